This is an optimization exercise on Yosys and OpenROAD, whose aim is small area, not a production implementation.
Function was checked by simulation only, so behaviour that the tests miss may differ from the original.
The runs stand in the order in which they began. Some may have run side by side, so a run need not build on the results above it, and the first need not be the original design.
Not every run is shown, and edits may drop behaviour that the tests do not exercise.
Power and IR drop assume default switching activity.

## flow/config.mk

```make
export PLATFORM = sky130hd
export DESIGN_NAME = iotdf_top
export DESIGN_NICKNAME = iotdf_top
export VERILOG_FILES = /design/flow/design.v
export SDC_FILE = /design/flow/constraint.sdc
export NUM_CORES = 4
export LEC_CHECK = 0
export CAP_MARGIN = 20
export CORE_MARGIN = 2
export CORE_UTILIZATION = 40
export SETUP_SLACK_MARGIN = 0.3
export SLEW_MARGIN = 20
```

## flow/design.v

```verilog
`timescale 1ns/1ps
module byte_loader (
  input  logic         i_clk,
  input  logic         i_rst,
  input  logic         i_in_en,
  input  logic [7:0]   i_iot_in,
  input  logic [2:0]   i_fn_sel,
  output logic [127:0] o_block,
  output logic         o_block_strobe,
  output logic         o_group_last,
  output logic [2:0]   o_fn,
  output logic         o_busy
);
  localparam int BYTE_W           = 8;
  localparam int BYTES_PER_BLOCK  = 16;
  localparam int BLOCKS_PER_GROUP = 8;
  localparam int BUSY_CYCLES      = 4;
  localparam logic [2:0] FN_CRC_GEN  = 3'd3;
  localparam logic [2:0] FN_TOP2MAX  = 3'd4;
  localparam logic [2:0] FN_LAST2MIN = 3'd5;
  logic [3:0]   byte_idx;
  logic [2:0]   block_idx;
  logic [2:0]   fn_q;
  logic [127:0] block_q;
  logic [1:0]   busy_cnt;
  logic         accept;
  logic         last_byte;
  logic         minmax;
  logic         group_end;
  assign accept    = i_in_en && !o_busy;
  assign last_byte = accept && (byte_idx == 4'(BYTES_PER_BLOCK - 1));
  assign minmax    = (fn_q == FN_TOP2MAX) || (fn_q == FN_LAST2MIN);
  assign group_end = !minmax || (block_idx == 3'(BLOCKS_PER_GROUP - 1));
  always_ff @(posedge i_clk) begin
    if (accept) begin
      block_q[byte_idx*BYTE_W +: BYTE_W] <= i_iot_in;
    end
  end
  always_ff @(posedge i_clk or posedge i_rst) begin
    if (i_rst) begin
      byte_idx       <= '0;
      block_idx      <= '0;
      fn_q           <= FN_CRC_GEN;
      o_block_strobe <= 1'b0;
      o_group_last   <= 1'b0;
    end else begin
      o_block_strobe <= last_byte;
      o_group_last   <= last_byte && group_end;
      if (accept) begin
        byte_idx <= byte_idx + 1'b1;
        if (byte_idx == '0 && block_idx == '0) begin
          fn_q <= i_fn_sel;
        end
      end
      if (last_byte) begin
        block_idx <= group_end ? '0 : block_idx + 1'b1;
      end
    end
  end
  always_ff @(posedge i_clk or posedge i_rst) begin
    if (i_rst) begin
      o_busy   <= 1'b0;
      busy_cnt <= '0;
    end else if (last_byte && minmax && group_end) begin
      o_busy   <= 1'b1;
      busy_cnt <= 2'(BUSY_CYCLES - 1);
    end else if (o_busy) begin
      if (busy_cnt == '0) begin
        o_busy <= 1'b0;
      end else begin
        busy_cnt <= busy_cnt - 1'b1;
      end
    end
  end
  assign o_block = block_q;
  assign o_fn    = fn_q;
endmodule
`timescale 1ns/1ps
module crc3_unit (
  input  logic         i_clk,
  input  logic         i_rst,
  input  logic [127:0] i_block,
  input  logic         i_block_strobe,
  input  logic [2:0]   i_fn,
  output logic [2:0]   o_crc,
  output logic         o_crc_valid
);
  localparam int BLOCK_W = 128;
  localparam int CRC_W   = 3;
  localparam logic [2:0] FN_CRC_GEN = 3'd3;
  logic [2:0] crc_next;
  logic [2:0] crc_q;
  logic       calc;
  logic [2:0] pw;
  assign calc = i_block_strobe && (i_fn == FN_CRC_GEN);
  always_comb begin
    crc_next = '0;
    pw       = '0;
    for (int i = 0; i < BLOCK_W; i++) begin
      case ((i + CRC_W) % 7)
        0:       pw = 3'b001;
        1:       pw = 3'b010;
        2:       pw = 3'b100;
        3:       pw = 3'b101;
        4:       pw = 3'b111;
        5:       pw = 3'b011;
        default: pw = 3'b110;
      endcase
      crc_next = crc_next ^ ({CRC_W{i_block[i]}} & pw);
    end
  end
  always_ff @(posedge i_clk) begin
    if (calc) begin
      crc_q <= crc_next;
    end
  end
  always_ff @(posedge i_clk or posedge i_rst) begin
    if (i_rst) begin
      o_crc_valid <= 1'b0;
    end else begin
      o_crc_valid <= calc;
    end
  end
  assign o_crc = crc_q;
endmodule
`timescale 1ns/1ps
module extreme_tracker (
  input  logic         i_clk,
  input  logic         i_rst,
  input  logic [127:0] i_block,
  input  logic         i_block_strobe,
  input  logic         i_group_last,
  input  logic [2:0]   i_fn,
  output logic [127:0] o_first,
  output logic [127:0] o_second,
  output logic         o_pair_valid
);
  localparam logic [2:0] FN_TOP2MAX  = 3'd4;
  localparam logic [2:0] FN_LAST2MIN = 3'd5;
  logic [127:0] first_q;
  logic [127:0] second_q;
  logic         seed_q;
  logic         is_max;
  logic         is_mm;
  logic         take;
  assign is_max = (i_fn == FN_TOP2MAX);
  assign is_mm  = is_max || (i_fn == FN_LAST2MIN);
  assign take   = i_block_strobe && is_mm;
  always_ff @(posedge i_clk or posedge i_rst) begin
    if (i_rst) begin
      seed_q       <= 1'b1;
      o_pair_valid <= 1'b0;
    end else begin
      o_pair_valid <= take && i_group_last;
      if (take) begin
        seed_q <= i_group_last;
      end
    end
  end
  always_ff @(posedge i_clk) begin
    if (take) begin
      if (seed_q) begin
        first_q  <= i_block;
        second_q <= is_max ? '0 : '1;
      end else if (is_max) begin
        if (i_block > first_q) begin
          second_q <= first_q;
          first_q  <= i_block;
        end else if (i_block > second_q) begin
          second_q <= i_block;
        end
      end else begin
        if (i_block < first_q) begin
          second_q <= first_q;
          first_q  <= i_block;
        end else if (i_block < second_q) begin
          second_q <= i_block;
        end
      end
    end
  end
  assign o_first  = first_q;
  assign o_second = second_q;
endmodule
`timescale 1ns/1ps
module output_stage (
  input  logic         i_clk,
  input  logic         i_rst,
  input  logic [2:0]   i_crc,
  input  logic         i_crc_valid,
  input  logic [127:0] i_first,
  input  logic [127:0] i_second,
  input  logic         i_pair_valid,
  output logic         o_valid,
  output logic [127:0] o_iot_out
);
  localparam int BLOCK_W = 128;
  localparam int CRC_W   = 3;
  logic [127:0] pend_q;
  logic         pend_valid;
  always_ff @(posedge i_clk) begin
    if (i_pair_valid) begin
      pend_q <= i_second;
    end
  end
  always_ff @(posedge i_clk or posedge i_rst) begin
    if (i_rst) begin
      o_valid    <= 1'b0;
      o_iot_out  <= '0;
      pend_valid <= 1'b0;
    end else begin
      pend_valid <= 1'b0;
      if (i_crc_valid) begin
        o_valid   <= 1'b1;
        o_iot_out <= {{(BLOCK_W - CRC_W){1'b0}}, i_crc};
      end else if (i_pair_valid) begin
        o_valid    <= 1'b1;
        o_iot_out  <= i_first;
        pend_valid <= 1'b1;
      end else if (pend_valid) begin
        o_valid   <= 1'b1;
        o_iot_out <= pend_q;
      end else begin
        o_valid   <= 1'b0;
        o_iot_out <= '0;
      end
    end
  end
endmodule
`timescale 1ns/1ps
module iotdf_top (
  input  logic         i_clk,
  input  logic         i_rst,
  input  logic         i_in_en,
  input  logic [7:0]   i_iot_in,
  input  logic [2:0]   i_fn_sel,
  output logic         o_busy,
  output logic         o_valid,
  output logic [127:0] o_iot_out
);
  logic [127:0] block;
  logic         block_strobe;
  logic         group_last;
  logic [2:0]   fn;
  logic [2:0]   crc;
  logic         crc_valid;
  logic [127:0] first;
  logic [127:0] second;
  logic         pair_valid;
  byte_loader u_byte_loader (
    .i_clk          (i_clk),
    .i_rst          (i_rst),
    .i_in_en        (i_in_en),
    .i_iot_in       (i_iot_in),
    .i_fn_sel       (i_fn_sel),
    .o_block        (block),
    .o_block_strobe (block_strobe),
    .o_group_last   (group_last),
    .o_fn           (fn),
    .o_busy         (o_busy)
  );
  crc3_unit u_crc3_unit (
    .i_clk          (i_clk),
    .i_rst          (i_rst),
    .i_block        (block),
    .i_block_strobe (block_strobe),
    .i_fn           (fn),
    .o_crc          (crc),
    .o_crc_valid    (crc_valid)
  );
  extreme_tracker u_extreme_tracker (
    .i_clk          (i_clk),
    .i_rst          (i_rst),
    .i_block        (block),
    .i_block_strobe (block_strobe),
    .i_group_last   (group_last),
    .i_fn           (fn),
    .o_first        (first),
    .o_second       (second),
    .o_pair_valid   (pair_valid)
  );
  output_stage u_output_stage (
    .i_clk        (i_clk),
    .i_rst        (i_rst),
    .i_crc        (crc),
    .i_crc_valid  (crc_valid),
    .i_first      (first),
    .i_second     (second),
    .i_pair_valid (pair_valid),
    .o_valid      (o_valid),
    .o_iot_out    (o_iot_out)
  );
endmodule
```

## flow/run.sh

```bash
#!/bin/bash
# synth_recipe.tcl (not shown) runs the flow's synth.tcl, then flattens the netlist and writes it again
# the make line also repeats each setting of config.mk as NAME=value (left out here)
make -C /OpenROAD-flow-scripts/flow DESIGN_CONFIG=/design/flow/config.mk WORK_HOME=/design/flow/orfs CLKGATE_MAP_FILE= SYNTH_SCRIPT=/design/flow/synth_recipe.tcl finish
```

## flow/constraint.sdc

```tcl
create_clock -name core_clock -period 5.5 [get_ports {i_clk}]
set_input_delay 1.1000 -clock core_clock [delete_from_list [all_inputs] [get_ports {i_clk}]]
set_output_delay 1.1000 -clock core_clock [all_outputs]
set_load 0.01 [all_outputs]
```

==> results of run 1 <==
[cells in the mapped netlist, drive strengths merged, types with 42 or more instances]
master	n	area share [%]
dfrtp	145	11
a21oi	95	1.5
nor2	42	0.49
edfxtp	515	48
ha	266	10
a22o	169	4.6
o22a	128	3.5
nand2	150	1.7
nor2b	135	2.6
clkbuf	53	0.61
inv	273	3.2
o21ai	107	1.7
nand4	50	0.96
xnor2	122	3.3
[layout by cell type (no fill, tap or decap), types with 14 or more instances in the layout]
master / netlist / final
ha_1: 266 / 262
xnor2_1: 122 / 122
mux2_2: 36 / 35
a21oi_1: 93 / 92
clkbuf_16: 0 / 79
edfxtp_1: 515 / 515
buf_4: 0 / 20
nand4_1: 50 / 50
a211oi_1: 17 / 16
a21o_1: 15 / 15
clkinv_2: 0 / 15
o21ai_0: 106 / 106
clkdlybuf4s50_1: 0 / 143
nor2b_1: 135 / 133
inv_1: 273 / 272
nand2_1: 150 / 150
dfrtp_1: 145 / 144
clkbuf_1: 53 / 19
xor2_1: 14 / 14
nand3_1: 29 / 29
nor2_1: 42 / 42
o22a_1: 128 / 128
a22o_1: 169 / 169
[flip-flops by register name, indices dropped and copies added (netlist names), 2 cells and up]
name	count
u_extreme_tracker.first_q	128
u_byte_loader.block_q	128
u_extreme_tracker.second_q	128
u_output_stage.pend_q	128
u_byte_loader.byte_idx	4
u_output_stage.o_iot_out	128
u_crc3_unit.crc_q	3
u_byte_loader.fn_q	3
u_byte_loader.busy_cnt	2
u_byte_loader.block_idx	3
[critical path, delay by kind of cell (launching register included)]
family                     cells  cell delay (ps)
and+or+nand+nor                6             1770
DFF                            1              620
adders and majority gates      1              420
buffers and inverters          2              600
AOI/OAI and AO/OA              3             1000
[cell type report]
class	instances	share of cell area, %
repair buffers	172	4.70
multi-input cells	1480	31.4
clock inverters	29	0.578
clock buffers	108	5.84
well taps	1060	3.54
inverters	273	2.75
flip-flops and latches	663	51.2
[path summary, 6_finish.rpt]
check,endpoint,slack (ps),depth (start not counted)
max in group asynchronous,u_output_stage.o_iot_out[60],3550,3
hold reg to reg,u_output_stage.pend_q[1],430,0
hold / removal,u_output_stage.pend_q[1],430,0
min in group asynchronous,u_byte_loader.o_busy,990,2
setup reg to reg,u_extreme_tracker.second_q[19],550,12
setup / recovery,u_extreme_tracker.second_q[19],550,12
[metal layers]
layer / up-vias / part of all wire (%) / global-route usage, % / wire [um]
met5: - / 0 / 0 / 0
met4: 0 / 3.1 / 7.50 / 2810
met3: 158 / 5.8 / 2.61 / 5270
met2: 732 / 46 / 35.0 / 42300
met1: 10612 / 45 / 30.7 / 40700
li1: 9545 / - / - / -
[power groups by stage]
stage	clock (W)	combinational [W]	sequential [W]
after floorplan	0	0.00467	0.00667
after global placement	0	0.00569	0.00698
after detailed placement	0	0.00577	0.00699
after CTS	0.00500	0.00581	0.00689
after global routing	0.00519	0.00633	0.00695
final	0.00491	0.00584	0.00690
[cell families (layout without fill, tap and decap cells)]
kind of cell | Yosys count | after routing | synth area share, %
DFF | 663 | 663 | 59.1
AOI/OAI and AO/OA | 577 | 577 | 13.0
and+or+nand+nor | 464 | 464 | 7.43
buffers and inverters | 361 | 582 | 5.13
adders and majority gates | 266 | 266 | 10.3
xor gates and xnor gates | 136 | 136 | 3.67
muxes | 37 | 37 | 1.32
[stage by stage]
step | power, W | hold slack (ps) | std cells | worst slack [ps] | TNS (ps)
6_report | 0.0176 | 431 | 3785 | 545 | 0
5_1_grt | 0.0185 | 448 | 3785 | 353 | 0
4_1_cts | 0.0177 | 433 | 3783 | 378 | 0
3_5_place_dp | 0.0128 | 437 | 3646 | 126 | 0
3_3_place_gp | 0.0127 | 434 | 3646 | 193 | 0
2_1_floorplan | 0.0113 | 426 | 2504 | -515 | -114570
[timing repair]
action	4_1_cts	5_1_grt
resized for setup	1	0
setup endpoints to repair	128	21
pin swaps	0	1
setup buffers	0	1
==> impl_metrics.tcl, run 1 <==
set metrics [dict create \
    ys_types 59 \
    worstPathRequired_ps 5750 \
    place_congestion 0.893 \
    n_antenna_cell 0 \
    max_freq_mhz 202 \
    cpPeakStageDelay_ps 630 \
    cp.arrival_ps 5200 \
    clkPwrFrac_pct 27.8 \
    drt-pass1-iter-count 6 \
    critPathLaunch "u_byte_loader.block_q[122]" \
    cp_common_cell "nand4_1" \
    start_util_pct 40.3 \
    crit_chain "ha_1 -> nand4_1 -> nor4_1 -> nand4_1 -> buf_4 -> nor4_2 -> o21ai_0 -> nand4_1 -> a211o_1 -> nand2_1 -> a221oi_4 -> buf_12" \
    async_reset_ff_share_pct 22.3 \
    worst_skew_pair.late_latency_ps 630 \
    core_area_um2 80400 \
    min_path_type "register to register" \
    totalWireLength_mm 91.1 \
    final_layout_size_suffix_gt1_share_pct 7.60 \
    pwr-share-seq_pct 39.1 \
    dieArea_um2 83300 \
    clk_pin_slew_ps 60 \
    synth_edf_count 515 \
    clockBufferDepth 3 \
    vias 21047 \
    final_max_slew_viol_count 0 \
    status "no timing/DRC/antenna violations" \
    fillCellCount 7185 \
    switchingPower_w 0.00609 \
    cts_buffers 74 \
    die_x_um 289 \
    die_h_um 289 \
    reg2reg_from "u_byte_loader.block_q[122]" \
    place.port_buffers 143 \
    hp-start "u_extreme_tracker.second_q[1]" \
    grt_pass1_wl_mm 137 \
    syn_to_final_growth_pct 15.5 \
    finish.utilization_pct 46.6 \
    grt_use_total_pct 21.8 \
    period_share_pct 90.1 \
    synth_area_um2 32400 \
    multi_input_area_um2 11800 \
    root_buffer "clkbuf_16" \
    intPower_w 0.0116 \
    place_area_um2 35000 \
    crit_slowest_cell "nor4_1" \
    clock-sinks 663 \
    rsz0062_at_grt "false" \
    fin_area_um2 37500 \
    wl_per_cell_um 24.1 \
    ys_dominant_reg_cell "edfxtp_1" \
    grt_pass1_vias 21112 \
    syn_nets 2784 \
    power.combinational.fraction_pct 33.1 \
    avgViaCountPerCell 5.56 \
    avgSynthCellArea_um2 12.9 \
    antenna_found_initial 1 \
    swShare_pct 34.5 \
    fin_skew_ps 32.2 \
    hold_violations 0 \
    htreeDepth 3 \
    drc_errors 0 \
    setup_viol 0 \
    ys_seq_area_share_pct 59.1 \
    fin_crit_ps 4950 \
    overflow 0 \
    tightest_slew_ps 1150 \
    syn_inst 2504 \
    dpl.hpwl_mm 61.5 \
    p_leak_nw 15.1 \
    critPathMaxFanout 69 \
    fin_nets 2944 \
    yosysWarningCount 4 \
    critPathKind "register to register" \
    start_kind "register" \
    cts_tree "done" \
    crit_path_end_kind "register" \
    ir_drop_mv 0.570 \
    max-slew-margin-rel_pct 23.0 \
    holdBufCountCts 0 \
    drv_cap 0 \
    ios 144 \
    synth_seq_cells 663 \
    power_density_nw_per_um2 471 \
    final_antenna_net_count 0 \
    grt_start_max_net_pins 129 \
    regArea_um2 19200 \
    drtIter0Drc 1982 \
    rows 104 \
]
==> inputs of run 2 (changes only) <==
==> flow/design.v (replaced) <==
`timescale 1ns/1ps
module byte_loader (
  input  logic       i_clk,
  input  logic       i_rst,
  input  logic       i_in_en,
  input  logic [2:0] i_fn_sel,
  output logic       o_accept,
  output logic       o_first_byte,    
  output logic       o_last_byte,     
  output logic [2:0] o_block_idx,
  output logic       o_is_min,
  output logic       o_mm_last,       
  output logic       o_busy,
  output logic       o_crc_show,      
  output logic       o_first_show,    
  output logic       o_second_show    
);
  localparam logic [2:0] FN_CRC_GEN  = 3'd3;
  localparam logic [2:0] FN_TOP2MAX  = 3'd4;
  localparam logic [2:0] FN_LAST2MIN = 3'd5;
  logic [3:0] byte_idx;
  logic [2:0] block_idx;
  logic       is_crc, is_mm, is_min;
  logic       accept, last_byte, group_end;
  logic       p1, p2, c1, c2, c3, vf, vs;
  assign accept    = i_in_en && !o_busy;
  assign last_byte = accept && (byte_idx == 4'd15);
  assign group_end = !is_mm || (block_idx == 3'd7);
  always_ff @(posedge i_clk or posedge i_rst) begin
    if (i_rst) begin
      byte_idx  <= '0;
      block_idx <= '0;
      is_crc    <= 1'b0;
      is_mm     <= 1'b0;
      is_min    <= 1'b0;
    end else begin
      if (accept) begin
        byte_idx <= byte_idx + 1'b1;
        if (byte_idx == '0 && block_idx == '0) begin
          is_crc <= (i_fn_sel == FN_CRC_GEN);
          is_mm  <= (i_fn_sel == FN_TOP2MAX) || (i_fn_sel == FN_LAST2MIN);
          is_min <= (i_fn_sel == FN_LAST2MIN);
        end
      end
      if (last_byte) begin
        block_idx <= group_end ? '0 : block_idx + 1'b1;
      end
    end
  end
  always_ff @(posedge i_clk or posedge i_rst) begin
    if (i_rst) begin
      p1 <= 1'b0;
      p2 <= 1'b0;
      vf <= 1'b0;
      vs <= 1'b0;
      c1 <= 1'b0;
      c2 <= 1'b0;
      c3 <= 1'b0;
    end else begin
      p1 <= last_byte && is_mm && (block_idx == 3'd7);
      p2 <= p1;
      vf <= p2;
      vs <= vf;
      c1 <= last_byte && is_crc;
      c2 <= c1;
      c3 <= c2;
    end
  end
  assign o_busy        = p1 | p2 | vf | vs;
  assign o_accept      = accept;
  assign o_first_byte  = byte_idx == 4'd0;
  assign o_last_byte   = byte_idx == 4'd15;
  assign o_block_idx   = block_idx;
  assign o_is_min      = is_min;
  assign o_mm_last     = last_byte && is_mm;
  assign o_crc_show    = c3;
  assign o_first_show  = vf;
  assign o_second_show = vs;
endmodule
`timescale 1ns/1ps
module crc3_unit (
  input  logic       i_clk,
  input  logic [7:0] i_byte,
  input  logic       i_accept,
  input  logic       i_first_byte,
  input  logic       i_last_byte,
  output logic [2:0] o_crc
);
  function automatic logic [2:0] mulx(input logic [2:0] v);
    mulx = {v[1] ^ v[2], v[0], v[2]};
  endfunction
  function automatic logic [2:0] mulxinv(input logic [2:0] v);
    logic [2:0] t;
    t = v;
    for (int i = 0; i < 6; i++) t = mulx(t);
    mulxinv = t;
  endfunction
  function automatic logic [2:0] byte_term(input logic [7:0] b);
    logic [2:0] t;
    logic [2:0] pw;
    t  = '0;
    pw = mulx(mulx(mulx(3'b001)));
    for (int j = 0; j < 8; j++) begin
      t  = t ^ ({3{b[j]}} & pw);
      pw = mulx(pw);
    end
    byte_term = t;
  endfunction
  logic [2:0] acc_q;
  logic [2:0] crc_q;
  logic [2:0] sum;
  assign sum = (i_first_byte ? 3'b000 : acc_q) ^ byte_term(i_byte);
  always_ff @(posedge i_clk) begin
    if (i_accept) begin
      acc_q <= mulxinv(sum);
      if (i_last_byte) begin
        crc_q <= mulx(sum);
      end
    end
  end
  assign o_crc = crc_q;
endmodule
`timescale 1ns/1ps
module extreme_tracker (
  input  logic         i_clk,
  input  logic         i_rst,
  input  logic [7:0]   i_byte,
  input  logic         i_accept,
  input  logic         i_first_byte,
  input  logic         i_mm_last,
  input  logic [2:0]   i_block_idx,
  input  logic         i_is_min,
  input  logic         i_first_show,
  input  logic         i_second_show,
  output logic [127:0] o_data
);
  logic [127:0] r0, r1, r2;
  logic [2:0]   is_f, is_s, is_n;   
  logic [7:0]   f_byte, s_byte;
  logic         bet_f, bet_s;       
  logic         bf_byte, bs_byte, ne_f, ne_s, fin_f, fin_s;
  logic [2:0]   sel;
  assign is_n = ~(is_f | is_s);
  always_ff @(posedge i_clk) begin
    if (i_accept) begin
      r0 <= {is_n[0] ? i_byte : r0[7:0], r0[127:8]};
      r1 <= {is_n[1] ? i_byte : r1[7:0], r1[127:8]};
      r2 <= {is_n[2] ? i_byte : r2[7:0], r2[127:8]};
    end
  end
  assign f_byte = ({8{is_f[0]}} & r0[7:0]) | ({8{is_f[1]}} & r1[7:0]) | ({8{is_f[2]}} & r2[7:0]);
  assign s_byte = ({8{is_s[0]}} & r0[7:0]) | ({8{is_s[1]}} & r1[7:0]) | ({8{is_s[2]}} & r2[7:0]);
  assign ne_f    = i_byte != f_byte;
  assign ne_s    = i_byte != s_byte;
  assign bf_byte = i_is_min ? (i_byte < f_byte) : (i_byte > f_byte);
  assign bs_byte = i_is_min ? (i_byte < s_byte) : (i_byte > s_byte);
  assign fin_f   = ne_f ? bf_byte : (bet_f && !i_first_byte);
  assign fin_s   = ne_s ? bs_byte : (bet_s && !i_first_byte);
  always_ff @(posedge i_clk) begin
    if (i_accept) begin
      bet_f <= fin_f;
      bet_s <= fin_s;
    end
  end
  always_ff @(posedge i_clk or posedge i_rst) begin
    if (i_rst) begin
      is_f <= 3'b001;
      is_s <= 3'b010;
    end else if (i_mm_last) begin
      if (i_block_idx == 3'd0 || fin_f) begin
        is_f <= is_n;
        is_s <= is_f;
      end else if (i_block_idx == 3'd1 || fin_s) begin
        is_s <= is_n;
      end
    end
  end
  assign sel = ({3{i_first_show}} & is_f) | ({3{i_second_show}} & is_s);
  assign o_data = ({128{sel[0]}} & r0) | ({128{sel[1]}} & r1) | ({128{sel[2]}} & r2);
endmodule
`timescale 1ns/1ps
module output_stage (
  input  logic [2:0]   i_crc,
  input  logic         i_crc_show,
  input  logic         i_first_show,
  input  logic         i_second_show,
  input  logic [127:0] i_pair_data,
  output logic         o_valid,
  output logic [127:0] o_iot_out
);
  assign o_valid   = i_crc_show | i_first_show | i_second_show;
  assign o_iot_out = {i_pair_data[127:3], i_pair_data[2:0] | ({3{i_crc_show}} & i_crc)};
endmodule
`timescale 1ns/1ps
module iotdf_top (
  input  logic         i_clk,
  input  logic         i_rst,
  input  logic         i_in_en,
  input  logic [7:0]   i_iot_in,
  input  logic [2:0]   i_fn_sel,
  output logic         o_busy,
  output logic         o_valid,
  output logic [127:0] o_iot_out
);
  logic         accept;
  logic         first_byte;
  logic         last_byte;
  logic [2:0]   block_idx;
  logic         is_min;
  logic         mm_last;
  logic         crc_show;
  logic         first_show;
  logic         second_show;
  logic [2:0]   crc;
  logic [127:0] pair_data;
  byte_loader u_byte_loader (
    .i_clk         (i_clk),
    .i_rst         (i_rst),
    .i_in_en       (i_in_en),
    .i_fn_sel      (i_fn_sel),
    .o_accept      (accept),
    .o_first_byte  (first_byte),
    .o_last_byte   (last_byte),
    .o_block_idx   (block_idx),
    .o_is_min      (is_min),
    .o_mm_last     (mm_last),
    .o_busy        (o_busy),
    .o_crc_show    (crc_show),
    .o_first_show  (first_show),
    .o_second_show (second_show)
  );
  crc3_unit u_crc3_unit (
    .i_clk        (i_clk),
    .i_byte       (i_iot_in),
    .i_accept     (accept),
    .i_first_byte (first_byte),
    .i_last_byte  (last_byte),
    .o_crc        (crc)
  );
  extreme_tracker u_extreme_tracker (
    .i_clk         (i_clk),
    .i_rst         (i_rst),
    .i_byte        (i_iot_in),
    .i_accept      (accept),
    .i_first_byte  (first_byte),
    .i_mm_last     (mm_last),
    .i_block_idx   (block_idx),
    .i_is_min      (is_min),
    .i_first_show  (first_show),
    .i_second_show (second_show),
    .o_data        (pair_data)
  );
  output_stage u_output_stage (
    .i_crc         (crc),
    .i_crc_show    (crc_show),
    .i_first_show  (first_show),
    .i_second_show (second_show),
    .i_pair_data   (pair_data),
    .o_valid       (o_valid),
    .o_iot_out     (o_iot_out)
  );
endmodule
==> run 2 against run 1 <==
Fmax is 14% higher. Still clean. Count of clock-buffer cells in the layout is 55 lower. Non-clock buffer count is 19 lower. Register-to-register slack better by 1800 ps. Critical endpoint is now o_iot_out[91]. Highest routed layer unchanged. Hold slack worse by 69 ps. Global-route usage is 4.3 points lower. Total power is 57% lower. Clock skew is 11 ps lower. Core utilization is 2.3 points higher. Critical path depth is 7 lower.
==> impl_metrics.tcl, run 2 <==
set metrics [dict create \
    die_x_um 204 \
    ys_types 49 \
    tightest_slew_ps 964 \
    start_kind "register" \
    p_leak_nw 7.50 \
    rsz0062_at_grt "false" \
    syn_inst 936 \
    layout_commonest_cell "edfxtp_1" \
    async_reset_ff_share_pct 5.54 \
    die_h_um 204 \
    clk_pin_slew_ps 60 \
    max-slew-margin-rel_pct 35.6 \
    htreeDepth 2 \
    synthAdderAreaFrac_pct 1.72 \
    place.port_buffers 143 \
    synth_area_um2 16000 \
    avgViaCountPerCell 5.63 \
    hp-start "u_byte_loader.c1" \
    vias 9227 \
    power.combinational.fraction_pct 9.9 \
    ys_dominant_reg_cell "edfxtp_1" \
    grt_pass1_vias 8832 \
    ys_seq_area_share_pct 77.0 \
    critPathKind "register to output pin" \
    holdBufCountCts 0 \
    period_share_pct 79.2 \
    ios 144 \
    yosysWarningCount 3 \
    clockBufferDepth 3 \
    tns_ps 0 \
    critPathMaxFanout 74 \
    grt_use_total_pct 17.6 \
    root_buffer "clkbuf_16" \
    overflow 0 \
    r2r_cells 8 \
    fin_crit_ps 4360 \
    dpl.cell_count 1561 \
    reg2reg_from "u_extreme_tracker.r0[2]" \
    intPower_w 0.00573 \
    syn_nets 972 \
    worst_slack_ps 1140 \
    synth_compound_area_share_pct 10.9 \
    synth-simple-area-share_pct 2.54 \
    fin_nets 1116 \
    antenna_found_initial 0 \
    synth_edf_count 392 \
    cts_buffers 42 \
    hold_violations 0 \
    setup_viol 0 \
    ir_drop_mv 0.227 \
    yosysTopAreaCellShare_pct 73.4 \
    crit_path_end_kind "output pin" \
    synth_comb_area_leader "compound AO/OA/AOI/OAI gates" \
    fin_skew_ps 20.9 \
    synthMuxAreaShare_pct 1.97 \
    cp.arrival_ps 3260 \
    power_density_nw_per_um2 391 \
    worstPathRequired_ps 4400 \
    max_freq_mhz 230 \
    final_layout_size_suffix_gt1_share_pct 10.2 \
    pwr-share-seq_pct 53.9 \
    cts_resized 0 \
    clock-sinks 415 \
    place_congestion 0.877 \
    drtIter0Drc 1455 \
    largest_registers "u_extreme_tracker.r0: 128 flops, u_extreme_tracker.r1: 128 flops, u_extreme_tracker.r2: 128 flops" \
    wl_per_cell_um 22.8 \
    rows 73 \
    grt_pass1_wl_mm 54.4 \
    drc_errors 0 \
    layout_common_cells "edfxtp_1, clkdlybuf4s50_1, inv_1" \
    drv_cap 0 \
    syn_to_final_growth_pct 20.9 \
    post_cts_buffers 0 \
    switchingPower_w 0.00186 \
    dieArea_um2 41700 \
    worst_skew_pair.late_latency_ps 550 \
    critPathLaunch "u_extreme_tracker.is_f[2]" \
    place_ws_ps 1750 \
    status "no timing/DRC/antenna violations" \
    drt-pass1-iter-count 11 \
    final_cells 1638 \
    swShare_pct 24.5 \
    cts_tree "done" \
    start_util_pct 40.4 \
    synth_xor_area_share_pct 0.984 \
    finish.utilization_pct 48.9 \
    core_area_um2 39600 \
    synth_area_leaders "edfxtp_1, a222oi_1, inv_1, dfrtp_1, ha_1" \
    final_antenna_net_count 0 \
    synth_seq_cells 415 \
    dpl.hpwl_mm 24.3 \
    clkPwrFrac_pct 36.2 \
    post-synth-top-area-cell "edfxtp_1" \
    grt_start_max_net_pins 91 \
    synth_most_common_cell "edfxtp_1" \
    holdPathStages 0 \
    n_antenna_cell 0 \
    fillCellCount 3382 \
    min_path_type "register to register" \
    avgSynthCellArea_um2 17.1 \
    final_max_slew_viol_count 0 \
    totalWireLength_mm 37.3 \
    yosys-top-cells-count "edfxtp_1, inv_1, a222oi_1, clkbuf_1, nand2_1" \
]
## run 2: cell families (layout without fill, tap and decap cells)
logic type               Yosys count  after routing
adder cells (fa/ha/maj)           22             22
multiplexers                      27             27
AND/OR/NAND/NOR                   74             74
AO/OA/AOI/OAI                    185            185
flip-flops                       415            415
XOR/XNOR                          18             18
buffers and inverters            195            372
## run 2: per-stage QoR
| stage | total power, W | instance area (um2) | hold slack, ps |
|---|---|---|---|
| after global placement | 0.00488 | 18000 | 336 |
| after global routing | 0.00788 | 19400 | 373 |
| final | 0.00758 | 19400 | 361 |
| after floorplan | 0.00464 | 16000 | 331 |
| after detailed placement | 0.00488 | 18000 | 356 |
| after CTS | 0.00764 | 19400 | 370 |
## run 2: power by group through the flow
stage	clock network [W]	registers, W	logic (W)
final	0.00274	0.00409	0.000750
after global routing	0.00293	0.00412	0.000832
after floorplan	0	0.00401	0.000638
after CTS	0.00281	0.00408	0.000750
after detailed placement	0	0.00414	0.000742
after global placement	0	0.00414	0.000736
## run 2: worst paths after layout
check / endpoint / slack (ps)
hold reg to reg: u_byte_loader.c2 / 360
setup / recovery: o_iot_out[91] / 1140
hold / removal: u_byte_loader.c2 / 360
setup reg to reg: u_extreme_tracker.is_f[1] / 2370
min in group asynchronous: u_byte_loader.byte_idx[3] / 1080
max in group asynchronous: u_extreme_tracker.is_f[1] / 3820
## run 2: worst max-delay path, cell delays in order (launching register included)
cell	delay, ps
dfrtp_1	650
a22o_4	820
buf_12	360
a222oi_1	160
inv_1	130
clkdlybuf4s50_1	550
## run 2: layout make-up
class                   count  area [um2]  share of cell area (%)
clock buffers              53        1090                    5.64
clock inverters            24         240                    1.24
inverters                 142         533                    2.75
multi-input cells         326        2930                    15.1
flip-flops and latches    415       12300                    63.7
well taps                 525         657                    3.39
repair buffers            153        1580                    8.16
## run 2: metal layers
layer	track usage (%)	vias up	wire length, um
li1	-	4075	-
met1	25.2	4576	15800
met4	5.59	0	918
met2	26.9	517	17000
met5	0	-	0
met3	3.57	59	3560
==> inputs of run 3 (changes only) <==
==> flow/flow/run.sh (new file) <==
#!/bin/bash
# Standard ORFS layout (standard.sh) with two changes:
#  - port buffers use the smallest buffer (buf_1) instead of the resizer's default choice
#  - clock tree built from clkbuf_8 clusters of at most 20 sinks, without dummy loads
set -euo pipefail
export BUFFER_PORTS_ARGS="-buffer_cell sky130_fd_sc_hd__buf_1"
export CTS_ARGS="-sink_clustering_enable -repair_clock_nets -dont_use_dummy_load -buf_list sky130_fd_sc_hd__clkbuf_8 -sink_clustering_size 20 -sink_clustering_max_diameter 50"
bash standard.sh > standard_flow.log 2>&1
==> flow/standard.sh (new file) <==
#!/bin/bash
# synth_recipe.tcl (not shown) runs the flow's synth.tcl, then flattens the netlist and writes it again
# the make line also repeats each setting of config.mk as NAME=value (left out here)
make -C /OpenROAD-flow-scripts/flow DESIGN_CONFIG=/design/flow/config.mk WORK_HOME=/design/flow/orfs CLKGATE_MAP_FILE= SYNTH_SCRIPT=/design/flow/synth_recipe.tcl "${@:-finish}"
removed: flow/run.sh
==> run 3 against run 2 <==
Worst setup slack improved by 280 ps. Wire length decreased by 1.3%. Sequential cell count unchanged. Total power decreased by 16%. Via count decreased by 1.3%. Synthesized area unchanged. Combinational power about the same. Still clean. Critical path depth unchanged. Core utilization decreased by 4.3 points. Count of clock-buffer cells in the layout decreased by 16. First-iteration DRC count increased by 9.2%.
==> impl_metrics.tcl, run 3 <==
set metrics [dict create \
    r2r-end "u_extreme_tracker.is_f[1]" \
    final_max_slew_viol_count 0 \
    status "no timing/DRC/antenna violations" \
    synth_seq_cells 415 \
    drtIter0Drc 1589 \
    synth_area_leaders "edfxtp_1, a222oi_1, inv_1, dfrtp_1, ha_1" \
    fillCellCount 3551 \
    die_h_um 204 \
    multi_input_area_um2 2930 \
    r2r_cells 7 \
    overflow 0 \
    setup_viol 0 \
    post-synth-top-area-cell "edfxtp_1" \
    ys_dominant_reg_cell "edfxtp_1" \
    drv_cap 0 \
    dieArea_um2 41700 \
    cts_buffers 37 \
    critPathKind "register to output pin" \
    cts_tree "done" \
    ys_types 49 \
    r2r_slack_ps 2460 \
    layout_common_cells "edfxtp_1, buf_1, inv_1" \
    wl_per_cell_um 23.1 \
    antenna_found_initial 1 \
    start_kind "register" \
    reg2reg_from "u_extreme_tracker.is_f[1]" \
    async_reset_ff_share_pct 5.54 \
    clock-sinks 415 \
    clk_pin_slew_ps 80 \
    hp-start "u_byte_loader.c1" \
    place_congestion 0.920 \
    tightest_slew_ps 1040 \
    clockBufferDepth 3 \
    power_density_nw_per_um2 360 \
    yosys-top-cells-count "edfxtp_1, inv_1, a222oi_1, clkbuf_1, nand2_1" \
    holdBufCountCts 0 \
    max-slew-margin-rel_pct 30.9 \
    place_area_um2 17200 \
    ys_seq_area_share_pct 77.0 \
    root_buffer "clkbuf_8" \
    avgSynthCellArea_um2 17.1 \
    fin_nets 1109 \
    synth_edf_count 392 \
    start_util_pct 40.4 \
    fin_area_um2 17700 \
    worstPathRequired_ps 4400 \
    htreeDepth 2 \
    holdPathStages 0 \
    synth_area_um2 16000 \
    grt_start_max_net_pins 101 \
    regArea_um2 12300 \
    rsz0062_at_grt "false" \
    drc_errors 0 \
    avgViaCountPerCell 5.70 \
    fin_crit_ps 4070 \
    final_antenna_net_count 0 \
    grt_pass1_vias 8622 \
    syn_to_final_growth_pct 10.2 \
    dpl.hpwl_mm 24.1 \
    totalWireLength_mm 36.8 \
    place.port_buffers 143 \
    crit_path_end_kind "output pin" \
    post_cts_buffers 0 \
    ios 144 \
    hold_violations 0 \
    min_path_type "register to register" \
    syn_nets 972 \
    critPathMaxFanout 81 \
    grt_use_total_pct 17.2 \
    die_x_um 204 \
    period_share_pct 74.1 \
    core_area_um2 39600 \
    worst_skew_pair.late_latency_ps 590 \
    syn_inst 936 \
    yosysTopAreaCellShare_pct 73.4 \
    yosysWarningCount 3 \
    worst_hold_slack_ps 353 \
    p_leak_nw 6.80 \
    fin_skew_ps 68.0 \
    rows 73 \
    cts_resized 0 \
    max_freq_mhz 245 \
    drt-pass1-iter-count 12 \
    n_antenna_cell 0 \
    vias 9105 \
    cp.arrival_ps 2970 \
    final_layout_size_suffix_gt1_share_pct 8.31 \
    tns_ps 0 \
    largest_registers "u_extreme_tracker.r0: 128 flops, u_extreme_tracker.r1: 128 flops, u_extreme_tracker.r2: 128 flops" \
    grt_pass1_wl_mm 53.4 \
    synth_most_common_cell "edfxtp_1" \
    ir_drop_mv 0.119 \
    layout_commonest_cell "edfxtp_1" \
    hold_end "u_byte_loader.c2" \
]
run 3: cell counts after synthesis:
No cell type changed its count.
run 3: kinds of logic after synthesis:
kind of cell	after synthesis	share of synthesized area, %
fa+ha+maj	22	1.72
flops	415	77.0
mux	27	1.97
simple gates	74	2.54
buf+inv	195	4.84
xor+xnor	18	0.984
compound gates	185	10.9
run 3: worst max path at each step:
stage	from	to	slack, ps	cells past startpoint
3_3_place_gp	u_extreme_tracker.is_f[1]	o_iot_out[24]	2080	5
2_1_floorplan	i_in_en	u_byte_loader.is_crc	720	4
6_report	u_extreme_tracker.is_f[1]	o_iot_out[24]	1430	5
3_5_place_dp	u_extreme_tracker.is_f[2]	o_iot_out[81]	2050	5
4_1_cts	u_extreme_tracker.is_f[2]	o_iot_out[81]	1430	5
5_1_grt	u_extreme_tracker.is_f[1]	o_iot_out[24]	1270	5
run 3: area by class of cell:
type                       instances  share of cell area [%]
clock buffer                      37                    2.88
timing repair buffer             151                    3.88
tap                              525                    3.72
multi-input combinational        326                    16.6
inverter                         142                    3.02
sequential                       415                    69.9
run 3: report_power, final:
group	internal, W	switching, W
Combinational	0.000324	0.000429
Clock	0.000603	0.000927
Sequential	0.00382	0.000250
run 3: worst max-delay path: stages (launching register included):
cell and delay, ps:
dfrtp_1 650, a22o_4 860, buf_12 330, a222oi_1 150, inv_1 140, buf_1 180
run 3: through the flow:
step           std cells  power, W  worst slack (ps)  utilization (%)
3_3_place_gp        1559   0.00486              2080             43.3
2_1_floorplan        936   0.00464               723                -
5_1_grt             1596   0.00662              1270             44.5
4_1_cts             1596   0.00641              1430             44.5
6_report            1596   0.00636              1430             44.5
3_5_place_dp        1559   0.00487              2050             43.3
run 3: metal layers:
| layer | share of wire (%) | vias to the layer above | global-route usage [%] |
|---|---|---|---|
| met5 | 0 | - | 0 |
| met4 | 2.7 | 0 | 5.64 |
| met3 | 8.9 | 59 | 3.11 |
| met2 | 46 | 426 | 26.2 |
| met1 | 42 | 4608 | 24.9 |
| li1 | - | 4012 | - |
==> inputs of run 4 (changes only) <==
--- a/flow/design.v
+++ b/flow/design.v
@@ -138,7 +138,7 @@
   logic [2:0]   is_f, is_s, is_n;   
   logic [7:0]   f_byte, s_byte;
   logic         bet_f, bet_s;       
-  logic         bf_byte, bs_byte, ne_f, ne_s, fin_f, fin_s;
+  logic         fin_f, fin_s;
   logic [2:0]   sel;
   assign is_n = ~(is_f | is_s);
   always_ff @(posedge i_clk) begin
@@ -150,12 +150,17 @@
   end
   assign f_byte = ({8{is_f[0]}} & r0[7:0]) | ({8{is_f[1]}} & r1[7:0]) | ({8{is_f[2]}} & r2[7:0]);
   assign s_byte = ({8{is_s[0]}} & r0[7:0]) | ({8{is_s[1]}} & r1[7:0]) | ({8{is_s[2]}} & r2[7:0]);
-  assign ne_f    = i_byte != f_byte;
-  assign ne_s    = i_byte != s_byte;
-  assign bf_byte = i_is_min ? (i_byte < f_byte) : (i_byte > f_byte);
-  assign bs_byte = i_is_min ? (i_byte < s_byte) : (i_byte > s_byte);
-  assign fin_f   = ne_f ? bf_byte : (bet_f && !i_first_byte);
-  assign fin_s   = ne_s ? bs_byte : (bet_s && !i_first_byte);
+  function automatic logic better(input logic [7:0] a, input logic [7:0] b,
+                                  input logic prev, input logic is_min);
+    logic r;
+    r = prev;
+    for (int j = 0; j < 8; j++) begin
+      if (a[j] != b[j]) r = a[j] ^ is_min;
+    end
+    better = r;
+  endfunction
+  assign fin_f = better(i_byte, f_byte, bet_f && !i_first_byte, i_is_min);
+  assign fin_s = better(i_byte, s_byte, bet_s && !i_first_byte, i_is_min);
   always_ff @(posedge i_clk) begin
     if (i_accept) begin
       bet_f <= fin_f;
==> flow/flow/run.sh (replaced) <==
#!/bin/bash
# Standard ORFS layout (standard.sh) with two changes:
#  - port buffers use the smallest buffer (buf_1) instead of the resizer's default choice
#  - clock tree built from clkbuf_4 clusters of at most 12 sinks, without dummy loads
set -euo pipefail
export BUFFER_PORTS_ARGS="-buffer_cell sky130_fd_sc_hd__buf_1"
export CTS_ARGS="-sink_clustering_enable -repair_clock_nets -dont_use_dummy_load -buf_list sky130_fd_sc_hd__clkbuf_4 -sink_clustering_size 12 -sink_clustering_max_diameter 40"
bash standard.sh > standard_flow.log 2>&1
--- a/flow/config.mk
+++ b/flow/config.mk
@@ -7,6 +7,6 @@
 export LEC_CHECK = 0
 export CAP_MARGIN = 20
 export CORE_MARGIN = 2
-export CORE_UTILIZATION = 40
+export CORE_UTILIZATION = 55
 export SETUP_SLACK_MARGIN = 0.3
 export SLEW_MARGIN = 20
==> run 4 against run 3 <==
Sequential share of layout area increased by 1.5 points. Wire length fell by 4.1%. Core utilization grew 16 points. Register-to-register slack worse by 50 ps. Cell count decreased by 8.5%. Global-route usage up 5.8 points. Critical path depth stayed put. Die area fell by 27%. Highest routed layer unchanged. Still clean. Worst setup slack got worse by 140 ps.
==> impl_metrics.tcl, run 4 <==
set metrics [dict create \
    ys_seq_area_share_pct 77.4 \
    tns_ps 0 \
    max-slew-margin-rel_pct 25.3 \
    drt-pass1-iter-count 13 \
    fin_nets 1098 \
    crit_path_end_kind "output pin" \
    worst_skew_pair.late_latency_ps 700 \
    path_delay_family "compound AO/OA/AOI/OAI gates" \
    htreeDepth 2 \
    start_kind "register" \
    vias 9133 \
    layout_commonest_cell "edfxtp_1" \
    wl_per_cell_um 24.2 \
    worst_slack_ps 1290 \
    crit_slowest_cell "a22o_4" \
    cpPeakStageDelay_ps 760 \
    min_path_type "register to register" \
    core_area_um2 28600 \
    synth_edf_count 392 \
    cts_resized 0 \
    status "no timing/DRC/antenna violations" \
    clockBufferDepth 3 \
    period_share_pct 76.6 \
    crit_chain "a22o_4 -> buf_4 -> a222oi_1 -> inv_1 -> buf_1" \
    post-synth-top-area-cell "edfxtp_1" \
    hold_violations 0 \
    tightest_slew_ps 1120 \
    rsz0062_at_grt "false" \
    multi_input_area_um2 2920 \
    post_cts_buffers 0 \
    totalWireLength_mm 35.3 \
    holdBufCountCts 0 \
    cts_buffers 51 \
    drtIter0Drc 1582 \
    final_layout_size_suffix_gt1_share_pct 10.2 \
    synth_area_um2 15900 \
    drc_errors 0 \
    root_buffer "clkbuf_4" \
    yosysTopAreaCellShare_pct 73.8 \
    place_congestion 0.853 \
    fin_crit_ps 4210 \
    cts_tree "done" \
    yosys-top-cells-count "edfxtp_1, a222oi_1, inv_1, clkbuf_1, mux2_2" \
    ys_types 56 \
    critPathMaxFanout 70 \
    avgSynthCellArea_um2 17.1 \
    die_h_um 174 \
    crit_buf_inv 3 \
    async_reset_ff_share_pct 5.54 \
    largest_registers "u_extreme_tracker.r0: 128 flops, u_extreme_tracker.r1: 128 flops, u_extreme_tracker.r2: 128 flops" \
    syn_to_final_growth_pct 8.36 \
    drv_cap 0 \
    ir_drop_mv 0.233 \
    synth_most_common_cell "edfxtp_1" \
    final_max_slew_viol_count 0 \
    regArea_um2 12300 \
    overflow 0 \
    dieArea_um2 30400 \
    rows 62 \
    layout_common_cells "edfxtp_1, buf_1, a222oi_1" \
    finalPower_w 0.00552 \
    p_leak_nw 6.66 \
    dpl.cell_count 1409 \
    final_cells 1461 \
    clk_pin_slew_ps 90 \
    syn_nets 954 \
    grt_pass1_wl_mm 52.6 \
    grt_pass1_vias 8681 \
    final_antenna_net_count 0 \
    critPathKind "register to output pin" \
    die_x_um 174 \
    yosysWarningCount 3 \
    avgViaCountPerCell 6.25 \
    antenna_found_initial 1 \
    start_util_pct 55.7 \
    grt_use_met1_pct 35.9 \
    met2_usage_pct 33.4 \
    grt_use_total_pct 23.0 \
    max_freq_mhz 237 \
    dpl.hpwl_mm 21.8 \
    power_density_nw_per_um2 319 \
    setup_viol 0 \
    synth_area_leaders "edfxtp_1, a222oi_1, dfrtp_1, inv_1, mux2_2" \
    syn_inst 934 \
    ios 144 \
    clock-sinks 415 \
    fin_skew_ps 75.9 \
    ys_dominant_reg_cell "edfxtp_1" \
    top_usage_layer "met1" \
    place_ws_ps 2010 \
    grt_start_max_net_pins 212 \
    fillCellCount 2229 \
    worstPathRequired_ps 4400 \
    cp.arrival_ps 3110 \
    synth_seq_cells 415 \
    grt_use_met3_pct 4.11 \
    place.port_buffers 143 \
]
## run 4: changes by cell type in the layout (fill, tap and decap cells not counted), sizes merged, moves of 6 or more
cell    before  now
ha          22    6
clkbuf      37   51
inv        142  134
mux2        27   34
a21oi        6    0
xnor2       14   20
## run 4: area by class of cell
type                       instances  area share [%]
inverter                         134            2.98
antenna                            1          0.0145
tap                              384            2.78
multi-input combinational        325            16.9
clock buffer                      51            2.22
timing repair buffer             151            3.67
sequential                       415            71.5
## run 4: metal layers
layer / wire length (um) / vias up / part of all wire (%)
met3: 3360 / 65 / 9.5
li1: - / 4031 / -
met4: 877 / 0 / 2.5
met5: 0 / - / 0
met2: 15900 / 469 / 45
met1: 15200 / 4568 / 43
## run 4: cell families (layout without fill, tap and decap cells)
kind of cell | Yosys count | count (layout) | share of synthesized area, %
flops | 415 | 415 | 77.4
buf+inv | 194 | 336 | 4.67
compound gates | 181 | 181 | 11.0
simple gates | 73 | 73 | 2.35
mux | 35 | 35 | 2.46
xor+xnor | 28 | 28 | 1.54
fa+ha+maj | 8 | 8 | 0.596
other cells | 0 | 1 | 0
## run 4: metrics by stage
step                      area (um2)  hold slack (ps)  util (%)
after floorplan                16000              331         -
after global placement         16900              335      59.0
after detailed placement       16900              340      59.0
after CTS                      17300              336      60.4
after global routing           17300              343      60.4
final                          17300              338      60.4
## run 4: path summary, 6_finish.rpt
path	from	to	slack (ps)	cells past startpoint
worst max-delay path	u_extreme_tracker.is_s[1]	o_iot_out[95]	1290	5
worst min-delay path	u_byte_loader.c2	u_byte_loader.c3	340	0
worst max register to register	u_extreme_tracker.r0[1]	u_extreme_tracker.is_s[0]	2410	8
worst min register to register	u_byte_loader.c2	u_byte_loader.c3	340	0
max in group asynchronous	i_rst	u_byte_loader.byte_idx[3]	4360	2
min in group asynchronous	i_rst	u_byte_loader.byte_idx[0]	570	2
## run 4: report_power, final
| part | internal, W | leakage, nW | switching, W |
|---|---|---|---|
| Combinational | 0.000127 | 2.30 | 0.000201 |
| Sequential | 0.00371 | 4.13 | 0.000149 |
| Clock | 0.000425 | 0.235 | 0.000903 |
==> inputs of run 5 (changes only) <==
--- a/flow/design.v
+++ b/flow/design.v
@@ -22,7 +22,8 @@
   logic [2:0] block_idx;
   logic       is_crc, is_mm, is_min;
   logic       accept, last_byte, group_end;
-  logic       p1, p2, c1, c2, c3, vf, vs;
+  logic       s1, s2, s3, s4;   
+  logic       ev_mm;            
   assign accept    = i_in_en && !o_busy;
   assign last_byte = accept && (byte_idx == 4'd15);
   assign group_end = !is_mm || (block_idx == 3'd7);
@@ -49,33 +50,32 @@
   end
   always_ff @(posedge i_clk or posedge i_rst) begin
     if (i_rst) begin
-      p1 <= 1'b0;
-      p2 <= 1'b0;
-      vf <= 1'b0;
-      vs <= 1'b0;
-      c1 <= 1'b0;
-      c2 <= 1'b0;
-      c3 <= 1'b0;
+      s1 <= 1'b0;
+      s2 <= 1'b0;
+      s3 <= 1'b0;
+      s4 <= 1'b0;
     end else begin
-      p1 <= last_byte && is_mm && (block_idx == 3'd7);
-      p2 <= p1;
-      vf <= p2;
-      vs <= vf;
-      c1 <= last_byte && is_crc;
-      c2 <= c1;
-      c3 <= c2;
-    end
-  end
-  assign o_busy        = p1 | p2 | vf | vs;
+      s1 <= last_byte && (is_crc || (is_mm && block_idx == 3'd7));
+      s2 <= s1;
+      s3 <= s2;
+      s4 <= s3 && ev_mm;
+    end
+  end
+  always_ff @(posedge i_clk) begin
+    if (last_byte) begin
+      ev_mm <= is_mm;
+    end
+  end
+  assign o_busy        = ev_mm && (s1 || s2 || s3 || s4);
   assign o_accept      = accept;
   assign o_first_byte  = byte_idx == 4'd0;
   assign o_last_byte   = byte_idx == 4'd15;
   assign o_block_idx   = block_idx;
   assign o_is_min      = is_min;
   assign o_mm_last     = last_byte && is_mm;
-  assign o_crc_show    = c3;
-  assign o_first_show  = vf;
-  assign o_second_show = vs;
+  assign o_crc_show    = s3 && !ev_mm;
+  assign o_first_show  = s3 && ev_mm;
+  assign o_second_show = s4;
 endmodule
 `timescale 1ns/1ps
 module crc3_unit (
@@ -134,22 +134,21 @@
   input  logic         i_second_show,
   output logic [127:0] o_data
 );
-  logic [127:0] r0, r1, r2;
+  logic [127:0] r0, r1, r2;          
   logic [2:0]   is_f, is_s, is_n;   
-  logic [7:0]   f_byte, s_byte;
-  logic         bet_f, bet_s;       
+  logic [7:0]   b0, b1, b2;         
+  logic [2:0]   bet;                
+  logic [2:0]   fin;
   logic         fin_f, fin_s;
   logic [2:0]   sel;
   assign is_n = ~(is_f | is_s);
   always_ff @(posedge i_clk) begin
     if (i_accept) begin
-      r0 <= {is_n[0] ? i_byte : r0[7:0], r0[127:8]};
-      r1 <= {is_n[1] ? i_byte : r1[7:0], r1[127:8]};
+      r0 <= {is_n[0] ? ~i_byte : r0[7:0], r0[127:8]};
+      r1 <= {is_n[1] ? ~i_byte : r1[7:0], r1[127:8]};
       r2 <= {is_n[2] ? i_byte : r2[7:0], r2[127:8]};
     end
   end
-  assign f_byte = ({8{is_f[0]}} & r0[7:0]) | ({8{is_f[1]}} & r1[7:0]) | ({8{is_f[2]}} & r2[7:0]);
-  assign s_byte = ({8{is_s[0]}} & r0[7:0]) | ({8{is_s[1]}} & r1[7:0]) | ({8{is_s[2]}} & r2[7:0]);
   function automatic logic better(input logic [7:0] a, input logic [7:0] b,
                                   input logic prev, input logic is_min);
     logic r;
@@ -159,12 +158,17 @@
     end
     better = r;
   endfunction
-  assign fin_f = better(i_byte, f_byte, bet_f && !i_first_byte, i_is_min);
-  assign fin_s = better(i_byte, s_byte, bet_s && !i_first_byte, i_is_min);
+  assign b0 = ~r0[7:0];
+  assign b1 = ~r1[7:0];
+  assign b2 = r2[7:0];
+  assign fin[0] = better(i_byte, b0, bet[0] && !i_first_byte, i_is_min);
+  assign fin[1] = better(i_byte, b1, bet[1] && !i_first_byte, i_is_min);
+  assign fin[2] = better(i_byte, b2, bet[2] && !i_first_byte, i_is_min);
+  assign fin_f  = |(fin & is_f);
+  assign fin_s  = |(fin & is_s);
   always_ff @(posedge i_clk) begin
     if (i_accept) begin
-      bet_f <= fin_f;
-      bet_s <= fin_s;
+      bet <= fin;
     end
   end
   always_ff @(posedge i_clk or posedge i_rst) begin
@@ -181,7 +185,7 @@
     end
   end
   assign sel = ({3{i_first_show}} & is_f) | ({3{i_second_show}} & is_s);
-  assign o_data = ({128{sel[0]}} & r0) | ({128{sel[1]}} & r1) | ({128{sel[2]}} & r2);
+  assign o_data = ~((~{128{sel[0]}} | r0) & (~{128{sel[1]}} | r1) & ~({128{sel[2]}} & r2));
 endmodule
 `timescale 1ns/1ps
 module output_stage (
==> run 5 against run 4 <==
Critical path type unchanged. Largest cell class unchanged. Register-to-register slack lost 40 ps. Critical path depth rose by 1. Sequential power barely moved. Highest routed layer unchanged.
==> impl_metrics.tcl, run 5 <==
set metrics [dict create \
    place.port_buffers 143 \
    finalPower_w 0.00558 \
    pwr-share-seq_pct 69.3 \
    switchingPower_w 0.00130 \
    syn_inst 991 \
    path_delay_family "compound AO/OA/AOI/OAI gates" \
    layout_commonest_cell "edfxtp_1" \
    yosysWarningCount 3 \
    intPower_w 0.00429 \
    clk_pin_slew_ps 90 \
    swShare_pct 23.2 \
    crit_chain "and2_1 -> a22o_4 -> buf_12 -> nand2_1 -> o221ai_1 -> buf_1" \
    grt_use_total_pct 23.3 \
    clkPwrFrac_pct 23.6 \
    critPathKind "register to output pin" \
    crit_path_end_kind "output pin" \
    drt-pass1-iter-count 6 \
    clockBufferDepth 3 \
    htreeDepth 2 \
    syn_nets 1011 \
    hp-start "u_byte_loader.s1" \
    synth_seq_cells 414 \
    drtIter0Drc 942 \
    power_density_nw_per_um2 325 \
    antenna_found_initial 1 \
    fillCellCount 2239 \
    grt_pass1_vias 8554 \
    worstPathRequired_ps 4400 \
    yosys-top-cells-count "edfxtp_1, nand2_1, o221ai_1, clkbuf_1, o21ai_0" \
    avgSynthCellArea_um2 16.0 \
    post_cts_buffers 0 \
    worst_slack_ps 1550 \
    synth_edf_count 394 \
    fin_crit_ps 3950 \
    worst_skew_pair.late_latency_ps 680 \
    max_freq_mhz 253 \
    yosysTopAreaCellShare_pct 74.4 \
    holdBufCountCts 0 \
    ys_dominant_reg_cell "edfxtp_1" \
    async_reset_ff_share_pct 4.83 \
    fin_skew_ps 83.0 \
    synth_area_um2 15900 \
    place_congestion 0.891 \
    critPathMaxFanout 77 \
    die_h_um 174 \
    cts_buffers 50 \
    rsz0062_at_grt "false" \
    largest_registers "u_extreme_tracker.r0: 128 flops, u_extreme_tracker.r1: 128 flops, u_extreme_tracker.r2: 128 flops" \
    start_kind "register" \
    dpl.hpwl_mm 21.7 \
    final_layout_size_suffix_gt1_share_pct 8.13 \
    min_path_type "register to register" \
    dieArea_um2 30300 \
    finish.utilization_pct 60.0 \
    die_x_um 174 \
    hold_violations 0 \
    fin_nets 1154 \
    final_antenna_net_count 0 \
    ios 144 \
    ir_drop_mv 0.194 \
    critPathLaunch "u_byte_loader.ev_mm" \
    period_share_pct 71.9 \
    max-slew-margin-rel_pct 33.5 \
    drv_cap 0 \
    start_util_pct 55.6 \
    cpPeakStageDelay_ps 770 \
    status "no timing/DRC/antenna violations" \
    tns_ps 0 \
    crit_slowest_cell "a22o_4" \
    root_buffer "clkbuf_4" \
    rows 62 \
    wl_per_cell_um 23.5 \
    drc_errors 0 \
    cts_resized 0 \
    layout_common_cells "edfxtp_1, nand2_1, buf_1" \
    synth_area_leaders "edfxtp_1, o221ai_1, nand2_1, dfrtp_1, clkbuf_1" \
    p_leak_nw 5.64 \
    reg2reg_from "u_byte_loader.byte_idx[1]" \
    cp.arrival_ps 2850 \
    cts_tree "done" \
    tightest_slew_ps 997 \
    grt_start_max_net_pins 135 \
    grt_pass1_wl_mm 53.1 \
    totalWireLength_mm 35.6 \
    clock-sinks 414 \
    final_max_slew_viol_count 0 \
    synth_most_common_cell "edfxtp_1" \
    post-synth-top-area-cell "edfxtp_1" \
    ys_types 63 \
    setup_viol 0 \
    syn_to_final_growth_pct 8.05 \
    crit_buf_inv 2 \
    ys_seq_area_share_pct 77.6 \
    core_area_um2 28600 \
    place_ws_ps 1730 \
    vias 9198 \
    avgViaCountPerCell 6.06 \
    power.combinational.fraction_pct 7.1 \
    overflow 0 \
]
-- run 5: cell types whose count changed in the layout (fill, tap and decap cells not counted), sizes merged, moves of 6 or more --
| cell | previous run | this run |
|---|---|---|
| a21oi | 0 | 13 |
| a222oi | 141 | 1 |
| inv | 134 | 17 |
| mux2 | 34 | 11 |
| nand2 | 22 | 168 |
| o21ai | 9 | 33 |
| o221ai | 1 | 128 |
| or2 | 2 | 8 |
| xor2 | 8 | 15 |
-- run 5: final timing paths --
check	cells past startpoint	to	slack (ps)
min in group asynchronous	2	u_byte_loader.block_idx[2]	550
worst max register to register	10	u_extreme_tracker.is_f[1]	2370
worst min register to register	0	u_byte_loader.s2	380
max in group asynchronous	2	u_byte_loader.byte_idx[0]	4400
worst min-delay path	0	u_byte_loader.s2	380
worst max-delay path	6	o_iot_out[60]	1550
-- run 5: final cells by class --
cell class              count  area, um2  share of cell area (%)
diodes                      1       2.50                  0.0146
clock buffers              50        375                    2.18
inverters                  18       67.6                   0.393
multi-input cells         498       3260                    18.9
flip-flops and latches    414      12300                    71.8
well taps                 384        480                    2.80
repair buffers            152        667                    3.88
-- run 5: logic make-up (layout without fill, tap and decap cells) --
| group | Yosys count | count (layout) | share of synthesized area [%] |
|---|---|---|---|
| and+or+nand+nor | 227 | 227 | 6.14 |
| other | 0 | 1 | 0 |
| muxes | 14 | 14 | 1.01 |
| adders and majority gates | 8 | 8 | 0.598 |
| DFF | 414 | 414 | 77.6 |
| buffers and inverters | 79 | 220 | 2.13 |
| xor gates and xnor gates | 36 | 36 | 1.98 |
| AOI/OAI and AO/OA | 213 | 213 | 10.6 |
-- run 5: power groups by stage --
stage	clock network (W)	registers, W	logic (W)
2_1_floorplan	0	0.00387	0.000301
3_3_place_gp	0	0.00393	0.000386
3_5_place_dp	0	0.00393	0.000391
4_1_cts	0.00138	0.00387	0.000395
5_1_grt	0.00149	0.00390	0.000441
6_report	0.00132	0.00387	0.000395
-- run 5: per-layer routing --
| layer | wire length [um] | vias to the layer above | GRT usage (%) |
|---|---|---|---|
| li1 | - | 4177 | - |
| met1 | 16100 | 4607 | 36.1 |
| met2 | 15900 | 355 | 34.2 |
| met3 | 2800 | 59 | 4.77 |
| met4 | 765 | 0 | 5.88 |
| met5 | 0 | - | 0 |
-- run 5: per-stage QoR --
step / cell area [um2] / hold WS, ps / std cells
2_1_floorplan: 15900 / 355 / 991
3_3_place_gp: 16800 / 360 / 1466
3_5_place_dp: 16800 / 364 / 1466
4_1_cts: 17200 / 388 / 1516
5_1_grt: 17200 / 400 / 1517
6_report: 17200 / 384 / 1517
-- run 5: worst register-to-register path, stage by stage (launching register included) --
cell and delay [ps]:
dfrtp_1 400, inv_1 80, ha_1 160, or3b_1 500
and3_4 240, o311ai_1 250, a311oi_1 210, o31ai_2 400
o211ai_2 220, nand3_1 210, mux2_2 370
==> inputs of run 6 (changes only) <==
--- a/flow/design.v
+++ b/flow/design.v
@@ -136,9 +136,9 @@
 );
   logic [127:0] r0, r1, r2;          
   logic [2:0]   is_f, is_s, is_n;   
-  logic [7:0]   b0, b1, b2;         
   logic [2:0]   bet;                
-  logic [2:0]   fin;
+  logic [2:0]   cout;
+  logic [2:0]   fin;                
   logic         fin_f, fin_s;
   logic [2:0]   sel;
   assign is_n = ~(is_f | is_s);
@@ -149,26 +149,25 @@
       r2 <= {is_n[2] ? i_byte : r2[7:0], r2[127:8]};
     end
   end
-  function automatic logic better(input logic [7:0] a, input logic [7:0] b,
-                                  input logic prev, input logic is_min);
-    logic r;
-    r = prev;
+  function automatic logic chain(input logic [7:0] a, input logic [7:0] b_n, input logic c_in);
+    logic c;
+    c = c_in;
     for (int j = 0; j < 8; j++) begin
-      if (a[j] != b[j]) r = a[j] ^ is_min;
-    end
-    better = r;
-  endfunction
-  assign b0 = ~r0[7:0];
-  assign b1 = ~r1[7:0];
-  assign b2 = r2[7:0];
-  assign fin[0] = better(i_byte, b0, bet[0] && !i_first_byte, i_is_min);
-  assign fin[1] = better(i_byte, b1, bet[1] && !i_first_byte, i_is_min);
-  assign fin[2] = better(i_byte, b2, bet[2] && !i_first_byte, i_is_min);
-  assign fin_f  = |(fin & is_f);
-  assign fin_s  = |(fin & is_s);
+      c = (a[j] & b_n[j]) | (a[j] & c) | (b_n[j] & c);
+    end
+    chain = c;
+  endfunction
+  logic [2:0] c_in;
+  assign c_in = i_first_byte ? {3{i_is_min}} : bet;
+  assign cout[0] = chain(i_byte, r0[7:0], c_in[0]);
+  assign cout[1] = chain(i_byte, r1[7:0], c_in[1]);
+  assign cout[2] = chain(i_byte, ~r2[7:0], c_in[2]);
+  assign fin     = cout ^ {3{i_is_min}};
+  assign fin_f   = |(fin & is_f);
+  assign fin_s   = |(fin & is_s);
   always_ff @(posedge i_clk) begin
     if (i_accept) begin
-      bet <= fin;
+      bet <= cout;
     end
   end
   always_ff @(posedge i_clk or posedge i_rst) begin
==> flow/flow/run.sh (replaced) <==
#!/bin/bash
# Standard ORFS layout (standard.sh) with two changes:
#  - port buffers use the smallest buffer (buf_1) instead of the resizer's default choice
#  - clock tree built from clkbuf_4 clusters of at most 10 sinks, without dummy loads
set -euo pipefail
export BUFFER_PORTS_ARGS="-buffer_cell sky130_fd_sc_hd__buf_1"
export CTS_ARGS="-sink_clustering_enable -repair_clock_nets -dont_use_dummy_load -buf_list sky130_fd_sc_hd__clkbuf_4 -sink_clustering_size 10 -sink_clustering_max_diameter 40"
bash standard.sh > standard_flow.log 2>&1
--- a/flow/config.mk
+++ b/flow/config.mk
@@ -7,6 +7,6 @@
 export LEC_CHECK = 0
 export CAP_MARGIN = 20
 export CORE_MARGIN = 2
-export CORE_UTILIZATION = 55
+export CORE_UTILIZATION = 70
 export SETUP_SLACK_MARGIN = 0.3
 export SLEW_MARGIN = 20
==> run 6 against run 5 <==
Still clean on timing, DRC and antenna. Non-clock buffer count grew 2. Combinational power grew 5.1%. Global-route usage rose by 3.8 points. Critical path depth shrank 1. Largest cell class unchanged. Largest power group unchanged.
==> impl_metrics.tcl, run 6 <==
set metrics [dict create \
    status "no timing/DRC/antenna violations" \
    ios 144 \
    wl_per_cell_um 23.6 \
    path_delay_family "buffers and inverters" \
    async_reset_ff_share_pct 4.83 \
    ys_types 48 \
    start_util_pct 71.1 \
    crit_buf_inv 2 \
    worstPathRequired_ps 4400 \
    ir_drop_mv 0.230 \
    post-synth-top-area-cell "edfxtp_1" \
    syn_nets 949 \
    rsz0062_at_grt "false" \
    tns_ps 0 \
    min_path_type "register to register" \
    hold_violations 0 \
    clock-sinks 414 \
    clockBufferDepth 3 \
    worst-path-stages 5 \
    grt_use_total_pct 27.2 \
    synth_most_common_cell "edfxtp_1" \
    regArea_um2 12300 \
    setup_viol 0 \
    synth_seq_cells 414 \
    grt_start_max_net_pins 224 \
    drc_errors 0 \
    place_ws_ps 1510 \
    place.port_buffers 143 \
    crit_path_end_kind "output pin" \
    p_leak_nw 5.49 \
    tightest_slew_ps 1050 \
    grt_pass1_wl_mm 47.8 \
    synth_area_leaders "edfxtp_1, o221ai_1, nand2_1, dfrtp_1, clkbuf_1" \
    critPathLaunch "u_byte_loader.ev_mm" \
    syn_inst 929 \
    die_x_um 153 \
    crit_slowest_cell "buf_4" \
    htreeDepth 2 \
    multi_input_area_um2 2890 \
    reg2reg_from "u_byte_loader.byte_idx[0]" \
    hp-start "u_byte_loader.s2" \
    final_max_slew_viol_count 0 \
    cp.arrival_ps 2950 \
    fin_skew_ps 53.6 \
    start_kind "register" \
    antenna_found_initial 1 \
    syn_to_final_growth_pct 7.66 \
    dieArea_um2 23300 \
    max_freq_mhz 247 \
    finish.utilization_pct 76.6 \
    max-slew-margin-rel_pct 30.0 \
    cts_resized 0 \
    final_cells 1357 \
    yosysWarningCount 3 \
    ys_dominant_reg_cell "edfxtp_1" \
    place_congestion 0.845 \
    worst_hold_slack_ps 383 \
    avgViaCountPerCell 6.44 \
    root_buffer "clkbuf_4" \
    drt-pass1-iter-count 5 \
    power_density_nw_per_um2 342 \
    dpl.cell_count 1305 \
    holdBufCountCts 0 \
    synth_area_um2 15500 \
    layout_commonest_cell "edfxtp_1" \
    dpl.hpwl_mm 20.0 \
    fin_crit_ps 4050 \
    vias 8744 \
    die_h_um 153 \
    avgSynthCellArea_um2 16.7 \
    overflow 0 \
    yosys-top-cells-count "edfxtp_1, nand2_1, o221ai_1, clkbuf_1, o21ai_0" \
    grt_pass1_vias 8150 \
    r2r_slack_ps 1980 \
    totalWireLength_mm 32.0 \
    cpPeakStageDelay_ps 800 \
    final_antenna_net_count 0 \
    worst_slack_ps 1450 \
    fillCellCount 1289 \
    r2r-end "u_extreme_tracker.is_s[2]" \
    period_share_pct 73.7 \
    largest_registers "u_extreme_tracker.r0: 128 flops, u_extreme_tracker.r1: 128 flops, u_extreme_tracker.r2: 128 flops" \
    critPathKind "register to output pin" \
    layout_common_cells "edfxtp_1, nand2_1, buf_1" \
    yosysTopAreaCellShare_pct 76.4 \
    critPathMaxFanout 88 \
    r2r_cells 11 \
    fin_nets 1098 \
    core_area_um2 21800 \
    cts_tree "done" \
    final_layout_size_suffix_gt1_share_pct 8.36 \
    ys_seq_area_share_pct 79.7 \
    clk_pin_slew_ps 80 \
    cts_buffers 50 \
    holdPathStages 0 \
    post_cts_buffers 0 \
    rows 54 \
    synth_edf_count 394 \
    hold_end "u_byte_loader.s3" \
    drtIter0Drc 805 \
    crit_chain "and2_1 -> a22oi_2 -> buf_4 -> o221ai_1 -> buf_1" \
    worst_skew_pair.late_latency_ps 670 \
    drv_cap 0 \
]
run 6: cell types whose count changed after synthesis, moves of 3 or more:
cell / delta
o221ai_1: -3
nand2_1: -4
xnor2_1: -5
a22oi_1: +3
mux2_2: +6
mux2i_1: -3
o22ai_1: +3
buf_2: -3
a21oi_1: -7
nand3_1: -7
o21ai_0: -6
xor2_1: -11
or2_2: -5
run 6: cell families (layout without fill, tap and decap cells):
group | count (synthesis) | count (layout) | synth area share [%]
multiplexers | 15 | 15 | 1.09
XOR/XNOR | 20 | 20 | 1.13
AO/OA/AOI/OAI | 195 | 195 | 10.2
buffers and inverters | 73 | 220 | 1.82
AND/OR/NAND/NOR | 205 | 205 | 5.48
other | 0 | 1 | 0
adder cells (fa/ha/maj) | 7 | 7 | 0.550
flip-flops | 414 | 414 | 79.7
run 6: per-stage QoR:
stage / power [W] / instance area (um2)
after floorplan: 0.00430 / 15500
after global placement: 0.00445 / 16300
after detailed placement: 0.00446 / 16300
after CTS: 0.00573 / 16600
after global routing: 0.00591 / 16700
final: 0.00570 / 16700
run 6: how the worst max path moves through the flow:
stage                                endpoint  slack [ps]
floorplan           u_extreme_tracker.is_f[1]        1160
global placement    u_extreme_tracker.is_s[2]        1500
detailed placement  u_extreme_tracker.is_s[0]        1510
CTS                             o_iot_out[81]        1370
global route                    o_iot_out[88]        1270
finish                          o_iot_out[88]        1450
run 6: power by group:
part / internal (W) / total, W / switching, W / leakage [nW]
Sequential: 0.00379 / 0.00399 / 0.000196 / 4.11
Clock: 0.000418 / 0.00129 / 0.000873 / 0.230
Combinational: 0.000163 / 0.000415 / 0.000252 / 1.14
Total: 0.00437 / 0.00570 / 0.00132 / 5.49
run 6: layout make-up:
type                       instances  share of cell area (%)
timing repair buffer             154                    3.91
inverter                          16                   0.360
multi-input combinational        442                    17.3
sequential                       414                    74.0
clock buffer                      50                    2.25
tap                              280                    2.10
antenna                            1                  0.0150
run 6: worst register-to-register path, stage by stage, from the launching register on:
cell and delay (ps):
dfrtp_1 400, inv_1 90, ha_1 160, or3b_1 520, a221oi_2 350, a2111oi_1 80
o31a_1 310, a31oi_2 250, xnor2_1 130, a221o_2 420, o311ai_4 370, mux2_2 370
run 6: per-layer routing:
layer,GRT usage [%],part of all wire (%),up-vias,routed length [um]
met5,0,0,-,0
met4,5.95,1.8,0,582
met3,4.47,8.4,51,2700
met2,41.9,48,393,15300
met1,42.4,42,4338,13300
li1,-,-,3962,-

==> re-timing with driven ports <==
The results above use ideal ports. As a check the final layouts listed here were re-extracted and re-timed, cells and wires unchanged.
Step 1, drivers: a clkbuf_16 drives i_clk and a buf_2 each remaining input, both assumed.
Step 2 also shifts input and output timing later by t, the mid clock arrival at the registers, as if the neighbouring blocks saw the same clock.
Slacks: no drivers / after step 1 / after step 2; pairs: no drivers / after step 1.
run	t (ns)	slack for setup (ns)	hold slack, ns	slew at the worst register clock pin (ns)
run 1	0.683	0.545 / 0.545 / 0.545	0.431 / 0.431 / 0.431	0.06 / 0.06
run 2	0.595	1.143 / 1.090 / 1.684	0.361 / 0.361 / 0.361	0.06 / 0.06
run 3	0.599	1.426 / 1.378 / 1.977	0.353 / 0.353 / 0.353	0.11 / 0.11
run 4	0.709	1.286 / 1.241 / 1.950	0.338 / 0.338 / 0.338	0.12 / 0.12
run 5	0.685	1.547 / 1.499 / 1.638	0.384 / 0.384 / 0.384	0.12 / 0.12
run 6	0.686	1.447 / 1.402 / 1.466	0.383 / 0.383 / 0.383	0.11 / 0.11
After both steps every run listed still meets setup and hold.
